Background: an optimization exercise with open tools, aiming at small area. Do not read the settings as production practice. Function was checked by simulation only, so behaviour that the tests miss may differ from the original. Order is by start time. A run may have started before the one above it ended, and the first run may already hold edits. Not every run is shown, and edits may drop behaviour that the tests do not exercise. No activity file was given, so power comes from the tool's default toggle rates.

==> flow/design.v <==
`timescale 1ns/100ps
package rv32i_pkg;
    localparam int REG_COUNT  = 32;
    localparam int DMEM_WORDS = 64;
    localparam int DMEM_AW    = $clog2(64);
    typedef logic [32-1:0] word_t;
    typedef logic [4:0]          reg_addr_t;
    localparam logic [1:0] K_ALU = 2'd0, K_SHIFT = 2'd1, K_SLT = 2'd2, K_LOAD = 2'd3;
endpackage
`timescale 1ns/100ps
`timescale 1ns/100ps
module rv32i_regfile (
    input  logic       i_clk,
    input  logic       i_clr,       
    input  logic       i_we,
    input  logic [4:0] i_waddr,
    input  logic [3:0] i_wnib,
    input  logic [4:0] i_raddr1,
    input  logic [4:0] i_raddr2,
    output logic [3:0] o_rnib1,
    output logic [3:0] o_rnib2
);
    logic [31:0] ring [1:31];
    logic [3:0]  head [0:31];
    assign head[0] = 4'b0;
    genvar j;
    generate
        for (j = 1; j < 32; j++) begin : g_reg
            logic sel;
            assign sel     = i_clr || (i_we && i_waddr == j[4:0]);
            assign head[j] = ring[j][3:0];
            always_ff @(posedge i_clk) begin
                ring[j] <= {sel ? i_wnib : ring[j][3:0], ring[j][31:4]};
            end
        end
    endgenerate
    assign o_rnib1 = head[i_raddr1];
    assign o_rnib2 = head[i_raddr2];
endmodule
`timescale 1ns/100ps
`timescale 1ns/100ps
`timescale 1ns/100ps
module rv32i_data_mem (
    input  logic       i_clk,
    input  logic       i_we,
    input  logic [5:0] i_addr,
    input  logic [3:0] i_wnib,
    output logic [3:0] o_rnib
);
    logic [31:0] ring [0:63];
    logic [3:0]  head [0:63];
    genvar j;
    generate
        for (j = 0; j < 64; j++) begin : g_word
            logic sel;
            assign sel     = i_we && i_addr == j[5:0];
            assign head[j] = ring[j][3:0];
            always_ff @(posedge i_clk) begin
                ring[j] <= {sel ? i_wnib : ring[j][3:0], ring[j][31:4]};
            end
        end
    endgenerate
    assign o_rnib = head[i_addr];
endmodule
`timescale 1ns/100ps
module rv32i_core (
    input  logic      i_clk,
    input  logic      i_reset,
    output rv32i_pkg::word_t     o_imem_addr,
    input  rv32i_pkg::word_t     i_imem_data,
    output logic      o_wb_valid,
    output rv32i_pkg::reg_addr_t o_wb_rd,
    output rv32i_pkg::word_t     o_wb_data
);
    logic [2:0]  ph;
    logic        last;        
    logic        clr;         
    logic [31:1] pc_q;
    assign last = (ph == 3'd7);
    logic [31:0] ins;
    logic [6:0]  opc;
    logic [2:0]  f3;
    logic [4:0]  rd, rs1, rs2;
    logic        is_op, is_opi, is_lui, is_ld, is_st, is_br, is_jal, is_alu;
    logic        alt, sub;
    assign ins = i_imem_data;
    assign opc = ins[6:0];
    assign f3  = ins[14:12];
    assign rd  = ins[11:7];
    assign rs1 = ins[19:15];
    assign rs2 = ins[24:20];
    assign is_op  = (opc == 7'b0110011);
    assign is_opi = (opc == 7'b0010011);
    assign is_lui = (opc == 7'b0110111);
    assign is_ld  = (opc == 7'b0000011) && (f3 == 3'b010);
    assign is_st  = (opc == 7'b0100011) && (f3 == 3'b010);
    assign is_br  = (opc == 7'b1100011) && (f3[2:1] == 2'b00);
    assign is_jal = (opc == 7'b1101111);
    assign is_alu = is_op || is_opi;
    assign alt = ins[30] && (is_op || f3 == 3'b101);
    assign sub = is_br || (is_alu && (f3 == 3'b010 || f3 == 3'b011)) ||
                 (is_op && f3 == 3'b000 && ins[30]);
    logic        vB;          
    logic [4:0]  rdB;
    logic [1:0] kindB;
    logic        stB;         
    logic        leftB, arithB, signB, ltB;
    logic [7:0]  xA, xB;      
    logic [31:0] dq;          
    logic [27:0] tq;          
    logic [27:0] oq;          
    logic [3:0]  wnib;
    logic [3:0]  rf_a, rf_b, a_nib, rb_nib;
    rv32i_regfile u_regfile (
        .i_clk    (i_clk),
        .i_clr    (clr),
        .i_we     (vB),
        .i_waddr  (rdB),
        .i_wnib   (wnib),
        .i_raddr1 (rs1),
        .i_raddr2 (rs2),
        .o_rnib1  (rf_a),
        .o_rnib2  (rf_b)
    );
    assign a_nib  = (clr || (vB && rdB == rs1)) ? wnib : rf_a;
    assign rb_nib = (clr || (vB && rdB == rs2)) ? wnib : rf_b;
    logic [11:0] imm12;
    logic [3:0]  imm_nib, lui_nib, b_nib;
    logic [31:0] imm_bj;
    assign imm12 = is_st ? {ins[31:25], ins[11:7]} : ins[31:20];
    always_comb begin
        case (ph)
            3'd0:    imm_nib = imm12[3:0];
            3'd1:    imm_nib = imm12[7:4];
            3'd2:    imm_nib = imm12[11:8];
            default: imm_nib = {4{imm12[11]}};
        endcase
        case (ph)
            3'd3:    lui_nib = ins[15:12];
            3'd4:    lui_nib = ins[19:16];
            3'd5:    lui_nib = ins[23:20];
            3'd6:    lui_nib = ins[27:24];
            3'd7:    lui_nib = ins[31:28];
            default: lui_nib = 4'b0;
        endcase
    end
    assign b_nib = (is_op || is_br) ? rb_nib : imm_nib;
    assign imm_bj = is_jal ? {{11{ins[31]}}, ins[31], ins[19:12], ins[20], ins[30:21], 1'b0}
                           : {{19{ins[31]}}, ins[31], ins[7], ins[30:25], ins[11:8], 1'b0};
    logic       cy, zf;
    logic       cin, cout;
    logic [3:0] sum, res_nib, d_nib, cap_nib;
    logic       eq_now, taken, lt;
    logic [31:0] pc, pc4, target;
    logic [3:0] pc4_nib;
    assign cin = (ph == 3'd0) ? sub : cy;
    assign {cout, sum} = {1'b0, a_nib} + {1'b0, b_nib ^ {4{sub}}} + {4'b0, cin};
    assign eq_now = ((ph == 3'd0) || zf) && (sum == 4'b0);
    assign taken  = is_br && (eq_now ^ f3[0]);
    assign lt = (f3[0]) ? !cout : ((a_nib[3] ^ b_nib[3]) ? a_nib[3] : sum[3]);
    assign pc     = {pc_q, 1'b0};
    assign pc4    = pc + 32'd4;
    assign target = pc + imm_bj;
    assign pc4_nib = pc4[ph*4 +: 4];
    always_comb begin
        case (f3)
            3'b100:  res_nib = a_nib ^ b_nib;
            3'b110:  res_nib = a_nib | b_nib;
            3'b111:  res_nib = a_nib & b_nib;
            default: res_nib = sum;
        endcase
        if (is_lui)      d_nib = lui_nib;
        else if (is_jal) d_nib = pc4_nib;
        else if (is_st)  d_nib = rb_nib;
        else if (is_alu && f3[1:0] == 2'b01) d_nib = a_nib;    
        else             d_nib = res_nib;
    end
    assign cap_nib = (is_ld || is_st) ? sum : b_nib;
    always_ff @(posedge i_clk) begin
        cy <= cout;
        zf <= eq_now;
        dq <= {d_nib, dq[31:4]};
        tq <= {dq[3:0], tq[27:4]};
        oq <= {wnib, oq[27:4]};
        if (ph == 3'd0) xA[3:0] <= cap_nib;
        if (ph == 3'd1) xA[7:4] <= cap_nib;
        if (last) begin
            xB     <= xA;
            rdB    <= rd;
            leftB  <= (f3 == 3'b001);
            arithB <= alt;
            signB  <= a_nib[3];
            ltB    <= lt;
            if (is_ld)
                kindB <= rv32i_pkg::K_LOAD;
            else if (is_alu && f3[1:0] == 2'b01)
                kindB <= rv32i_pkg::K_SHIFT;
            else if (is_alu && f3[2:1] == 2'b01)
                kindB <= rv32i_pkg::K_SLT;
            else
                kindB <= rv32i_pkg::K_ALU;
        end
    end
    always_ff @(posedge i_clk) begin
        if (i_reset) begin
            ph   <= 3'd0;
            pc_q <= '0;
            clr  <= 1'b1;
            vB   <= 1'b0;
            stB  <= 1'b0;
        end else begin
            ph <= ph + 3'd1;
            if (last) begin
                pc_q <= (is_jal || taken) ? target[31:1] : pc4[31:1];
                clr  <= 1'b0;
                vB   <= (is_alu || is_lui || is_ld || is_jal) && rd != 5'd0;
                stB  <= is_st;
            end
        end
    end
    assign o_imem_addr = pc;
    logic [4:0]  sB;
    logic [31:0] hq;
    logic [3:0]  sh_nib, dm_nib;
    logic [5:0]  pos;
    assign sB  = xB[4:0];
    assign hq  = {dq[3:0], tq};
    assign pos = {1'b0, ph, 2'b00};
    logic [4:0] li [4];
    logic [4:0] ri [4];
    always_comb begin
        for (int k = 0; k < 4; k++) begin
            li[k] = 5'd28 + k[4:0] - sB;
            ri[k] = k[4:0] + sB;
            if (leftB)
                sh_nib[k] = (pos + k[5:0] >= {1'b0, sB}) ? hq[li[k]] : 1'b0;
            else
                sh_nib[k] = (pos + k[5:0] + {1'b0, sB} <= 6'd31) ? dq[ri[k]] : (arithB && signB);
        end
    end
    rv32i_data_mem u_data_mem (
        .i_clk  (i_clk),
        .i_we   (stB),
        .i_addr (xB[7:2]),
        .i_wnib (dq[3:0]),
        .o_rnib (dm_nib)
    );
    always_comb begin
        if (clr) wnib = 4'b0;
        else begin
            case (kindB)
                rv32i_pkg::K_SHIFT: wnib = sh_nib;
                rv32i_pkg::K_SLT:   wnib = {3'b0, ltB && ph == 3'd0};
                rv32i_pkg::K_LOAD:  wnib = dm_nib;
                default:            wnib = dq[3:0];
            endcase
        end
    end
    assign o_wb_valid = vB && last;
    assign o_wb_rd    = rdB;
    assign o_wb_data  = {wnib, oq};
endmodule
==> flow/run.sh <==
#!/bin/bash
# synth_recipe.tcl (not shown) runs the flow's synth.tcl, then flattens the netlist and writes it again
# the make line also repeats each setting of config.mk as NAME=value (left out here)
make -C /OpenROAD-flow-scripts/flow DESIGN_CONFIG=/design/flow/config.mk WORK_HOME=/design/flow/orfs CLKGATE_MAP_FILE= SYNTH_SCRIPT=/design/flow/synth_recipe.tcl finish
==> flow/config.mk <==
export PLATFORM = sky130hd
export DESIGN_NAME = rv32i_core
export DESIGN_NICKNAME = rv32i_core
export VERILOG_FILES = /design/flow/design.v
export SDC_FILE = /design/flow/constraint.sdc
export NUM_CORES = 4
export LEC_CHECK = 0
export CAP_MARGIN = 20
export CORE_MARGIN = 2
export CORE_UTILIZATION = 40
export SLEW_MARGIN = 20
==> flow/constraint.sdc <==
create_clock -name core_clock -period 12.0 [get_ports {i_clk}]
set_input_delay 2.4000 -clock core_clock [delete_from_list [all_inputs] [get_ports {i_clk}]]
set_output_delay 2.4000 -clock core_clock [all_outputs]
set_load 0.01 [all_outputs]
==> impl_metrics.json, run 1 <==
{
  "post-cts-setup-buffer-count": 0,
  "synth_edf_count": 27,
  "synth.avg_cell_area_sq_um": 14.5,
  "cts_buffers": 314,
  "drive_gt1_share_pct": 15.4,
  "fmax_ghz": 0.111,
  "portBuffers": 102,
  "vias": 43480,
  "wl_mm": 200,
  "yosysSeqAreaShare_pct": 77.5,
  "synth_cell_type_count": 102,
  "synthCells": 5734,
  "grt_max_degree": 70,
  "chipHeight_um": 459,
  "io_pins": 104,
  "dr.pass1.iters": 6,
  "ant_nets": 0,
  "slowest_stage": "ha_1",
  "crit_top_cell": "buf_4",
  "endpoint_kind": "output pin",
  "synth.top_cell.area_share_pct": 76.5,
  "hold_viol_final": 0,
  "tns_ns": 0,
  "outcome": "timing/DRC/antenna clean",
  "worstPathMaxFanout": 48,
  "cpPeakStageDelay_ns": 0.73,
  "ir_worst_vdd_mv": 0.188,
  "areaGrowthSynthToFinish_pct": 17.2,
  "start_util_pct": 40.1,
  "gr-total-overflow": 0,
  "grt_pass1_wl_mm": 290,
  "path_class": "reg -> out",
  "crit_required_ns": 9.60,
  "fin_skew_ns": 0.102,
  "synth-xor-area-share_pct": 0.747,
  "power_mw": 20.8,
  "grt_usage_pct": 18.6,
  "setup_viol": 0,
  "crit_family": "buffers and inverters",
  "synth_simple_gate_area_share_pct": 6.06,
  "synthTopCellsByArea": "dfxtp_1, mux2_2, mux4_2",
  "postCtsHoldBufs": 0,
  "vias_per_cell": 4.88,
  "hold_path_class": "reg -> reg",
  "tritoncts": "built",
  "nets": 6077,
  "netlist_area_sq_um": 82900,
  "critPathBufInv": 6,
  "path_cells": "buf_4 > inv_1 > ha_1 > buf_4 > mux4_2 > mux4_2 > o22ai_1 > o21ai_0 > a21oi_2 > nor2b_4 > inv_1 > buf_4 > clkdlybuf4s50_1",
  "clock_path_buffers": 4,
  "hpwlAfterDp_mm": 133,
  "ys.flop_type": "dfxtp_1",
  "die_w_um": 459,
  "critical_path_arrival_ns": 6.62,
  "synth_fa_ha_area_share_pct": 1.03,
  "pwr_density_cell_nw_per_um2": 214,
  "worst_slew_pin_slew_ns": 1.08,
  "root_buffer": "clkbuf_16",
  "core_area_sq_um": 206000,
  "synth_mux_area_share_pct": 6.75,
  "place_congestion": 0.918,
  "drv_slew": 0,
  "yosys_warnings": 9,
  "rsz0062_at_grt": "false",
  "synth_top_area_cell": "dfxtp_1",
  "drt_iter0_drc": 3398,
  "grt_antenna_before_repair": 13,
  "drv_cap": 0,
  "slew_headroom_pct": 28.0,
  "h-tree-depth": 5,
  "leakagePower_nw": 38.4,
  "critPathLaunchType": "flip-flop",
  "ys_async_sr_fraction_pct": 0,
  "drcViolationCount": 0,
  "row_count": 167,
  "timing.final.crit_period_ns": 9.02,
  "period_share_pct": 75.1,
  "wl_per_cell_um": 22.4,
  "grt_pass1_vias": 42702,
  "die_area_sq_um": 211000,
  "fin_hold_ws_ns": 0.261,
  "clock_latency_ns": 0.94,
  "cts.sinks": 3194,
  "synth_compound_area_share_pct": 6.36,
  "synth_comb_area_leader": "multiplexers",
  "synthesis.nets": 5834,
  "clk_pin_slew_ns": 0.06,
  "ctsResizeCount": 0,
  "synth.ff_latch_count": 3194
}
[stage by stage]
step / utilization (%) / area (sq um) / setup WS, ns / cells
floorplan: - / 82900 / 4.42 / 5734
detailed placement: 42.1 / 86900 / 2.58 / 8365
global placement: 42.1 / 86900 / 2.61 / 8365
CTS: 47.1 / 97100 / 2.86 / 8910
global route: 47.1 / 97100 / 2.59 / 8912
finish: 47.1 / 97100 / 2.98 / 8913
[worst reg2reg max path, cell delays in order, from the launching register on]
cell	delay (ns)
edfxtp_1	0.32
buf_4	0.56
inv_1	0.30
ha_1	0.73
buf_4	0.43
mux4_2	0.56
mux4_2	0.47
o22ai_1	0.32
o21ai_0	0.18
a21oi_2	0.13
nor2b_4	0.72
inv_1	0.16
a2111oi_0	0.50
or4_1	0.22
ha_1	0.26
xnor2_1	0.17
or4b_2	0.71
or4b_1	0.52
nand3b_1	0.10
buf_4	0.48
nand2_1	0.21
a2111oi_0	0.35
a211oi_1	0.09
[sequential cells by signal, indices dropped and copies added (netlist names)]
name,count
ph,3
u_data_mem.ring,2048
cy,1
pc_q,31
vB,1
zf,1
u_regfile.ring,992
kindB,2
arithB,1
dq,32
oq,28
xB,8
signB,1
clr,1
tq,28
ltB,1
rdB,5
leftB,1
xA,8
stB,1
[cells in the final DEF (no fill, tap or decap), types with 47 or more instances in the layout]
cell / n
dfxtp_1: 3162
clkbuf_16: 319
mux2_2: 300
nand2_1: 217
o21ai_0: 171
nor2_1: 154
a21oi_1: 104
clkdlybuf4s50_1: 99
nand3_1: 91
nand3b_1: 90
a21o_1: 83
clkbuf_8: 79
mux2i_1: 71
nor3b_1: 66
ha_1: 61
buf_4: 60
a22oi_1: 54
inv_1: 51
clkbuf_1: 51
clkinv_2: 47
[cell type report]
class | count | area [sq um]
inverter | 58 | 218
clock buffer | 449 | 9260
tap | 2704 | 3380
antenna | 3 | 7.51
fill | 17926 | 109000
clock inverter | 96 | 1010
sequential | 3194 | 64200
timing repair buffer | 168 | 1580
multi-input combinational | 2241 | 17500
[worst paths after layout]
path                                              start                       to  slack (ns)  depth (start not counted)
worst max-delay path                              xB[1]            o_wb_data[30]        2.98                         13
worst min-delay path            u_data_mem.ring[49][19]  u_data_mem.ring[49][15]        0.26                          0
worst max register to register                    xB[1]                 pc_q[24]        3.34                         22
worst min register to register  u_data_mem.ring[49][19]  u_data_mem.ring[49][15]        0.26                          0
[synth_stat cells, types with 10 or more instances]
cell	count
a2111oi_0	16
a211oi_1	28
a21o_1	83
a21oi_1	104
a221oi_1	31
a222oi_1	14
a22o_1	25
a22oi_1	54
a311oi_1	12
a31oi_1	31
a32oi_1	29
and2_1	28
and3_1	41
and3b_1	11
buf_1	20
buf_2	39
buf_6	10
clkbuf_1	162
dfxtp_1	3167
edfxtp_1	27
ha_1	62
inv_1	51
mux2_2	300
mux2i_1	71
mux4_1	17
mux4_2	42
nand2_1	217
nand2b_1	22
nand3_1	91
nand3b_1	90
nand4_1	34
nor2_1	154
nor2b_1	39
nor3_1	45
nor3b_1	66
nor4_1	14
o211ai_1	19
o21ai_0	171
o22ai_1	15
o31ai_1	19
xnor2_1	41
xor2_1	26
[power by group]
| part | switching, mW | leakage, nW | total [mW] | internal (mW) |
|---|---|---|---|---|
| Sequential | 0.112 | 25.8 | 10.8 | 10.7 |
| Clock | 3.87 | 5.07 | 9.58 | 5.71 |
| Combinational | 0.261 | 7.52 | 0.434 | 0.173 |
[layer usage]
layer | vias to the layer above | global-route usage, % | routed length, um
li1 | 20311 | - | -
met1 | 21342 | 25.5 | 91800
met2 | 1388 | 28.9 | 89000
met3 | 431 | 3.55 | 11200
met4 | 8 | 7.54 | 7720
met5 | - | 0 | 50
[cells by family after synthesis]
family	count (synthesis)
other	1
DFF	3194
xor gates and xnor gates	69
buffers and inverters	299
AOI/OAI and AO/OA	755
and+or+nand+nor	915
muxes	435
adders and majority gates	66
==> run 2, diff against run 1 <==
--- a/flow/config.mk
+++ b/flow/config.mk
@@ -5,7 +5,10 @@
 export SDC_FILE = /design/flow/constraint.sdc
 export NUM_CORES = 4
 export LEC_CHECK = 0
+export ABC_AREA = 1
 export CAP_MARGIN = 20
 export CORE_MARGIN = 2
-export CORE_UTILIZATION = 40
+export CORE_UTILIZATION = 60
+export CTS_BUF_LIST = sky130_fd_sc_hd__clkbuf_8
+export CTS_CLUSTER_SIZE = 30
 export SLEW_MARGIN = 20
==> impl_metrics.json, run 2 <==
{
  "wl_mm": 188,
  "internal_power_mw": 15.3,
  "hold_viol_final": 0,
  "postCtsHoldBufs": 0,
  "start_util_pct": 60.5,
  "row_count": 134,
  "p_sw_share_pct": 21.0,
  "ir_worst_vdd_mv": 0.155,
  "vias": 47021,
  "hpwlAfterDp_mm": 128,
  "tns_ns": 0,
  "synth.ff_latch_count": 3194,
  "period_share_pct": 71.7,
  "layout_commonest_cell": "dfxtp_1",
  "synth_most_common_cell": "dfxtp_1",
  "crit_top_cell": "nand2_1",
  "synth_top_area_cell": "dfxtp_1",
  "clock_latency_ns": 1.06,
  "post-cts-setup-buffer-count": 0,
  "critPathBufInv": 4,
  "wl_per_cell_um": 19.9,
  "slew_headroom_pct": 27.9,
  "die_w_um": 371,
  "seqPwrFrac_pct": 55.5,
  "endpoint_kind": "output pin",
  "areaGrowthSynthToFinish_pct": 15.0,
  "pwr_density_cell_nw_per_um2": 208,
  "drv_cap": 0,
  "slowest_stage": "edfxtp_1",
  "vias_per_cell": 4.98,
  "core_area_sq_um": 134000,
  "largest_reg_flops": 2048,
  "grt_usage_pct": 27.2,
  "drive_gt1_share_pct": 9.39,
  "worstPathMaxFanout": 30,
  "drcViolationCount": 0,
  "timing.final.crit_period_ns": 8.61,
  "gr-total-overflow": 0,
  "critical_path_arrival_ns": 6.21,
  "ant_nets": 0,
  "synth_common_cells": "dfxtp_1, nand2_1, o21ai_0",
  "fin_skew_ns": 0.127,
  "yosys_warnings": 9,
  "cts.sinks": 3194,
  "grt_pass1_vias": 46244,
  "hold_path_depth": 0,
  "tritoncts": "built",
  "ctsResizeCount": 0,
  "leakagePower_nw": 39.1,
  "dr.pass1.iters": 6,
  "outcome": "timing/DRC/antenna clean",
  "crit_family": "simple AND/OR/NAND/NOR gates",
  "top_regs": "u_data_mem.ring (2048), u_regfile.ring (992), dq (32)",
  "die_area_sq_um": 138000,
  "synth.top_cell.area_share_pct": 78.3,
  "io_pins": 104,
  "clock_path_buffers": 4,
  "path_cells": "inv_2 > nand2_1 > nor2_1 > nand2_1 > nor2_1 > nor3_1 > nand2_1 > nor2_1 > nand2_1 > o21ai_1 > nand3_1 > nand2_1 > buf_4 > inv_1 > clkdlybuf4s50_1",
  "switchingPower_mw": 4.07,
  "path_class": "reg -> out",
  "ys_async_sr_fraction_pct": 0,
  "synthTopCellsByArea": "dfxtp_1, nand2_1, o21ai_0",
  "hold_path_class": "reg -> reg",
  "portBuffers": 102,
  "h-tree-depth": 5,
  "num-fill-cells": 9498,
  "drv_slew": 0,
  "critPathLaunchType": "flip-flop",
  "synthCells": 6879,
  "rsz0062_at_grt": "false",
  "p_comb_share_pct": 1.9,
  "design_area_sq_um": 93100,
  "power_mw": 19.4,
  "clk_pin_slew_ns": 0.06,
  "cpPeakStageDelay_ns": 0.72,
  "place_congestion": 0.948,
  "largest_register": "u_data_mem.ring",
  "grt_antenna_before_repair": 5,
  "cts_buffers": 452,
  "synth.avg_cell_area_sq_um": 11.8,
  "layout_common_cells": "dfxtp_1, nand2_1, clkbuf_8, inv_1, o21ai_0",
  "netlist_area_sq_um": 81000,
  "nets": 7444,
  "ys.flop_type": "dfxtp_1",
  "synth_cell_type_count": 53,
  "synthesis.nets": 6979,
  "power.share.clock_pct": 42.6,
  "grt_max_degree": 86,
  "drt_iter0_drc": 3707,
  "fmax_ghz": 0.116,
  "grt_pass1_wl_mm": 278,
  "ff2ff_path_depth": 33,
  "yosysSeqAreaShare_pct": 79.3,
  "setup_viol": 0,
  "root_buffer": "clkbuf_8",
  "placed_cell_area_sq_um": 84000,
  "worst_slew_pin_slew_ns": 1.08,
  "worstSetupPathDepth": 15,
  "synth_edf_count": 27,
  "crit_required_ns": 9.60,
  "chipHeight_um": 371
}
==> run 2: cell count changes after synthesis, moves of 71 or more <==
cell	delta
nand3_1	+185
a21o_1	-79
o21ai_0	+338
nand3b_1	-85
inv_1	+357
clkbuf_1	-71
nand2_1	+1290
mux2_2	-300
nor2_1	+155
==> run 2: worst paths after layout <==
check	startpoint	endpoint	slack, ns
worst max-delay path	xB[2]	o_wb_data[29]	3.39
worst min-delay path	u_data_mem.ring[0][9]	u_data_mem.ring[0][5]	0.25
worst max register to register	xB[2]	pc_q[13]	4.40
worst min register to register	u_data_mem.ring[0][9]	u_data_mem.ring[0][5]	0.25
==> run 2: layout make-up <==
| class | count | area (sq um) | area share (%) |
|---|---|---|---|
| Sequential cell | 3194 | 64200 | 68.9 |
| Multi-Input combinational cell | 3145 | 14700 | 15.8 |
| Clock buffer | 583 | 8020 | 8.61 |
| Tap cell | 1768 | 2210 | 2.38 |
| Inverter | 418 | 1570 | 1.68 |
| Timing Repair Buffer | 133 | 1250 | 1.35 |
| Clock inverter | 205 | 1130 | 1.21 |
| Antenna cell | 5 | 12.5 | 0.0134 |
==> run 2: routing by layer <==
| layer | vias to the layer above | wire length (um) | share of wire, % | global-route usage (%) |
|---|---|---|---|---|
| met4 | 2 | 8990 | 4.8 | 13.5 |
| met1 | 22064 | 82800 | 44 | 35.6 |
| met5 | - | 11 | 0.0059 | 0 |
| met3 | 431 | 9800 | 5.2 | 4.88 |
| li1 | 22986 | - | - | - |
| met2 | 1538 | 86300 | 46 | 43.6 |
==> run 2: power groups by stage <==
| stage | Clock (mW) | Sequential (mW) | Combinational, mW |
|---|---|---|---|
| global route | 8.89 | 10.7 | 0.395 |
| detailed placement | 0 | 11.0 | 0.360 |
| finish | 8.25 | 10.7 | 0.367 |
| CTS | 8.43 | 10.7 | 0.362 |
| floorplan | 0 | 11.0 | 0.208 |
| global placement | 0 | 11.0 | 0.359 |
==> run 2: cells by family after synthesis <==
family / count (synthesis) / synth area share (%)
compound gates: 774 / 5.24
xor+xnor: 52 / 0.562
other cells: 1 / 0.00463
fa+ha+maj: 66 / 1.06
mux: 4 / 0.0494
buf+inv: 540 / 2.55
simple gates: 2248 / 11.3
flops: 3194 / 79.3
==> run 2: per-stage QoR <==
stage	cells	hold WS (ns)	worst slack, ns	utilization [%]
6_report	9451	0.250	3.39	69.6
5_1_grt	9451	0.246	3.22	69.6
4_1_cts	9446	0.247	3.47	69.6
3_5_place_dp	8658	0.312	3.39	62.8
3_3_place_gp	8658	0.310	3.35	62.8
2_1_floorplan	6879	0.310	5.99	-
==> run 3, diff against run 2 <==
--- a/flow/config.mk
+++ b/flow/config.mk
@@ -9,6 +9,6 @@
 export CAP_MARGIN = 20
 export CORE_MARGIN = 2
 export CORE_UTILIZATION = 60
-export CTS_BUF_LIST = sky130_fd_sc_hd__clkbuf_8
-export CTS_CLUSTER_SIZE = 30
+export CTS_BUF_LIST = sky130_fd_sc_hd__clkbuf_4
+export CTS_CLUSTER_SIZE = 20
 export SLEW_MARGIN = 20
==> impl_metrics.json, run 3 <==
{
  "outcome": "timing/DRC/antenna clean",
  "cpPeakStageDelay_ns": 0.72,
  "critPathLaunchType": "flip-flop",
  "worstPathMaxFanout": 30,
  "cp-startpoint": "xB[2]",
  "placed_cell_area_sq_um": 84000,
  "netlist_area_sq_um": 81000,
  "path_class": "reg -> out",
  "yosys_warnings": 9,
  "post-cts-setup-buffer-count": 0,
  "layout.area.seq_sq_um": 64200,
  "clk_pin_slew_ns": 0.06,
  "multi_input_area_sq_um": 14700,
  "grt_antenna_before_repair": 6,
  "fin_skew_ns": 0.164,
  "switchingPower_mw": 4.08,
  "path_cells": "inv_2 > nand2_1 > nor2_1 > nand2_1 > nor2_1 > nor3_1 > nand2_1 > nor2_1 > nand2_1 > o21ai_1 > nand3_1 > nand2_1 > buf_4 > inv_1 > clkdlybuf4s50_1",
  "gr-total-overflow": 0,
  "hold_viol_final": 0,
  "leakagePower_nw": 39.2,
  "synthesis.nets": 6979,
  "nets": 7711,
  "largest_register": "u_data_mem.ring",
  "grt_use_met1_pct": 35.2,
  "pwr_density_cell_nw_per_um2": 206,
  "drv_slew": 0,
  "layout_commonest_cell": "dfxtp_1",
  "grt_max_degree": 86,
  "ir_worst_vdd_mv": 0.138,
  "slew_headroom_pct": 28.4,
  "clock_path_buffers": 4,
  "clock_latency_ns": 1.30,
  "timing.rr.start": "xB[2]",
  "io_pins": 104,
  "design_area_sq_um": 92900,
  "timing.final.crit_period_ns": 8.83,
  "vias": 48551,
  "crit_top_cell": "nand2_1",
  "final_core_util_pct": 69.4,
  "fmax_ghz": 0.113,
  "root_buffer": "clkbuf_4",
  "setup_slack_ns": 3.17,
  "grt_pass1_wl_mm": 281,
  "ant_nets": 0,
  "grt.busiest_layer": "met2",
  "drt_iter0_drc": 3577,
  "wl_mm": 189,
  "synth.top_cell.area_share_pct": 78.3,
  "hpwlAfterDp_mm": 128,
  "top_regs": "u_data_mem.ring (2048), u_regfile.ring (992), dq (32)",
  "endpoint_kind": "output pin",
  "grt.met2_usage_pct": 43.6,
  "start_util_pct": 60.5,
  "period_share_pct": 73.6,
  "holdCritStartpoint": "u_regfile.ring[24][4]",
  "wl_per_cell_um": 19.1,
  "tritoncts": "built",
  "synth_edf_count": 27,
  "pre_cts_ws_ns": 3.39,
  "postCtsHoldBufs": 0,
  "synth_common_cells": "dfxtp_1, nand2_1, o21ai_0",
  "tns_ns": 0,
  "setup_viol": 0,
  "die_area_sq_um": 138000,
  "cts_buffers": 719,
  "yosysSeqAreaShare_pct": 79.3,
  "chipHeight_um": 371,
  "ctsResizeCount": 0,
  "drive_gt1_share_pct": 14.6,
  "layout_common_cells": "dfxtp_1, nand2_1, clkbuf_4, o21ai_0, inv_1",
  "grtUsageMet3_pct": 5.86,
  "die_w_um": 371,
  "place_congestion": 0.948,
  "vias_per_cell": 4.91,
  "areaGrowthSynthToFinish_pct": 14.7,
  "h-tree-depth": 6,
  "grt_usage_pct": 27.3,
  "portBuffers": 102,
  "synth.avg_cell_area_sq_um": 11.8,
  "seqPwrFrac_pct": 56.1,
  "row_count": 134,
  "p_comb_share_pct": 1.9,
  "dr.pass1.iters": 6,
  "hold_path_class": "reg -> reg",
  "largest_reg_flops": 2048,
  "synthTopCellsByArea": "dfxtp_1, nand2_1, o21ai_0",
  "synth_cell_type_count": 53,
  "internal_power_mw": 15.0,
  "core_area_sq_um": 134000,
  "synth.ff_latch_count": 3194,
  "synthCells": 6879,
  "synth_most_common_cell": "dfxtp_1",
  "ys_async_sr_fraction_pct": 0,
  "critical_path_arrival_ns": 6.43,
  "cts.sinks": 3194,
  "power.share.clock_pct": 41.9,
  "crit_required_ns": 9.60,
  "slowest_stage": "edfxtp_1",
  "worst_slew_pin_slew_ns": 1.07,
  "p_sw_share_pct": 21.3,
  "synth_top_area_cell": "dfxtp_1",
  "rsz0062_at_grt": "false",
  "drv_cap": 0,
  "num-fill-cells": 9767,
  "ys.flop_type": "dfxtp_1",
  "grt_pass1_vias": 48417,
  "drcViolationCount": 0
}
==> run 3: power groups by stage <==
stage / Clock [mW] / Sequential [mW] / Combinational, mW
floorplan: 0 / 11.0 / 0.208
global placement: 0 / 11.0 / 0.359
detailed placement: 0 / 11.0 / 0.360
CTS: 8.24 / 10.7 / 0.361
global route: 8.80 / 10.7 / 0.396
finish: 8.02 / 10.7 / 0.364
==> run 3: stage by stage <==
step	hold slack, ns	total power, mW	instances
after detailed placement	0.312	11.3	8658
after CTS	0.263	19.3	9878
after global routing	0.267	19.9	9887
after floorplan	0.310	11.2	6879
after global placement	0.310	11.3	8658
final	0.255	19.1	9887
==> run 3: final timing paths <==
path | to | slack [ns] | cells after the start
worst max-delay path | o_wb_data[29] | 3.17 | 15
worst min-delay path | u_regfile.ring[24][0] | 0.25 | 0
worst max register to register | pc_q[13] | 4.39 | 33
worst min register to register | u_regfile.ring[24][0] | 0.25 | 0
==> run 3: cells by family (layout without fill, tap and decap cells) <==
family	after synthesis	in the layout	share of synthesized area, %
adders and majority gates	66	66	1.06
other	1	10	0.00463
and+or+nand+nor	2248	2248	11.3
buffers and inverters	540	1771	2.55
AOI/OAI and AO/OA	774	774	5.24
DFF	3194	3194	79.3
muxes	4	4	0.0494
xor gates and xnor gates	52	52	0.562
==> run 3: layout make-up <==
type	instances	share of cell area, %
Sequential cell	3194	69.1
Multi-Input combinational cell	3145	15.9
Clock buffer	1083	8.75
Timing Repair Buffer	133	1.35
Antenna cell	9	0.0242
Tap cell	1768	2.38
Clock inverter	137	0.822
Inverter	418	1.69
==> run 3: critical path: cells and delay by family, from the launching register on <==
kind                   cells  cell delay (ns)
buffers and inverters      4             1.39
flip-flops                 1             0.72
AND/OR/NAND/NOR           10             2.65
AO/OA/AOI/OAI              1             0.41
==> run 3: layer usage <==
metal | wire length [um] | up-vias
li1 | - | 23888
met1 | 83700 | 22748
met2 | 87300 | 1533
met3 | 9660 | 380
met4 | 7960 | 2
met5 | 13 | -
==> run 4, diff against run 3 <==
--- a/flow/design.v
+++ b/flow/design.v
@@ -144,24 +144,25 @@
             default: lui_nib = 4'b0;
         endcase
     end
-    assign b_nib = (is_op || is_br) ? rb_nib : imm_nib;
+    assign b_nib = is_jal ? {1'b0, ph == 3'd0, 2'b00} :
+                   (is_op || is_br) ? rb_nib : imm_nib;
     assign imm_bj = is_jal ? {{11{ins[31]}}, ins[31], ins[19:12], ins[20], ins[30:21], 1'b0}
                            : {{19{ins[31]}}, ins[31], ins[7], ins[30:25], ins[11:8], 1'b0};
     logic       cy, zf;
     logic       cin, cout;
     logic [3:0] sum, res_nib, d_nib, cap_nib;
     logic       eq_now, taken, lt;
-    logic [31:0] pc, pc4, target;
-    logic [3:0] pc4_nib;
+    logic [31:0] pc, npc;
+    logic [3:0] pc_nib, op_a;
+    assign op_a = is_jal ? pc_nib : a_nib;
     assign cin = (ph == 3'd0) ? sub : cy;
-    assign {cout, sum} = {1'b0, a_nib} + {1'b0, b_nib ^ {4{sub}}} + {4'b0, cin};
+    assign {cout, sum} = {1'b0, op_a} + {1'b0, b_nib ^ {4{sub}}} + {4'b0, cin};
     assign eq_now = ((ph == 3'd0) || zf) && (sum == 4'b0);
     assign taken  = is_br && (eq_now ^ f3[0]);
     assign lt = (f3[0]) ? !cout : ((a_nib[3] ^ b_nib[3]) ? a_nib[3] : sum[3]);
     assign pc     = {pc_q, 1'b0};
-    assign pc4    = pc + 32'd4;
-    assign target = pc + imm_bj;
-    assign pc4_nib = pc4[ph*4 +: 4];
+    assign npc    = pc + ((is_jal || taken) ? imm_bj : 32'd4);
+    assign pc_nib = pc[ph*4 +: 4];
     always_comb begin
         case (f3)
             3'b100:  res_nib = a_nib ^ b_nib;
@@ -170,7 +171,7 @@
             default: res_nib = sum;
         endcase
         if (is_lui)      d_nib = lui_nib;
-        else if (is_jal) d_nib = pc4_nib;
+        else if (is_jal) d_nib = sum;
         else if (is_st)  d_nib = rb_nib;
         else if (is_alu && f3[1:0] == 2'b01) d_nib = a_nib;    
         else             d_nib = res_nib;
@@ -211,7 +212,7 @@
         end else begin
             ph <= ph + 3'd1;
             if (last) begin
-                pc_q <= (is_jal || taken) ? target[31:1] : pc4[31:1];
+                pc_q <= npc[31:1];
                 clr  <= 1'b0;
                 vB   <= (is_alu || is_lui || is_ld || is_jal) && rd != 5'd0;
                 stB  <= is_st;
@@ -222,22 +223,31 @@
     logic [4:0]  sB;
     logic [31:0] hq;
     logic [3:0]  sh_nib, dm_nib;
-    logic [5:0]  pos;
     assign sB  = xB[4:0];
     assign hq  = {dq[3:0], tq};
-    assign pos = {1'b0, ph, 2'b00};
-    logic [4:0] li [4];
-    logic [4:0] ri [4];
-    always_comb begin
-        for (int k = 0; k < 4; k++) begin
-            li[k] = 5'd28 + k[4:0] - sB;
-            ri[k] = k[4:0] + sB;
-            if (leftB)
-                sh_nib[k] = (pos + k[5:0] >= {1'b0, sB}) ? hq[li[k]] : 1'b0;
-            else
-                sh_nib[k] = (pos + k[5:0] + {1'b0, sB} <= 6'd31) ? dq[ri[k]] : (arithB && signB);
-        end
-    end
+    logic [2:0] q;
+    logic [1:0] r;
+    logic [3:0] fill;
+    logic [3:0] rn0, rn1, ln0, ln1;
+    logic [7:0] rwin, lwin;
+    logic [3:0] dn [8];
+    logic [3:0] hn [8];
+    assign q    = sB[4:2];
+    assign r    = sB[1:0];
+    assign fill = {4{arithB && signB}};
+    always_comb begin
+        for (int n = 0; n < 8; n++) begin
+            dn[n] = dq[n*4 +: 4];
+            hn[n] = hq[n*4 +: 4];
+        end
+    end
+    assign rn0  = ({1'b0, ph} + {1'b0, q} <= 4'd7) ? dn[q] : fill;
+    assign rn1  = ({1'b0, ph} + {1'b0, q} <= 4'd6) ? dn[q + 3'd1] : fill;
+    assign rwin = {rn1, rn0} >> r;
+    assign ln0  = (q <= ph) ? hn[3'd7 - q] : 4'b0;
+    assign ln1  = ({1'b0, q} + 4'd1 <= {1'b0, ph}) ? hn[3'd6 - q] : 4'b0;
+    assign lwin = {ln0, ln1} << r;
+    assign sh_nib = leftB ? lwin[7:4] : rwin[3:0];
     rv32i_data_mem u_data_mem (
         .i_clk  (i_clk),
         .i_we   (stB),
==> flow/flow/run.sh (new file) <==
#!/bin/bash
# The standard layout, with a leaner clock tree: mid-size sink clusters
# of clkbuf_8 leaf buffers and no dummy loads.
set -euo pipefail
export CTS_ARGS="-sink_clustering_enable -repair_clock_nets -dont_use_dummy_load -buf_list sky130_fd_sc_hd__clkbuf_8 -sink_clustering_size 18 -sink_clustering_max_diameter 45"
bash standard.sh > standard.log 2>&1
==> flow/standard.sh (new file) <==
#!/bin/bash
# synth_recipe.tcl (not shown) runs the flow's synth.tcl, then flattens the netlist and writes it again
# the make line also repeats each setting of config.mk as NAME=value (left out here)
make -C /OpenROAD-flow-scripts/flow DESIGN_CONFIG=/design/flow/config.mk WORK_HOME=/design/flow/orfs CLKGATE_MAP_FILE= SYNTH_SCRIPT=/design/flow/synth_recipe.tcl "${@:-finish}"
--- a/flow/config.mk
+++ b/flow/config.mk
@@ -9,6 +9,4 @@
 export CAP_MARGIN = 20
 export CORE_MARGIN = 2
 export CORE_UTILIZATION = 60
-export CTS_BUF_LIST = sky130_fd_sc_hd__clkbuf_4
-export CTS_CLUSTER_SIZE = 20
 export SLEW_MARGIN = 20
removed: flow/run.sh
==> impl_metrics.json, run 4 <==
{
  "power_mw": 15.6,
  "gr-total-overflow": 0,
  "hold_path_class": "reg -> reg",
  "areaGrowthSynthToFinish_pct": 7.55,
  "slew_headroom_pct": 28.1,
  "layout_common_cells": "dfxtp_1, nand2_1, o21ai_0, inv_1, nor2_1",
  "hold_viol_final": 0,
  "num-fill-cells": 10003,
  "ys_async_sr_fraction_pct": 0,
  "drv_slew": 0,
  "grt_max_degree": 53,
  "path_class": "in -> reg",
  "tritoncts": "built",
  "worstPathMaxFanout": 18,
  "cts.sinks": 3194,
  "grt_pass1_vias": 40954,
  "nets": 6775,
  "vias_per_cell": 4.98,
  "fmax_ghz": 0.104,
  "slowest_stage": "clkdlybuf4s50_1",
  "synth_cell_type_count": 61,
  "largest_reg_flops": 2048,
  "clock_path_buffers": 3,
  "chipHeight_um": 367,
  "netlist_area_sq_um": 79200,
  "ff2ff_path_depth": 44,
  "setup_viol": 0,
  "final_core_util_pct": 64.9,
  "synth.ff_latch_count": 3194,
  "crit_top_cell": "nand2_1",
  "postCtsHoldBufs": 0,
  "synth_edf_count": 27,
  "design_area_sq_um": 85100,
  "drive_gt1_share_pct": 4.58,
  "ys.flop_type": "dfxtp_1",
  "wl_mm": 176,
  "top_regs": "u_data_mem.ring (2048), u_regfile.ring (992), dq (32)",
  "place_congestion": 0.931,
  "critPathLaunchType": "input port",
  "wl_per_cell_um": 20.9,
  "worst_slew_pin_slew_ns": 1.08,
  "timing.final.crit_period_ns": 9.64,
  "yosys_warnings": 9,
  "crit_required_ns": 12.76,
  "hpwlAfterDp_mm": 126,
  "grt_antenna_before_repair": 5,
  "post-cts-setup-buffer-count": 0,
  "synth.avg_cell_area_sq_um": 12.3,
  "die_area_sq_um": 135000,
  "hold_path_depth": 0,
  "fin_skew_ns": 0.143,
  "rsz0062_at_grt": "false",
  "clk_pin_slew_ns": 0.09,
  "portBuffers": 102,
  "start_util_pct": 60.4,
  "die_w_um": 367,
  "synth_common_cells": "dfxtp_1, nand2_1, o21ai_0",
  "ctsResizeCount": 0,
  "clock_latency_ns": 0.95,
  "drt_iter0_drc": 3404,
  "layout_commonest_cell": "dfxtp_1",
  "root_buffer": "clkbuf_8",
  "synth.top_cell.area_share_pct": 80.1,
  "drcViolationCount": 0,
  "synthCells": 6434,
  "core_area_sq_um": 131000,
  "pwr_density_cell_nw_per_um2": 184,
  "vias": 42021,
  "ir_worst_vdd_mv": 0.160,
  "synthesis.nets": 6525,
  "h-tree-depth": 4,
  "ant_nets": 0,
  "drv_cap": 0,
  "leakagePower_nw": 34.6,
  "tns_ns": 0,
  "grt_usage_pct": 26.0,
  "yosysSeqAreaShare_pct": 81.1,
  "cpPeakStageDelay_ns": 0.93,
  "synth_most_common_cell": "dfxtp_1",
  "cts_buffers": 214,
  "largest_register": "u_data_mem.ring",
  "placed_cell_area_sq_um": 82200,
  "io_pins": 104,
  "pre_cts_ws_ns": 1.59,
  "synth_top_area_cell": "dfxtp_1",
  "critical_path_arrival_ns": 10.40,
  "grt_pass1_wl_mm": 259,
  "row_count": 133,
  "outcome": "timing/DRC/antenna clean",
  "period_share_pct": 80.3,
  "setup_slack_ns": 2.36,
  "endpoint_kind": "flip-flop",
  "synthTopCellsByArea": "dfxtp_1, nand2_1, o21ai_0",
  "dr.pass1.iters": 5
}
-- run 4: cell types whose count changed after synthesis, moves of 11 or more --
cell and change:
nor3_1 -37, xor2_1 -19, o22ai_1 +11, nand2_1 -239, nor4_1 -13, nor2_1 -12, o2bb2ai_1 +18, inv_1 -12
clkbuf_1 -19, nand4_1 +12, o211ai_1 -12, nand3_1 -125
-- run 4: path summary, 6_finish.rpt --
kind                           startpoint                       to  slack, ns
hold reg to reg   u_data_mem.ring[18][17]  u_data_mem.ring[18][13]       0.24
setup / recovery          i_imem_data[24]                 pc_q[31]       2.36
setup reg to reg                    xB[3]                 pc_q[31]       2.48
hold / removal    u_data_mem.ring[18][17]  u_data_mem.ring[18][13]       0.24
-- run 4: cell families (layout without fill, tap and decap cells) --
family / after synthesis / in the layout / synth area share, %
flops: 3194 / 3194 / 81.1
compound gates: 792 / 792 / 5.59
buf+inv: 515 / 763 / 2.51
simple gates: 1846 / 1846 / 9.47
fa+ha+maj: 57 / 57 / 0.939
xor+xnor: 29 / 29 / 0.364
other cells: 1 / 6 / 0.00474
-- run 4: power by group --
group          total, mW  switching (mW)  internal [mW]
sequential          10.8          0.0613           10.7
combinational      0.386           0.303         0.0830
clock               4.49            2.90           1.59
total               15.6            3.27           12.4
-- run 4: final cells by class --
class	instances	area, sq um	share of cell area, %
antenna	5	12.5	0.0147
sequential	3194	64200	75.4
multi-input combinational	2725	13000	15.2
timing repair buffer	131	1240	1.46
clock buffer	214	2950	3.46
inverter	418	1570	1.84
tap	1755	2200	2.58
-- run 4: metrics by stage --
stage               hold slack (ns)  cells
floorplan                     0.310   6434
global placement              0.309   8223
detailed placement            0.312   8223
CTS                           0.245   8437
global route                  0.247   8438
finish                        0.241   8442
-- run 4: routing by layer --
| metal | up-vias | routed length, um | global-route usage (%) |
|---|---|---|---|
| met5 | - | 24 | 0 |
| met4 | 4 | 8390 | 11.8 |
| met3 | 390 | 7660 | 4.11 |
| met2 | 1085 | 83100 | 43.2 |
| met1 | 19776 | 76900 | 33.7 |
| li1 | 20766 | - | - |
-- run 4: worst max-delay path, delay by kind of cell --
kind	cells	cell delay, ns
adder cells (fa/ha/maj)	3	1.46
buffers and inverters	4	1.86
XOR/XNOR	1	0.10
AND/OR/NAND/NOR	23	3.36
AO/OA/AOI/OAI	5	1.19
==> run 5, diff against run 4 <==
==> flow/flow/run.sh (replaced) <==
#!/bin/bash
# The standard layout (standard.sh) with three changes to how it is made:
#  - synthesis is the standard flow's own script, but its final ABC technology mapping
#    uses an area-oriented script (flow/abc_area.script); registers, their
#    names and cell types come out exactly as in the standard synthesis;
#  - the port buffers that global placement inserts are buf_1 cells;
#  - clock tree: mid-size sink clusters of clkbuf_8 and no dummy loads.
# Each tool's full output is in standard.log and orfs/logs/.
set -euo pipefail
HERE=$(pwd)
export CTS_ARGS="-sink_clustering_enable -repair_clock_nets -dont_use_dummy_load -buf_list sky130_fd_sc_hd__clkbuf_8 -sink_clustering_size 18 -sink_clustering_max_diameter 45"
export BUFFER_PORTS_ARGS="-buffer_cell sky130_fd_sc_hd__buf_1"
cat > "$HERE/area_synth.tcl" <<EOT
proc abc {args} {
  set i [lsearch -exact \$args -script]
  if {\$i >= 0} { lset args [expr {\$i + 1}] $HERE/flow/abc_area.script }
  yosys abc {*}\$args
}
source $HERE/synth_recipe.tcl
EOT
bash standard.sh "SYNTH_SCRIPT=$HERE/area_synth.tcl" finish > standard.log 2>&1
==> flow/flow/abc_area.script (new file) <==
&get -n
&st
&syn2
&dch -f
&nf -a
&st
&syn2
&dch -f
&nf -a
&put
==> impl_metrics.json, run 5 <==
{
  "setup_viol": 0,
  "worstPathMaxFanout": 10,
  "fin_skew_ns": 0.122,
  "vias_per_cell": 5.39,
  "top_regs": "u_data_mem.ring (2048), u_regfile.ring (992), dq (32)",
  "stdcell_count": 7294,
  "cts.sinks": 3194,
  "vias": 39293,
  "synth_common_cells": "dfxtp_1, nor2_1, nand2_1",
  "core_area_sq_um": 127000,
  "wl_per_cell_um": 24.7,
  "grt_antenna_before_repair": 2,
  "die_w_um": 362,
  "portBuffers": 102,
  "slowest_stage": "nor4_1",
  "synthesis.nets": 5347,
  "post-cts-setup-buffer-count": 0,
  "drive_gt1_share_pct": 5.19,
  "rsz0062_at_grt": "false",
  "netlist_area_sq_um": 76800,
  "synthCells": 5256,
  "wl_mm": 180,
  "row_count": 131,
  "drt_iter0_drc": 3919,
  "root_buffer": "clkbuf_8",
  "tritoncts": "built",
  "clock_path_buffers": 3,
  "synth.top_cell.area_share_pct": 82.6,
  "pre_cts_ws_ns": 0.989,
  "die_area_sq_um": 131000,
  "leakagePower_nw": 32.0,
  "drv_cap": 0,
  "ant_nets": 0,
  "timing.final.crit_period_ns": 11.32,
  "dr.pass1.iters": 6,
  "drv_slew": 0,
  "path_class": "reg -> reg",
  "outcome": "timing/DRC/antenna clean",
  "endpoint_kind": "flip-flop",
  "crit_family": "compound AO/OA/AOI/OAI gates",
  "synth_most_common_cell": "dfxtp_1",
  "ff2ff_setup_slack_ns": 0.68,
  "period_share_pct": 94.3,
  "layout_commonest_cell": "dfxtp_1",
  "postCtsHoldBufs": 0,
  "start_util_pct": 60.3,
  "ys_async_sr_fraction_pct": 0,
  "ys.flop_type": "dfxtp_1",
  "tns_ns": 0,
  "cpPeakStageDelay_ns": 0.75,
  "holdCritStartpoint": "u_regfile.ring[29][9]",
  "nets": 5723,
  "setup_slack_ns": 0.679,
  "whs_endpoint": "u_regfile.ring[29][5]",
  "grt_max_degree": 61,
  "crit_top_cell": "a21oi_1",
  "hold_path_class": "reg -> reg",
  "layout_common_cells": "dfxtp_1, nor2_1, nand2_1, o21ai_0, clkbuf_8",
  "synth_edf_count": 27,
  "synthTopCellsByArea": "dfxtp_1, a22o_1, nor2_1",
  "hpwlAfterDp_mm": 127,
  "clk_pin_slew_ns": 0.10,
  "grt_usage_pct": 27.3,
  "critPathLaunchType": "flip-flop",
  "synth_top_area_cell": "dfxtp_1",
  "fmax_ghz": 0.0883,
  "largest_reg_flops": 2048,
  "grt_pass1_vias": 37916,
  "pwr_density_cell_nw_per_um2": 188,
  "r2r-end": "pc_q[31]",
  "cts_buffers": 213,
  "chipHeight_um": 362,
  "largest_register": "u_data_mem.ring",
  "worst_slew_pin_slew_ns": 1.15,
  "hold_viol_final": 0,
  "post-place-cells": 7079,
  "critPathBufInv": 3,
  "h-tree-depth": 4,
  "yosys_warnings": 9,
  "grt_pass1_wl_mm": 257,
  "synth.ff_latch_count": 3194,
  "ir_worst_vdd_mv": 0.139,
  "slew_headroom_pct": 23.5,
  "yosysSeqAreaShare_pct": 83.6,
  "ctsResizeCount": 0,
  "critical_path_arrival_ns": 12.13,
  "hold_path_depth": 0,
  "areaGrowthSynthToFinish_pct": 7.68,
  "clock_latency_ns": 0.96,
  "place_congestion": 0.977,
  "drcViolationCount": 0,
  "synth_cell_type_count": 63,
  "timing.rr.start": "xB[3]",
  "io_pins": 104,
  "gr-total-overflow": 0,
  "ff2ff_path_depth": 40,
  "synth.avg_cell_area_sq_um": 14.6,
  "crit_required_ns": 12.81
}
[run 5: cell count changes after synthesis, sizes merged, moves of 68 or more]
cell,previous run,this run
a22oi,10,144
o21ai,507,237
nand2,1283,305
a22o,4,145
nand3,155,51
mux2,0,68
inv,410,0
clkbuf,72,0
[run 5: layer usage]
| layer | vias up | routed length [um] | GRT usage [%] |
|---|---|---|---|
| li1 | 18580 | - | - |
| met3 | 410 | 10600 | 5.50 |
| met1 | 18979 | 78500 | 35.8 |
| met5 | - | 15 | 0 |
| met2 | 1322 | 81500 | 43.4 |
| met4 | 2 | 9860 | 13.9 |
[run 5: worst max path at each step]
stage	from	end	slack (ns)	depth (start not counted)
2_1_floorplan	xB[4]	pc_q[31]	0.78	35
3_3_place_gp	xB[3]	pc_q[31]	1.07	40
3_5_place_dp	xB[3]	pc_q[31]	0.99	40
4_1_cts	xB[3]	pc_q[31]	0.90	40
5_1_grt	xB[3]	pc_q[31]	0.12	41
6_report	xB[3]	pc_q[31]	0.68	40
[run 5: logic make-up after synthesis]
logic type	share of synthesized area (%)
adders and majority gates	0.968
xor gates and xnor gates	0.433
buffers and inverters	0.269
and+or+nand+nor	5.30
DFF	83.6
AOI/OAI and AO/OA	8.07
muxes	1.32
other	0.00488
[run 5: power by group]
group	internal, mW	switching [mW]
clock network	1.58	2.91
registers	10.7	0.0691
logic	0.0791	0.253
total	12.3	3.23
[run 5: stage by stage]
step	hold slack [ns]	total power, mW	utilization [%]	cell area [sq um]
final	0.263	15.6	64.9	82700
after global routing	0.250	16.1	64.9	82700
after CTS	0.249	15.7	64.9	82700
after detailed placement	0.312	11.3	62.6	79700
after global placement	0.309	11.3	62.6	79700
after floorplan	0.310	11.1	-	76800
[run 5: final cells by class]
cell class,instances,area (sq um)
antenna,2,5.00
clock buffer,213,2930
fill,9445,44700
inverter,53,199
multi-input combinational,2008,12400
sequential,3194,64200
tap,1662,2080
timing repair buffer,162,835
==> run 6, diff against run 5 <==
==> flow/flow/abc_area.script (replaced) <==
strash
&get -n
&deepsyn -T 120
&put
dch -f
map -a
==> impl_metrics.json, run 6 <==
{
  "start_util_pct": 60.5,
  "setup_viol": 0,
  "drt_iter0_drc": 3279,
  "netlist_area_sq_um": 76100,
  "synth.ff_latch_count": 3194,
  "slew_headroom_pct": 22.4,
  "fin_skew_ns": 0.133,
  "grt_usage_pct": 26.8,
  "dr.pass1.iters": 6,
  "yosysSeqAreaShare_pct": 84.4,
  "synth_top_area_cell": "dfxtp_1",
  "hold_path_class": "reg -> reg",
  "synth_edf_count": 27,
  "drcViolationCount": 0,
  "grt_antenna_before_repair": 4,
  "crit_family": "simple AND/OR/NAND/NOR gates",
  "layout_commonest_cell": "dfxtp_1",
  "synth_fa_ha_area_share_pct": 0.977,
  "fmax_ghz": 0.0922,
  "critical_path_arrival_ns": 11.66,
  "synth_common_cells": "dfxtp_1, nand2_1, clkinv_1",
  "areaGrowthSynthToFinish_pct": 9.89,
  "cts_buffers": 214,
  "synth.avg_cell_area_sq_um": 13.8,
  "hpwlAfterDp_mm": 125,
  "slowest_stage": "fa_1",
  "die_area_sq_um": 130000,
  "cpPeakStageDelay_ns": 0.58,
  "timing.final.crit_period_ns": 10.85,
  "critPathBufInv": 14,
  "critPathLaunchType": "flip-flop",
  "synthesis.nets": 5602,
  "hold_viol_final": 0,
  "wl_per_cell_um": 22.5,
  "root_buffer": "clkbuf_8",
  "synth_simple_gate_area_share_pct": 4.88,
  "cp-endpoint": "pc_q[31]",
  "largest_reg_flops": 2048,
  "path_class": "reg -> reg",
  "h-tree-depth": 4,
  "period_share_pct": 90.4,
  "nets": 6190,
  "layout_common_cells": "dfxtp_1, nand2_1, clkinv_1, nor2_1, o21ai_0",
  "cp-startpoint": "xB[6]",
  "ys.flop_type": "dfxtp_1",
  "synthTopCellsByArea": "dfxtp_1, nand2_1, o21ai_0",
  "ff2ff_path_depth": 68,
  "vias": 39912,
  "synth_most_common_cell": "dfxtp_1",
  "synth-xor-area-share_pct": 0.115,
  "drv_slew": 0,
  "largest_register": "u_data_mem.ring",
  "worst_slew_pin_slew_ns": 1.16,
  "die_w_um": 360,
  "ir_worst_vdd_mv": 0.138,
  "top_regs": "u_data_mem.ring (2048), u_regfile.ring (992), dq (32)",
  "synth_cell_type_count": 46,
  "hold_path_depth": 0,
  "crit_required_ns": 12.81,
  "worstPathMaxFanout": 5,
  "wl_mm": 175,
  "vias_per_cell": 5.15,
  "design_area_sq_um": 83600,
  "worstSetupPathDepth": 68,
  "core_area_sq_um": 126000,
  "place_congestion": 0.945,
  "gr-total-overflow": 0,
  "synth_mux_area_share_pct": 0,
  "pwr_density_cell_nw_per_um2": 187,
  "grt_pass1_wl_mm": 254,
  "drv_cap": 0,
  "chipHeight_um": 360,
  "io_pins": 104,
  "portBuffers": 102,
  "crit_top_cell": "nor2_1",
  "holdCritStartpoint": "u_data_mem.ring[61][27]",
  "postCtsHoldBufs": 0,
  "tritoncts": "built",
  "r2r-end": "pc_q[31]",
  "timing.rr.start": "xB[6]",
  "clk_pin_slew_ns": 0.09,
  "clock_latency_ns": 0.96,
  "ff2ff_setup_slack_ns": 1.15,
  "synth_comb_area_leader": "compound AO/OA/AOI/OAI gates",
  "ant_nets": 0,
  "yosys_warnings": 9,
  "leakagePower_nw": 32.1,
  "outcome": "timing/DRC/antenna clean",
  "grt_pass1_vias": 39088,
  "clock_path_buffers": 3,
  "ys_async_sr_fraction_pct": 0,
  "synth_compound_area_share_pct": 7.91,
  "row_count": 130,
  "placed_cell_area_sq_um": 80600,
  "grt_max_degree": 60,
  "setup_slack_ns": 1.15,
  "pre_cts_ws_ns": 0.453,
  "drive_gt1_share_pct": 8.51,
  "synth.top_cell.area_share_pct": 83.3,
  "endpoint_kind": "flip-flop",
  "cts.sinks": 3194,
  "synthCells": 5511
}
## run 6: changes by cell type in the layout (fill, tap and decap cells not counted), sizes merged, moves of 67 or more
cell	delta
nand2	+194
buf	+212
o21ai	+67
mux2	-68
a22o	-136
o22ai	+189
clkinv	+291
## run 6: final cells by class
cell class	instances	area, sq um
multi-input cells	1969	10600
flip-flops and latches	3194	64200
well taps	1650	2060
diodes	4	10.0
fillers	9399	42100
inverters	347	1310
clock buffers	214	2950
repair buffers	373	2450
## run 6: how the worst min path moves through the flow
stage | end
finish | u_data_mem.ring[61][23]
global route | u_regfile.ring[22][26]
CTS | u_regfile.ring[22][26]
detailed placement | u_data_mem.ring[30][9]
global placement | u_data_mem.ring[37][20]
floorplan | u_data_mem.ring[0][0]
## run 6: cell families after synthesis
family | count (synthesis)
flops | 3194
compound gates | 970
simple gates | 931
buf+inv | 348
fa+ha+maj | 57
xor+xnor | 10
other cells | 1
## run 6: metal layers
| layer | up-vias | part of all wire [%] | GRT usage, % |
|---|---|---|---|
| met3 | 368 | 4.2 | 3.97 |
| met5 | - | 0.0074 | 0 |
| met2 | 1075 | 47 | 44.2 |
| met4 | 2 | 4.7 | 12.3 |
| met1 | 19157 | 44 | 35.2 |
| li1 | 19310 | - | - |
## run 6: metrics by stage
stage,power (mW),cells,utilization (%),hold WS [ns],setup TNS [ns]
after global routing,16.2,7750,66.5,0.244,-0.00497
after detailed placement,11.4,7532,64.1,0.312,0
final,15.6,7751,66.5,0.233,0
after global placement,11.4,7532,64.1,0.309,0
after floorplan,11.1,5511,-,0.310,0
after CTS,15.8,7746,66.5,0.237,0
## run 6: what timing repair did
| action | 4_1_cts | 5_1_grt |
|---|---|---|
| gates resized for setup | 0 | 11 |
| setup buffers | 0 | 1 |
| setup endpoints to repair | 0 | 9 |
## run 6: power by group
group          leakage [nW]  internal, mW  switching (mW)
clock network          1.54          1.59            2.91
logic                  4.69         0.104           0.282
registers              25.8          10.7          0.0650
total                  32.1          12.4            3.25
==> run 7, diff against run 6 <==
--- a/flow/design.v
+++ b/flow/design.v
@@ -28,7 +28,7 @@
         for (j = 1; j < 32; j++) begin : g_reg
             logic sel;
             assign sel     = i_clr || (i_we && i_waddr == j[4:0]);
-            assign head[j] = ring[j][3:0];
+            assign head[j] = ring[j][31:28];
             always_ff @(posedge i_clk) begin
                 ring[j] <= {sel ? i_wnib : ring[j][3:0], ring[j][31:4]};
             end
@@ -73,10 +73,14 @@
     output rv32i_pkg::word_t     o_wb_data
 );
     logic [2:0]  ph;
+    logic [2:0]  pa;          
     logic        last;        
+    logic        fin;         
     logic        clr;         
     logic [31:1] pc_q;
+    assign pa   = ph - 3'd1;
     assign last = (ph == 3'd7);
+    assign fin  = (ph == 3'd0);
     logic [31:0] ins;
     logic [6:0]  opc;
     logic [2:0]  f3;
@@ -104,9 +108,9 @@
     logic [4:0]  rdB;
     logic [1:0] kindB;
     logic        stB;         
-    logic        leftB, arithB, signB, ltB;
+    logic        leftB, arithB, signB;
     logic [7:0]  xA, xB;      
-    logic [31:0] dq;          
+    logic [27:0] dq;          
     logic [27:0] tq;          
     logic [27:0] oq;          
     logic [3:0]  wnib;
@@ -122,20 +126,20 @@
         .o_rnib1  (rf_a),
         .o_rnib2  (rf_b)
     );
-    assign a_nib  = (clr || (vB && rdB == rs1)) ? wnib : rf_a;
-    assign rb_nib = (clr || (vB && rdB == rs2)) ? wnib : rf_b;
+    assign a_nib  = rf_a;
+    assign rb_nib = rf_b;
     logic [11:0] imm12;
     logic [3:0]  imm_nib, lui_nib, b_nib;
     logic [31:0] imm_bj;
     assign imm12 = is_st ? {ins[31:25], ins[11:7]} : ins[31:20];
     always_comb begin
-        case (ph)
+        case (pa)
             3'd0:    imm_nib = imm12[3:0];
             3'd1:    imm_nib = imm12[7:4];
             3'd2:    imm_nib = imm12[11:8];
             default: imm_nib = {4{imm12[11]}};
         endcase
-        case (ph)
+        case (pa)
             3'd3:    lui_nib = ins[15:12];
             3'd4:    lui_nib = ins[19:16];
             3'd5:    lui_nib = ins[23:20];
@@ -144,7 +148,7 @@
             default: lui_nib = 4'b0;
         endcase
     end
-    assign b_nib = is_jal ? {1'b0, ph == 3'd0, 2'b00} :
+    assign b_nib = is_jal ? {1'b0, pa == 3'd0, 2'b00} :
                    (is_op || is_br) ? rb_nib : imm_nib;
     assign imm_bj = is_jal ? {{11{ins[31]}}, ins[31], ins[19:12], ins[20], ins[30:21], 1'b0}
                            : {{19{ins[31]}}, ins[31], ins[7], ins[30:25], ins[11:8], 1'b0};
@@ -155,14 +159,14 @@
     logic [31:0] pc, npc;
     logic [3:0] pc_nib, op_a;
     assign op_a = is_jal ? pc_nib : a_nib;
-    assign cin = (ph == 3'd0) ? sub : cy;
+    assign cin = (pa == 3'd0) ? sub : cy;
     assign {cout, sum} = {1'b0, op_a} + {1'b0, b_nib ^ {4{sub}}} + {4'b0, cin};
-    assign eq_now = ((ph == 3'd0) || zf) && (sum == 4'b0);
+    assign eq_now = ((pa == 3'd0) || zf) && (sum == 4'b0);
     assign taken  = is_br && (eq_now ^ f3[0]);
     assign lt = (f3[0]) ? !cout : ((a_nib[3] ^ b_nib[3]) ? a_nib[3] : sum[3]);
     assign pc     = {pc_q, 1'b0};
     assign npc    = pc + ((is_jal || taken) ? imm_bj : 32'd4);
-    assign pc_nib = pc[ph*4 +: 4];
+    assign pc_nib = pc[pa*4 +: 4];
     always_comb begin
         case (f3)
             3'b100:  res_nib = a_nib ^ b_nib;
@@ -180,18 +184,17 @@
     always_ff @(posedge i_clk) begin
         cy <= cout;
         zf <= eq_now;
-        dq <= {d_nib, dq[31:4]};
+        dq <= {d_nib, dq[27:4]};
         tq <= {dq[3:0], tq[27:4]};
         oq <= {wnib, oq[27:4]};
-        if (ph == 3'd0) xA[3:0] <= cap_nib;
-        if (ph == 3'd1) xA[7:4] <= cap_nib;
+        if (pa == 3'd0) xA[3:0] <= cap_nib;
+        if (pa == 3'd1) xA[7:4] <= cap_nib;
+        if (fin) signB <= a_nib[3];
         if (last) begin
             xB     <= xA;
             rdB    <= rd;
             leftB  <= (f3 == 3'b001);
             arithB <= alt;
-            signB  <= a_nib[3];
-            ltB    <= lt;
             if (is_ld)
                 kindB <= rv32i_pkg::K_LOAD;
             else if (is_alu && f3[1:0] == 2'b01)
@@ -211,8 +214,9 @@
             stB  <= 1'b0;
         end else begin
             ph <= ph + 3'd1;
+            if (fin && !clr)
+                pc_q <= npc[31:1];
             if (last) begin
-                pc_q <= npc[31:1];
                 clr  <= 1'b0;
                 vB   <= (is_alu || is_lui || is_ld || is_jal) && rd != 5'd0;
                 stB  <= is_st;
@@ -225,6 +229,10 @@
     logic [3:0]  sh_nib, dm_nib;
     assign sB  = xB[4:0];
     assign hq  = {dq[3:0], tq};
+    logic [31:0] rq;
+    logic        sgn;
+    assign rq  = {a_nib, dq};
+    assign sgn = fin ? a_nib[3] : signB;
     logic [2:0] q;
     logic [1:0] r;
     logic [3:0] fill;
@@ -234,10 +242,10 @@
     logic [3:0] hn [8];
     assign q    = sB[4:2];
     assign r    = sB[1:0];
-    assign fill = {4{arithB && signB}};
+    assign fill = {4{arithB && sgn}};
     always_comb begin
         for (int n = 0; n < 8; n++) begin
-            dn[n] = dq[n*4 +: 4];
+            dn[n] = rq[n*4 +: 4];
             hn[n] = hq[n*4 +: 4];
         end
     end
@@ -260,7 +268,7 @@
         else begin
             case (kindB)
                 rv32i_pkg::K_SHIFT: wnib = sh_nib;
-                rv32i_pkg::K_SLT:   wnib = {3'b0, ltB && ph == 3'd0};
+                rv32i_pkg::K_SLT:   wnib = {3'b0, lt && fin};
                 rv32i_pkg::K_LOAD:  wnib = dm_nib;
                 default:            wnib = dq[3:0];
             endcase
==> flow/flow/abc_area.script (replaced) <==
strash
&get -n
&deepsyn -T 120
&put
dch -f
map -a
topo
stime -c
buffer -c
upsize -c
dnsize -c
==> impl_metrics.json, run 7 <==
{
  "chipHeight_um": 361,
  "start_util_pct": 60.2,
  "clock_path_buffers": 3,
  "worst_slew_pin_slew_ns": 1.29,
  "hold_path_class": "reg -> reg",
  "top_regs": "u_data_mem.ring (2048), u_regfile.ring (992), pc_q (31)",
  "synth_cell_type_count": 63,
  "grt_pass1_wl_mm": 254,
  "switchingPower_mw": 3.34,
  "cts.sinks": 3189,
  "synth_most_common_cell": "dfxtp_1",
  "drt_iter0_drc": 3510,
  "slowest_stage": "nor2_1",
  "synth.avg_cell_area_sq_um": 13.6,
  "hpwlAfterDp_mm": 121,
  "wl_per_cell_um": 23.4,
  "vias_per_cell": 5.26,
  "gr-total-overflow": 0,
  "largest_reg_flops": 2048,
  "synth_edf_count": 25,
  "synth_common_cells": "dfxtp_1, nor2_1, nand2_1",
  "die_w_um": 361,
  "synth.top_cell.area_share_pct": 82.8,
  "pwr_density_cell_nw_per_um2": 191,
  "root_buffer": "clkbuf_8",
  "clk_pin_slew_ns": 0.10,
  "timing.final.crit_period_ns": 10.44,
  "synthCells": 5619,
  "ctsResizeCount": 0,
  "leakagePower_nw": 32.2,
  "synthesis.nets": 5713,
  "tritoncts": "built",
  "grt_usage_pct": 26.9,
  "num-fill-cells": 9452,
  "crit_required_ns": 12.82,
  "post-cts-setup-buffer-count": 0,
  "wl_mm": 177,
  "areaGrowthSynthToFinish_pct": 7.27,
  "place_congestion": 0.925,
  "p_sw_share_pct": 21.3,
  "yosys_warnings": 9,
  "fin_skew_ns": 0.124,
  "power.share.clock_pct": 28.5,
  "p_comb_share_pct": 2.9,
  "drcViolationCount": 0,
  "cp-startpoint": "i_imem_data[20]",
  "yosysSeqAreaShare_pct": 83.8,
  "cts_buffers": 209,
  "synth_top_area_cell": "dfxtp_1",
  "period_share_pct": 87.0,
  "hold_viol_final": 0,
  "io_pins": 104,
  "holdCritStartpoint": "u_regfile.ring[10][8]",
  "vias": 39836,
  "setup_viol": 0,
  "critPathLaunchType": "input port",
  "crit_top_cell": "inv_1",
  "nets": 5996,
  "grt_max_degree": 93,
  "timing.rr.start": "ph[0]",
  "slew_headroom_pct": 14.1,
  "outcome": "timing/DRC/antenna clean",
  "ir_worst_vdd_mv": 0.136,
  "fin_hold_ws_ns": 0.252,
  "fmax_ghz": 0.0958,
  "netlist_area_sq_um": 76500,
  "dr.pass1.iters": 7,
  "drive_gt1_share_pct": 5.69,
  "endpoint_kind": "flip-flop",
  "postCtsHoldBufs": 0,
  "row_count": 131,
  "drv_cap": 0,
  "layout_commonest_cell": "dfxtp_1",
  "portBuffers": 102,
  "seqPwrFrac_pct": 68.6,
  "synth.ff_latch_count": 3189,
  "clock_latency_ns": 0.97,
  "die_area_sq_um": 130000,
  "h-tree-depth": 4,
  "path_class": "in -> reg",
  "cpPeakStageDelay_ns": 0.51,
  "largest_register": "u_data_mem.ring",
  "ys_async_sr_fraction_pct": 0,
  "internal_power_mw": 12.3,
  "critical_path_arrival_ns": 11.26,
  "rsz0062_at_grt": "false",
  "core_area_sq_um": 127000,
  "grt_pass1_vias": 37571,
  "ys.flop_type": "dfxtp_1",
  "drv_slew": 0,
  "layout_common_cells": "dfxtp_1, nor2_1, nand2_1, o21ai_0, a21oi_1",
  "worstPathMaxFanout": 7,
  "ant_nets": 0,
  "tns_ns": 0,
  "synthTopCellsByArea": "dfxtp_1, o21ai_0, a21oi_1",
  "grt_antenna_before_repair": 19
}
## run 7: cell families (layout without fill, tap and decap cells)
kind of cell    after synthesis  count (layout)  share of synthesized area, %
flops                      3189            3189                          83.8
simple gates                962             962                          5.27
other cells                   1               7                       0.00490
buf+inv                     395             676                          1.95
fa+ha+maj                    60              60                          1.02
xor+xnor                      6               6                        0.0687
compound gates             1006            1006                          7.92
## run 7: power by group through the flow
stage	logic, mW	registers [mW]	clock network [mW]
after floorplan	0.231	10.9	0
after global placement	0.451	11.0	0
after detailed placement	0.444	11.0	0
after CTS	0.445	10.7	4.58
after global routing	0.474	10.8	4.96
final	0.452	10.7	4.47
## run 7: cell type report
type	count	area (sq um)	share of cell area, %
Sequential cell	3189	64100	78.1
Multi-Input combinational cell	2035	11000	13.4
Timing Repair Buffer	175	931	1.13
Clock buffer	209	2880	3.50
Antenna cell	6	15.0	0.0183
Inverter	292	1100	1.34
Tap cell	1662	2080	2.53
## run 7: path summary, 6_finish.rpt
| path | endpoint | slack (ns) | cells past startpoint |
|---|---|---|---|
| max | pc_q[25] | 1.56 | 63 |
| min reg2reg | u_regfile.ring[10][4] | 0.25 | 0 |
| max reg2reg | pc_q[25] | 2.12 | 59 |
| min | u_regfile.ring[10][4] | 0.25 | 0 |
## run 7: worst max-delay path: cells and delay by family
family / cells / cell delay (ns)
XOR/XNOR: 2 / 0.59
AND/OR/NAND/NOR: 29 / 3.48
buffers and inverters: 12 / 1.17
AO/OA/AOI/OAI: 17 / 2.64
adder cells (fa/ha/maj): 3 / 0.96
## run 7: per-stage QoR
step / setup slack [ns] / cell area [sq um] / power [mW] / utilization, % / instances
floorplan: 2.29 / 76500 / 11.2 / - / 5619
global placement: 0.847 / 79200 / 11.4 / 62.3 / 7353
detailed placement: 0.786 / 79200 / 11.4 / 62.3 / 7353
CTS: 1.76 / 82100 / 15.8 / 64.6 / 7562
global route: 0.718 / 82100 / 16.2 / 64.6 / 7563
finish: 1.56 / 82100 / 15.7 / 64.6 / 7568
## run 7: metal layers
metal,vias up,GRT usage [%],wire [um]
met5,-,0,0
met1,19434,42.4,88900
met3,308,4.49,11100
met4,0,7.55,4450
met2,1161,38.1,72900
li1,18933,-,-
==> run 8, diff against run 7 <==
--- a/flow/design.v
+++ b/flow/design.v
@@ -109,7 +109,7 @@
     logic [1:0] kindB;
     logic        stB;         
     logic        leftB, arithB, signB;
-    logic [7:0]  xA, xB;      
+    logic [5:0]  xA, xB;      
     logic [27:0] dq;          
     logic [27:0] tq;          
     logic [27:0] oq;          
@@ -154,7 +154,7 @@
                            : {{19{ins[31]}}, ins[31], ins[7], ins[30:25], ins[11:8], 1'b0};
     logic       cy, zf;
     logic       cin, cout;
-    logic [3:0] sum, res_nib, d_nib, cap_nib;
+    logic [3:0] sum, res_nib, d_nib;
     logic       eq_now, taken, lt;
     logic [31:0] pc, npc;
     logic [3:0] pc_nib, op_a;
@@ -180,15 +180,14 @@
         else if (is_alu && f3[1:0] == 2'b01) d_nib = a_nib;    
         else             d_nib = res_nib;
     end
-    assign cap_nib = (is_ld || is_st) ? sum : b_nib;
     always_ff @(posedge i_clk) begin
         cy <= cout;
         zf <= eq_now;
         dq <= {d_nib, dq[27:4]};
         tq <= {dq[3:0], tq[27:4]};
         oq <= {wnib, oq[27:4]};
-        if (pa == 3'd0) xA[3:0] <= cap_nib;
-        if (pa == 3'd1) xA[7:4] <= cap_nib;
+        if (pa == 3'd0) xA[3:0] <= (is_ld || is_st) ? {2'b00, sum[3:2]} : b_nib;
+        if (pa == 3'd1) xA[5:2] <= (is_ld || is_st) ? sum : {1'b0, b_nib[0], xA[3:2]};
         if (fin) signB <= a_nib[3];
         if (last) begin
             xB     <= xA;
@@ -235,31 +234,30 @@
     assign sgn = fin ? a_nib[3] : signB;
     logic [2:0] q;
     logic [1:0] r;
-    logic [3:0] fill;
-    logic [3:0] rn0, rn1, ln0, ln1;
-    logic [7:0] rwin, lwin;
-    logic [3:0] dn [8];
-    logic [3:0] hn [8];
+    logic       ok0, ok1;
+    logic [3:0] fill, x0, x1, win;
+    logic [3:0] sn [8];
+    logic [7:0] fun;
     assign q    = sB[4:2];
     assign r    = sB[1:0];
-    assign fill = {4{arithB && sgn}};
+    assign fill = {4{arithB && sgn && !leftB}};
     always_comb begin
         for (int n = 0; n < 8; n++) begin
-            dn[n] = rq[n*4 +: 4];
-            hn[n] = hq[n*4 +: 4];
-        end
-    end
-    assign rn0  = ({1'b0, ph} + {1'b0, q} <= 4'd7) ? dn[q] : fill;
-    assign rn1  = ({1'b0, ph} + {1'b0, q} <= 4'd6) ? dn[q + 3'd1] : fill;
-    assign rwin = {rn1, rn0} >> r;
-    assign ln0  = (q <= ph) ? hn[3'd7 - q] : 4'b0;
-    assign ln1  = ({1'b0, q} + 4'd1 <= {1'b0, ph}) ? hn[3'd6 - q] : 4'b0;
-    assign lwin = {ln0, ln1} << r;
-    assign sh_nib = leftB ? lwin[7:4] : rwin[3:0];
+            for (int k = 0; k < 4; k++)
+                sn[n][k] = leftB ? hq[(7 - n) * 4 + 3 - k] : rq[n * 4 + k];
+        end
+    end
+    assign ok0 = leftB ? (q <= ph) : ({1'b0, ph} + {1'b0, q} <= 4'd7);
+    assign ok1 = leftB ? ({1'b0, q} + 4'd1 <= {1'b0, ph}) : ({1'b0, ph} + {1'b0, q} <= 4'd6);
+    assign x0  = ok0 ? sn[q] : fill;
+    assign x1  = ok1 ? sn[q + 3'd1] : fill;
+    assign fun = {x1, x0} >> r;
+    assign win = fun[3:0];
+    assign sh_nib = leftB ? {win[0], win[1], win[2], win[3]} : win;
     rv32i_data_mem u_data_mem (
         .i_clk  (i_clk),
         .i_we   (stB),
-        .i_addr (xB[7:2]),
+        .i_addr (xB),
         .i_wnib (dq[3:0]),
         .o_rnib (dm_nib)
     );
==> impl_metrics.json, run 8 <==
{
  "layout_common_cells": "dfxtp_1, nand2_1, o21ai_0, nor2_1",
  "synth_most_common_cell": "dfxtp_1",
  "ant_nets": 0,
  "critical_path_arrival_ns": 11.12,
  "vias": 39242,
  "internal_power_mw": 12.3,
  "drv_slew": 0,
  "seqPwrFrac_pct": 68.6,
  "clock_path_buffers": 3,
  "cts_buffers": 212,
  "synth.avg_cell_area_sq_um": 13.6,
  "leakagePower_nw": 32.1,
  "vias_per_cell": 5.22,
  "layout_commonest_cell": "dfxtp_1",
  "design_area_sq_um": 81800,
  "wl_per_cell_um": 22.6,
  "fmax_ghz": 0.0963,
  "synth.ff_latch_count": 3185,
  "whs_endpoint": "u_regfile.ring[20][11]",
  "core_area_sq_um": 126000,
  "path_class": "in -> reg",
  "clk_pin_slew_ns": 0.10,
  "layout.area.seq_sq_um": 64000,
  "hold_viol_final": 0,
  "postCtsHoldBufs": 0,
  "endpoint_kind": "flip-flop",
  "synth.top_cell.area_share_pct": 83.1,
  "io_pins": 104,
  "timing.rr.start": "ph[0]",
  "timing.final.crit_period_ns": 10.38,
  "cts.sinks": 3185,
  "dr.pass1.iters": 5,
  "power.share.clock_pct": 28.9,
  "die_area_sq_um": 130000,
  "tritoncts": "built",
  "crit_required_ns": 12.74,
  "p_comb_share_pct": 2.5,
  "p_sw_share_pct": 21.0,
  "crit_top_cell": "nor2_1",
  "synth_cell_type_count": 66,
  "critPathLaunchType": "input port",
  "top_regs": "u_data_mem.ring (2048), u_regfile.ring (992), pc_q (31)",
  "holdCritStartpoint": "u_regfile.ring[20][15]",
  "grt_antenna_before_repair": 8,
  "gr-total-overflow": 0,
  "ff2ff_setup_slack_ns": 2.24,
  "fin_skew_ns": 0.139,
  "slowest_stage": "nor2_1",
  "worstPathMaxFanout": 6,
  "netlist_area_sq_um": 76200,
  "areaGrowthSynthToFinish_pct": 7.32,
  "grt_max_degree": 70,
  "chipHeight_um": 360,
  "root_buffer": "clkbuf_8",
  "drive_gt1_share_pct": 5.89,
  "synthesis.nets": 5677,
  "tns_ns": 0,
  "outcome": "timing/DRC/antenna clean",
  "wl_mm": 170,
  "placed_cell_area_sq_um": 78800,
  "yosys_warnings": 8,
  "synth_edf_count": 21,
  "yosysSeqAreaShare_pct": 84.0,
  "drcViolationCount": 0,
  "ys_async_sr_fraction_pct": 0,
  "synthTopCellsByArea": "dfxtp_1, o21ai_0, nand2_1",
  "setup_viol": 0,
  "r2r-end": "pc_q[23]",
  "h-tree-depth": 4,
  "grt_pass1_vias": 37865,
  "largest_register": "u_data_mem.ring",
  "slew_headroom_pct": 23.1,
  "switchingPower_mw": 3.27,
  "synth_top_area_cell": "dfxtp_1",
  "ctsResizeCount": 0,
  "synthCells": 5587,
  "ys.flop_type": "dfxtp_1",
  "grt_pass1_wl_mm": 247,
  "pwr_density_cell_nw_per_um2": 190,
  "worst_slew_pin_slew_ns": 1.14,
  "drv_cap": 0,
  "period_share_pct": 86.5,
  "ir_worst_vdd_mv": 0.146,
  "hold_path_depth": 0,
  "hold_path_class": "reg -> reg",
  "start_util_pct": 60.5,
  "rsz0062_at_grt": "false",
  "row_count": 130,
  "largest_reg_flops": 2048,
  "hpwlAfterDp_mm": 116,
  "nets": 5951,
  "num-fill-cells": 9320,
  "die_w_um": 360,
  "portBuffers": 102,
  "synth_common_cells": "dfxtp_1, nand2_1, o21ai_0",
  "place_congestion": 0.885,
  "clock_latency_ns": 0.95,
  "grt_usage_pct": 26.0,
  "post-cts-setup-buffer-count": 0,
  "ff2ff_path_depth": 62,
  "drt_iter0_drc": 3578,
  "cpPeakStageDelay_ns": 0.48,
  "multi_input_area_sq_um": 10900
}
## run 8: critical path, delay by kind of cell
family | cells | cell delay (ns)
AND/OR/NAND/NOR | 35 | 4.33
AO/OA/AOI/OAI | 13 | 1.90
adder cells (fa/ha/maj) | 4 | 1.60
buffers and inverters | 9 | 0.74
XOR/XNOR | 1 | 0.17
## run 8: kinds of logic after synthesis
family	after synthesis	synth area share, %
other	1	0.00492
and+or+nand+nor	980	5.38
buffers and inverters	385	1.90
AOI/OAI and AO/OA	963	7.57
adders and majority gates	56	0.959
muxes	10	0.131
DFF	3185	84.0
xor gates and xnor gates	7	0.0805
## run 8: final cells by class
| class | instances | share of cell area, % |
|---|---|---|
| Inverter | 268 | 1.23 |
| Clock buffer | 212 | 3.57 |
| Timing Repair Buffer | 177 | 1.15 |
| Tap cell | 1650 | 2.52 |
| Multi-Input combinational cell | 2017 | 13.3 |
| Sequential cell | 3185 | 78.2 |
| Antenna cell | 4 | 0.0122 |
## run 8: metrics by stage
step	util, %	hold WS, ns	power [mW]	setup WS (ns)	instances
CTS	64.9	0.193	15.7	1.84	7509
detailed placement	62.6	0.312	11.3	0.932	7297
global placement	62.6	0.309	11.3	0.931	7296
floorplan	-	0.310	11.1	2.33	5587
finish	64.9	0.202	15.6	1.62	7513
global route	64.9	0.198	16.1	0.933	7512
## run 8: layer usage
metal	global-route usage, %	routed length [um]	vias up	share of wire [%]
met4	6.90	3790	0	2.2
met2	37.4	70000	1147	41
met1	40.6	86000	19074	51
li1	-	-	18751	-
met5	0	0	-	0
met3	4.31	10100	270	5.9
## run 8: worst max path at each step
stage	from	end	cells past startpoint
detailed placement	i_imem_data[14]	pc_q[25]	62
floorplan	i_imem_data[2]	pc_q[23]	61
global route	i_imem_data[14]	pc_q[25]	62
global placement	i_imem_data[1]	pc_q[25]	62
CTS	i_imem_data[14]	pc_q[23]	62
finish	i_imem_data[14]	pc_q[23]	62
## run 8: power groups by stage
| stage | combinational (mW) | sequential (mW) | clock, mW |
|---|---|---|---|
| 3_5_place_dp | 0.382 | 10.9 | 0 |
| 6_report | 0.389 | 10.7 | 4.49 |
| 4_1_cts | 0.384 | 10.7 | 4.60 |
| 3_3_place_gp | 0.386 | 10.9 | 0 |
| 2_1_floorplan | 0.203 | 10.9 | 0 |
| 5_1_grt | 0.411 | 10.7 | 4.98 |
==> run 9, diff against run 8 <==
--- a/flow/config.mk
+++ b/flow/config.mk
@@ -8,5 +8,5 @@
 export ABC_AREA = 1
 export CAP_MARGIN = 20
 export CORE_MARGIN = 2
-export CORE_UTILIZATION = 60
+export CORE_UTILIZATION = 70
 export SLEW_MARGIN = 20
==> impl_metrics.json, run 9 <==
{
  "outcome": "timing/DRC/antenna clean",
  "portBuffers": 102,
  "grt_usage_pct": 31.9,
  "drive_gt1_share_pct": 5.65,
  "pre_cts_ws_ns": 0.916,
  "rsz0062_at_grt": "false",
  "hold_viol_final": 0,
  "worstPathMaxFanout": 10,
  "ctsResizeCount": 0,
  "synth_common_cells": "dfxtp_1, nand2_1, o21ai_0",
  "yosys_warnings": 8,
  "fmax_ghz": 0.0956,
  "areaGrowthSynthToFinish_pct": 6.78,
  "root_buffer": "clkbuf_8",
  "critical_path_arrival_ns": 11.17,
  "slew_headroom_pct": 25.9,
  "final_core_util_pct": 75.0,
  "largest_register": "u_data_mem.ring",
  "die_area_sq_um": 111000,
  "layout_common_cells": "dfxtp_1, nand2_1, o21ai_0, nor2_1",
  "synth.avg_cell_area_sq_um": 13.6,
  "chipHeight_um": 334,
  "clock_path_buffers": 3,
  "largest_reg_flops": 2048,
  "h-tree-depth": 4,
  "grt_pass1_wl_mm": 260,
  "drv_slew": 0,
  "path_class": "in -> reg",
  "layout_commonest_cell": "dfxtp_1",
  "yosysSeqAreaShare_pct": 84.0,
  "vias": 40722,
  "postCtsHoldBufs": 0,
  "grt_max_degree": 81,
  "timing.rr.start": "ph[0]",
  "dr.pass1.iters": 6,
  "pwr_density_cell_nw_per_um2": 191,
  "wl_mm": 180,
  "crit_top_cell": "nor2_1",
  "nets": 5937,
  "setup_slack_ns": 1.54,
  "leakagePower_nw": 32.0,
  "synthTopCellsByArea": "dfxtp_1, o21ai_0, nand2_1",
  "ir_worst_vdd_mv": 0.146,
  "tns_ns": 0,
  "grt_antenna_before_repair": 11,
  "post-place-cells": 7051,
  "die_w_um": 334,
  "row_count": 121,
  "cts_buffers": 208,
  "endpoint_kind": "flip-flop",
  "tritoncts": "built",
  "drv_cap": 0,
  "ff2ff_path_depth": 62,
  "synth_top_area_cell": "dfxtp_1",
  "io_pins": 104,
  "wl_per_cell_um": 24.8,
  "synth.ff_latch_count": 3185,
  "ys.flop_type": "dfxtp_1",
  "cpPeakStageDelay_ns": 0.42,
  "fin_skew_ns": 0.123,
  "synth.top_cell.area_share_pct": 83.1,
  "hpwlAfterDp_mm": 119,
  "vias_per_cell": 5.60,
  "ant_nets": 0,
  "timing.final.crit_period_ns": 10.46,
  "synthesis.nets": 5677,
  "stdcell_count": 7267,
  "slowest_stage": "fa_1",
  "crit_required_ns": 12.71,
  "top_regs": "u_data_mem.ring (2048), u_regfile.ring (992), pc_q (31)",
  "ff2ff_setup_slack_ns": 2.42,
  "hold_path_depth": 0,
  "synth_cell_type_count": 66,
  "synthCells": 5587,
  "start_util_pct": 70.3,
  "core_area_sq_um": 108000,
  "worst_slew_pin_slew_ns": 1.10,
  "clk_pin_slew_ns": 0.10,
  "multi_input_area_sq_um": 10900,
  "drcViolationCount": 0,
  "holdCritStartpoint": "u_regfile.ring[20][22]",
  "gr-total-overflow": 0,
  "period_share_pct": 87.2,
  "critPathLaunchType": "input port",
  "post-cts-setup-buffer-count": 0,
  "place_congestion": 0.945,
  "synth_most_common_cell": "dfxtp_1",
  "layout.area.seq_sq_um": 64000,
  "whs_endpoint": "u_regfile.ring[20][18]",
  "synth_edf_count": 21,
  "r2r-end": "pc_q[25]",
  "ys_async_sr_fraction_pct": 0,
  "cts.sinks": 3185,
  "grt_pass1_vias": 40801,
  "setup_viol": 0,
  "num-fill-cells": 6257,
  "drt_iter0_drc": 3675,
  "hold_path_class": "reg -> reg",
  "netlist_area_sq_um": 76200,
  "clock_latency_ns": 0.90
}
-- run 9: changes by cell type in the layout (fill, tap and decap cells not counted), sizes merged --
cell / before / now
buf: 177 / 167
clkbuf: 212 / 208
diode: 4 / 8
-- run 9: kinds of logic after synthesis --
group	Yosys count	share of synthesized area, %
flops	3185	84.0
simple gates	980	5.38
compound gates	963	7.57
buf+inv	385	1.90
fa+ha+maj	56	0.959
mux	10	0.131
xor+xnor	7	0.0805
other cells	1	0.00492
-- run 9: worst max-delay path by stage --
stage / startpoint / endpoint / slack (ns) / cells after the start
2_1_floorplan: i_imem_data[2] / pc_q[23] / 2.33 / 61
3_3_place_gp: i_imem_data[21] / pc_q[23] / 1.10 / 64
3_5_place_dp: i_imem_data[21] / pc_q[25] / 0.92 / 64
4_1_cts: i_imem_data[21] / pc_q[25] / 1.77 / 64
5_1_grt: i_imem_data[21] / pc_q[25] / 0.78 / 64
6_report: i_imem_data[21] / pc_q[25] / 1.54 / 64
-- run 9: critical path, delay by kind of cell --
family,cells,cell delay (ns)
AND/OR/NAND/NOR,28,2.80
AO/OA/AOI/OAI,19,3.01
XOR/XNOR,2,0.44
adder cells (fa/ha/maj),3,0.97
buffers and inverters,12,1.54
-- run 9: stage by stage --
stage | hold WS, ns | power, mW | instance area, sq um
global placement | 0.309 | 11.3 | 78500
global route | 0.207 | 16.0 | 81300
floorplan | 0.310 | 11.1 | 76200
finish | 0.221 | 15.6 | 81400
detailed placement | 0.312 | 11.3 | 78500
CTS | 0.209 | 15.6 | 81300
-- run 9: report_power, final --
part           leakage [nW]  total, mW  switching (mW)  internal, mW
clock                  1.50       4.49            2.94          1.55
combinational          4.82      0.381           0.302        0.0790
sequential             25.7       10.7          0.0511          10.6
total                  32.0       15.6            3.29          12.3
-- run 9: layer usage --
metal	wire [um]	up-vias	global-route usage, %
met2	80400	1624	49.4
met5	40	-	0
li1	-	18719	-
met4	5940	6	11.1
met3	12700	374	5.95
met1	80900	19999	45.7
-- run 9: area by class of cell --
cell class / count / area share (%)
diodes: 8 / 0.0246
clock buffers: 208 / 3.52
inverters: 268 / 1.24
multi-input cells: 2017 / 13.3
flip-flops and latches: 3185 / 78.6
well taps: 1414 / 2.17
repair buffers: 167 / 1.07
==> run 10, diff against run 9 <==
--- a/flow/config.mk
+++ b/flow/config.mk
@@ -8,5 +8,6 @@
 export ABC_AREA = 1
 export CAP_MARGIN = 20
 export CORE_MARGIN = 2
-export CORE_UTILIZATION = 70
+export CORE_UTILIZATION = 60
+export PLACE_DENSITY = 0.75
 export SLEW_MARGIN = 20
==> impl_metrics.json, run 10 <==
{
  "timing.final.crit_period_ns": 10.12,
  "ctsResizeCount": 0,
  "num-fill-cells": 9049,
  "crit_required_ns": 12.76,
  "worstSetupPathDepth": 63,
  "synthTopCellsByArea": "dfxtp_1, o21ai_0, nand2_1",
  "hpwlAfterDp_mm": 115,
  "synth.top_cell.area_share_pct": 83.1,
  "chipHeight_um": 360,
  "p_comb_share_pct": 2.4,
  "tritoncts": "built",
  "grt_pass1_vias": 38605,
  "leakagePower_nw": 32.0,
  "power.share.clock_pct": 28.8,
  "synthCells": 5587,
  "ys.flop_type": "dfxtp_1",
  "grt_pass1_wl_mm": 246,
  "row_count": 130,
  "root_buffer": "clkbuf_8",
  "grt_usage_pct": 25.7,
  "areaGrowthSynthToFinish_pct": 7.12,
  "ff2ff_path_depth": 63,
  "synthesis.nets": 5677,
  "portBuffers": 102,
  "nets": 5930,
  "slowest_stage": "fa_1",
  "rsz0062_at_grt": "false",
  "setup_viol": 0,
  "cts.sinks": 3185,
  "die_area_sq_um": 130000,
  "outcome": "timing/DRC/antenna clean",
  "hold_path_class": "reg -> reg",
  "p_sw_share_pct": 20.9,
  "fin_skew_ns": 0.137,
  "synth_top_area_cell": "dfxtp_1",
  "dr.pass1.iters": 5,
  "io_pins": 104,
  "hold_path_depth": 0,
  "critPathBufInv": 10,
  "critical_path_arrival_ns": 10.88,
  "worstPathMaxFanout": 10,
  "cpPeakStageDelay_ns": 0.46,
  "wl_mm": 168,
  "top_regs": "u_data_mem.ring (2048), u_regfile.ring (992), pc_q (31)",
  "grt_antenna_before_repair": 10,
  "h-tree-depth": 4,
  "yosys_warnings": 8,
  "vias_per_cell": 5.28,
  "crit_top_cell": "nor2_1",
  "stdcell_count": 7498,
  "synth_most_common_cell": "dfxtp_1",
  "synth.avg_cell_area_sq_um": 13.6,
  "netlist_area_sq_um": 76200,
  "synth_cell_type_count": 66,
  "vias": 39600,
  "drive_gt1_share_pct": 5.48,
  "drv_cap": 0,
  "cts_buffers": 213,
  "tns_ns": 0,
  "switchingPower_mw": 3.24,
  "whs_endpoint": "u_regfile.ring[15][5]",
  "clock_path_buffers": 3,
  "largest_reg_flops": 2048,
  "path_class": "in -> reg",
  "endpoint_kind": "flip-flop",
  "pwr_density_cell_nw_per_um2": 190,
  "postCtsHoldBufs": 0,
  "clock_latency_ns": 0.97,
  "holdCritStartpoint": "u_regfile.ring[15][9]",
  "drt_iter0_drc": 3434,
  "period_share_pct": 84.3,
  "critPathLaunchType": "input port",
  "synth.ff_latch_count": 3185,
  "internal_power_mw": 12.3,
  "r2r-end": "pc_q[23]",
  "largest_register": "u_data_mem.ring",
  "wl_per_cell_um": 22.5,
  "clk_pin_slew_ns": 0.10,
  "hold_viol_final": 0,
  "layout_common_cells": "dfxtp_1, nand2_1, o21ai_0, nor2_1",
  "grt_max_degree": 80,
  "slew_headroom_pct": 19.5,
  "ant_nets": 0,
  "yosysSeqAreaShare_pct": 84.0,
  "post-cts-setup-buffer-count": 0,
  "drcViolationCount": 0,
  "synth_common_cells": "dfxtp_1, nand2_1, o21ai_0",
  "worst_slew_pin_slew_ns": 1.20,
  "crit_family": "simple AND/OR/NAND/NOR gates",
  "ys_async_sr_fraction_pct": 0,
  "drv_slew": 0,
  "gr-total-overflow": 0,
  "core_area_sq_um": 126000,
  "place_congestion": 0.947,
  "post-place-cells": 7275,
  "start_util_pct": 60.5,
  "synth_edf_count": 21,
  "die_w_um": 360,
  "ff2ff_setup_slack_ns": 2.62,
  "fmax_ghz": 0.0988,
  "layout_commonest_cell": "dfxtp_1",
  "timing.rr.start": "ph[0]",
  "ir_worst_vdd_mv": 0.184,
  "seqPwrFrac_pct": 68.7
}
[run 10: kinds of logic (layout without fill, tap and decap cells)]
group	after synthesis	after routing	share of synthesized area [%]
flip-flops	3185	3185	84.0
AND/OR/NAND/NOR	980	980	5.38
AO/OA/AOI/OAI	963	963	7.57
buffers and inverters	385	636	1.90
adder cells (fa/ha/maj)	56	56	0.959
multiplexers	10	10	0.131
XOR/XNOR	7	7	0.0805
other	1	11	0.00492
[run 10: final cells by class]
type / count / area [sq um] / share of cell area [%]
Antenna cell: 10 / 25.0 / 0.0307
Clock buffer: 213 / 2930 / 3.59
Inverter: 268 / 1010 / 1.24
Multi-Input combinational cell: 2017 / 10800 / 13.3
Sequential cell: 3185 / 64000 / 78.4
Tap cell: 1650 / 2060 / 2.53
Timing Repair Buffer: 155 / 781 / 0.957
[run 10: worst max path at each step]
stage | start | to | slack (ns)
global route | i_imem_data[14] | pc_q[23] | 1.05
detailed placement | i_imem_data[14] | pc_q[23] | 1.14
global placement | i_imem_data[14] | pc_q[25] | 1.15
CTS | i_imem_data[14] | pc_q[23] | 2.10
floorplan | i_imem_data[2] | pc_q[23] | 2.33
finish | i_imem_data[14] | pc_q[23] | 1.88
[run 10: power by group through the flow]
stage	Combinational [mW]	Clock [mW]	Sequential (mW)
3_5_place_dp	0.365	0	10.9
5_1_grt	0.394	4.96	10.7
2_1_floorplan	0.203	0	10.9
4_1_cts	0.368	4.58	10.7
3_3_place_gp	0.367	0	10.9
6_report	0.376	4.48	10.7
[run 10: metrics by stage]
| step | hold WS (ns) | setup WS, ns | utilization (%) | cell area (sq um) | power [mW] |
|---|---|---|---|---|---|
| after detailed placement | 0.312 | 1.14 | 62.5 | 78700 | 11.3 |
| after global placement | 0.309 | 1.15 | 62.5 | 78700 | 11.3 |
| after CTS | 0.206 | 2.10 | 64.8 | 81600 | 15.6 |
| after floorplan | 0.310 | 2.33 | - | 76200 | 11.1 |
| after global routing | 0.214 | 1.05 | 64.8 | 81600 | 16.1 |
| final | 0.234 | 1.88 | 64.8 | 81600 | 15.5 |
[run 10: per-layer routing]
| layer | share of wire [%] | track usage [%] | wire [um] |
|---|---|---|---|
| met1 | 48 | 39.2 | 81700 |
| met3 | 6.8 | 4.61 | 11400 |
| met4 | 3.0 | 8.65 | 5140 |
| met5 | 0.0042 | 0 | 7 |
| met2 | 42 | 36.9 | 70200 |

[re-timing with driven ports]
Ports are ideal in the flow. The routed layouts listed here were re-timed in OpenROAD. Step 1 (the two cells are an assumption about what drives the block):
set clk [get_ports {i_clk}]
set_driving_cell -lib_cell sky130_fd_sc_hd__clkbuf_16 $clk
set_driving_cell -lib_cell sky130_fd_sc_hd__buf_2 [delete_from_list [all_inputs] $clk]
Step 2 adds t to the input delays and takes it off the output delays; t is the mean of the earliest and latest rising clock arrival at the registers after step 1. Input paths then give back, and output paths get back, about the clock's delay inside the block. Three values: ideal ports, drivers, drivers and shift; two values: the first two.
run	shift t [ns]	setup slack, ns	latest minus earliest clock arrival (ns)	worst register clock-pin slew, ns	pins driven straight from the clock port
run 1	0.972	2.982 / 2.901 / 2.337	0.105 / 0.105	0.08 / 0.08	1
run 2	1.063	3.394 / 3.321 / 3.227	0.139 / 0.139	0.07 / 0.07	1
run 3	1.295	3.167 / 3.093 / 3.275	0.163 / 0.164	0.08 / 0.08	1
run 4	0.954	2.359 / 2.383 / 1.429	0.143 / 0.143	0.11 / 0.11	1
run 5	0.965	0.679 / 0.679 / 0.679	0.139 / 0.140	0.11 / 0.11	1
run 6	0.964	1.152 / 1.152 / 0.220	0.140 / 0.140	0.11 / 0.11	1
run 7	0.988	1.564 / 1.604 / 0.617	0.133 / 0.133	0.11 / 0.11	1
run 8	0.955	1.619 / 1.665 / 0.710	0.140 / 0.140	0.11 / 0.11	1
run 9	0.905	1.540 / 1.553 / 0.648	0.130 / 0.130	0.12 / 0.12	1
run 10	0.971	1.880 / 1.918 / 0.947	0.147 / 0.146	0.11 / 0.11	1
After both steps setup and hold are still met in every run listed. The setup slack of run 7, which loses most, moves by +0.040 ns with the drivers and by -0.947 ns with both steps.
